This design comes from an exercise in tuning for small area on the open sky130 flow, not from production work. Function was checked by simulation only, so behaviour that the tests miss may differ from the original. Order is by start time. A run may have started before the one above it ended, and the first run may already hold edits. Some runs may be left out. An edit can pass the tests and still lose a function that they never use. Power is estimated from default activity; no workload was simulated.

$ cat design.v
module block_nms_top (
    input  logic       clk,
    input  logic       rst_n,
    input  logic       cfg_valid,
    input  logic [6:0] cfg_width,
    input  logic [6:0] cfg_height,
    input  logic       in_valid,
    input  logic [7:0] in_score,
    output logic       out_valid,
    output logic [7:0] out_score,
    output logic       out_last
);
    logic       armed;
    logic [5:0] wm1;         
    logic [3:0] bands_left;  
    logic [5:0] x_cnt;
    logic [1:0] y_off;
    logic accept, row_last, band_last, frame_last;
    assign accept     = in_valid && armed;
    assign row_last   = (x_cnt == wm1);
    assign band_last  = row_last && (y_off == 2'd3);
    assign frame_last = band_last && (bands_left == 4'd0);
    always_ff @(posedge clk or negedge rst_n) begin
        if (!rst_n) begin
            armed <= 1'b0;
            x_cnt <= '0;
            y_off <= '0;
        end else begin
            if (cfg_valid && !armed) begin
                armed <= 1'b1;
            end
            if (accept) begin
                if (row_last) begin
                    x_cnt <= '0;
                    y_off <= y_off + 1'b1;
                    if (frame_last) begin
                        armed <= 1'b0;
                    end
                end else begin
                    x_cnt <= x_cnt + 1'b1;
                end
            end
        end
    end
    always_ff @(posedge clk) begin
        if (cfg_valid && !armed) begin
            wm1        <= 6'(cfg_width - 7'd1);
            bands_left <= 4'(cfg_height[6:2] - 5'd1);
        end else if (accept && band_last) begin
            bands_left <= bands_left - 1'b1;
        end
    end
    logic [7:0] acc_score [16];
    logic [3:0] acc_pos   [16];
    logic [3:0] blk;
    logic       first;
    logic       upd;
    assign blk   = x_cnt[5:2];
    assign first = (y_off == 2'd0) && (x_cnt[1:0] == 2'd0);
    assign upd   = accept && (first || (in_score > acc_score[blk]));
    always_ff @(posedge clk) begin
        if (upd) begin
            acc_score[blk] <= in_score;
            acc_pos[blk]   <= {y_off, x_cnt[1:0]};
        end
    end
    logic band_done;
    logic band_end;
    always_ff @(posedge clk or negedge rst_n) begin
        if (!rst_n) begin
            band_done <= 1'b0;
            band_end  <= 1'b0;
        end else begin
            band_done <= accept && band_last;
            band_end  <= frame_last;
        end
    end
    logic [7:0] drn_score [16];
    logic [3:0] drn_pos   [16];
    logic [5:0] drn_wm1;
    always_ff @(posedge clk) begin
        if (band_done) begin
            for (int k = 0; k < 16; k++) begin
                drn_score[k] <= acc_score[k];
                drn_pos[k]   <= acc_pos[k];
            end
            drn_wm1   <= wm1;
        end
    end
    logic       active;
    logic       drn_end;
    logic [5:0] d_col;
    logic [1:0] d_row;
    logic       d_row_end, d_last;
    assign d_row_end = (d_col == drn_wm1);
    assign d_last    = d_row_end && (d_row == 2'd3);
    always_ff @(posedge clk or negedge rst_n) begin
        if (!rst_n) begin
            active  <= 1'b0;
            drn_end <= 1'b0;
            d_col   <= '0;
            d_row   <= '0;
        end else if (band_done) begin
            active  <= 1'b1;
            drn_end <= band_end;
            d_col   <= '0;
            d_row   <= '0;
        end else if (active) begin
            if (d_row_end) begin
                d_col <= '0;
                d_row <= d_row + 1'b1;
                if (d_row == 2'd3) begin
                    active <= 1'b0;
                end
            end else begin
                d_col <= d_col + 1'b1;
            end
        end
    end
    logic [7:0] rd_score;
    logic [3:0] rd_pos;
    logic       hit;
    assign rd_score = drn_score[d_col[5:2]];
    assign rd_pos   = drn_pos[d_col[5:2]];
    assign hit      = (rd_pos == {d_row, d_col[1:0]});
    logic       v_q, l_q;
    logic [7:0] s_q;
    always_ff @(posedge clk or negedge rst_n) begin
        if (!rst_n) begin
            v_q       <= 1'b0;
            l_q       <= 1'b0;
            out_valid <= 1'b0;
            out_last  <= 1'b0;
        end else begin
            v_q       <= active;
            l_q       <= active && d_last && drn_end;
            out_valid <= v_q;
            out_last  <= l_q;
        end
    end
    always_ff @(posedge clk) begin
        s_q       <= hit ? rd_score : 8'd0;
        out_score <= s_q;
    end
endmodule
$ cat run.sh
#!/bin/bash
# synth_recipe.tcl (not shown) runs the flow's synth.tcl, then flattens the netlist and writes it again
# the make line also repeats each setting of config.mk as NAME=value (left out here)
make -C /OpenROAD-flow-scripts/flow DESIGN_CONFIG=/design/flow/config.mk WORK_HOME=/design/flow/orfs CLKGATE_MAP_FILE= SYNTH_SCRIPT=/design/flow/synth_recipe.tcl finish
$ cat config.mk
export PLATFORM = sky130hd
export DESIGN_NAME = block_nms_top
export DESIGN_NICKNAME = block_nms_top
export VERILOG_FILES = /design/flow/design.v
export SDC_FILE = /design/flow/constraint.sdc
export NUM_CORES = 4
export LEC_CHECK = 0
export CAP_MARGIN = 20
export CORE_MARGIN = 2
export CORE_UTILIZATION = 40
export SLEW_MARGIN = 20
$ cat constraint.sdc
create_clock -name core_clock -period 8.0 [get_ports {clk}]
set_input_delay 1.6000 -clock core_clock [delete_from_list [all_inputs] [get_ports {clk}]]
set_output_delay 1.6000 -clock core_clock [all_outputs]
set_load 0.01 [all_outputs]
==> results.py, run 1 <==
metrics = {
    "global_routing": {
        "grt_pass1_wl_mm": 58.3,
        "first_global_vias": 8981,
        "grt_overflow": 0,
        "grt_use_total": 0.181,
        "antenna_found_initial": 0,
        "grt_max_degree": 66,
    },
    "setup_path": {
        "timing.rr.start": "x_cnt[2]$_DFFE_PN0P_",
        "rr_endpoint": "acc_pos[6][2]$_DFFE_PP_",
        "end_kind": "flip-flop",
        "startpoint": "x_cnt[2]$_DFFE_PN0P_",
        "crit_type": "reg2reg",
        "crit_end": "acc_pos[6][2]$_DFFE_PP_",
        "rrSetupSlack_ns": 2.87,
        "critPathArrivalTime_ns": 5.41,
        "crit_fanout": 37,
        "reg2reg_depth": 12,
        "crit_path_start_kind": "flip-flop",
        "cp.required_ns": 8.28,
    },
    "drt": {
        "wl_met2_mm": 18.9,
        "route.met3.wl_mm": 2.95,
        "wl_per_cell_um": 24.8,
        "wl_met1_mm": 16.5,
        "firstDrtPassIters": 5,
        "drcViolationCount": 0,
        "vias": 8950,
        "via_per_inst": 5.60,
        "ant_nets": 0,
        "highest_layer": "met4",
        "wl_mm": 39.6,
        "drt_iter0_drc": 813,
    },
    "clock_network": {
        "cts_buffers": 44,
        "clock_sinks": 441,
        "ctsHoldBuffers": 0,
        "cts_resized": 0,
        "cts_tree": "built",
        "cts-root-buf": "clkbuf_16",
        "clk_pin_slew_ns": 0.06,
        "clkLatencyLatePin_ns": 0.54,
        "htree_levels": 2,
        "clock_path_buffers": 3,
        "cts_setup_buffers": 0,
    },
    "finish": {
        "antennaDiodeCount": 0,
        "syn_to_final_growth_pct": 14.4,
        "drive_gt1_frac": 0.170,
        "nFillCells": 3529,
        "nets": 1069,
    },
    "synthesis": {
        "avgSynthCellArea_um2": 17.7,
        "yosysTopAreaCell": "edfxtp_1",
        "netlist_area_mm2": 0.0172,
        "synthTopCellsByCount": "edfxtp_1 (400), mux2i_1 (45), mux4_2 (43), nor2_1 (43), nand2_1 (30)",
        "ys_seq_elements": 441,
        "synth_area_leaders": "edfxtp_1 (70%), mux4_2 (5.6%), dfrtp_1 (3.6%), mux2i_1 (2.6%), dfxtp_1 (1.9%)",
        "syn_inst": 969,
        "synth_edf_count": 400,
        "synthDistinctLibCells": 70,
        "syn_nets": 1011,
        "synth_warnings": 3,
        "synth_flop_cell": "edfxtp_1",
        "synthArstFlopShare": 0.0567,
        "synth_top_area_frac": 0.699,
        "yosysMostFrequentCell": "edfxtp_1",
        "ys_seq_area_frac": 0.754,
    },
    "floorplan": {
        "die_x_um": 211,
        "io_pins": 36,
        "die-area_mm2": 0.0446,
        "start_util": 0.408,
        "rows": 75,
        "core_area_mm2": 0.0421,
        "die_h_um": 211,
    },
    "timing": {
        "period_share": 0.641,
        "relSlewSlack": 0.289,
        "fin_crit_ns": 5.13,
        "fin_skew_ns": 0.0178,
        "slew_violations": 0,
        "setup_viol": 0,
        "hold_viol": 0,
        "rsz0062_at_grt": "false",
        "fin_hold_ws_ns": 0.327,
        "tightestPinTransition_ns": 1.07,
        "tns_ns": 0,
        "clock.fmax_ghz": 0.195,
    },
    "placed_design": {
        "gp_congestion": 0.789,
        "dp_hpwl_mm": 24.3,
        "io_buffers": 31,
    },
    "min_path": {
        "hold_depth": 0,
        "min_path_type": "reg2reg",
    },
    "run": {
        "cap_violations": 0,
    },
    "pwr": {
        "power_density_mw_per_mm2": 313,
        "p_leak_nw": 6.24,
        "ir_drop_mv": 0.181,
    },
    "run_status": {
        "status": "no timing/DRC/antenna violations",
    },
}
-- report_power, final --
part | leakage [nW] | switching (W) | internal, W
logic | 1.52 | 0.000795 | 0.000521
clock network | 0.691 | 0.000819 | 0.00119
registers | 4.03 | 0.000154 | 0.00268
-- logic make-up (layout without fill, tap and decap cells) --
logic type      after synthesis  in the layout  synth area share
flops                       441            441             0.754
simple gates                180            180            0.0558
compound gates              141            141            0.0593
mux                          95             95            0.0872
buf+inv                      72            162            0.0198
xor+xnor                     24             24            0.0122
fa+ha+maj                    16             16            0.0116
-- placed cells by master (no fill, tap or decap), types with 15 or more instances in the layout --
cell type | synthesis | routed
clkbuf_16 | 0 | 45
mux2i_1 | 45 | 45
mux4_2 | 43 | 43
inv_1 | 22 | 22
dfxtp_1 | 16 | 16
buf_4 | 2 | 31
clkdlybuf4s50_1 | 0 | 31
ha_1 | 16 | 16
a21oi_1 | 23 | 23
nor2b_1 | 15 | 15
nor3_1 | 16 | 16
edfxtp_1 | 400 | 400
dfrtp_1 | 25 | 18
nor2_1 | 43 | 43
nand2_1 | 30 | 30
o21ai_0 | 24 | 24
-- flip-flops by register name, indices dropped and copies added (netlist names), 4 cells and up --
register / count
acc_pos: 64
acc_score: 128
bands_left: 4
d_col: 6
drn_pos: 64
drn_score: 128
drn_wm1: 6
out_score: 8
s_q: 8
wm1: 6
x_cnt: 6
-- layer usage --
metal	vias up	GRT usage
met5	-	0
met4	0	0.0585
met3	79	0.0355
met2	338	0.291
met1	4560	0.248
li1	3973	-
-- stage by stage --
stage               utilization  area, um^2  power [W]  std cells  worst slack [ns]
floorplan                     -       17200    0.00368        969              2.65
global placement          0.433       18200    0.00419       1520              2.55
detailed placement        0.433       18200    0.00420       1520              2.51
CTS                       0.466       19600    0.00620       1598              2.78
global route              0.466       19700    0.00640       1598              2.58
finish                    0.466       19700    0.00616       1598              2.87
-- cell type report --
cell class | count | area [um^2] | share of cell area
clock buffer | 54 | 1160 | 0.0590
clock inverter | 24 | 235 | 0.0120
inverter | 22 | 82.6 | 0.00420
multi-input combinational | 456 | 3990 | 0.203
sequential | 441 | 13000 | 0.660
tap | 539 | 674 | 0.0343
timing repair buffer | 62 | 543 | 0.0276
-- worst max-delay path, stage by stage (launching register included) --
cell      delay [ns]
dfrtp_2         0.49
buf_4           0.67
mux4_2          0.60
mux4_2          0.47
inv_1           0.11
ha_1            0.25
nor2b_1         0.13
o21a_1          0.15
o21ai_0         0.22
a21oi_1         0.13
o22ai_2         0.86
a211oi_2        0.42
buf_4           0.33
-- worst min-delay path by stage --
stage	end	startpoint	slack [ns]
after global placement	out_score[2]$_DFF_P_	s_q[2]$_SDFF_PP0_	0.31
after CTS	out_score[4]$_DFF_P_	s_q[4]$_SDFF_PP0_	0.33
after floorplan	out_score[0]$_DFF_P_	s_q[0]$_SDFF_PP0_	0.31
after global routing	out_score[2]$_DFF_P_	s_q[2]$_SDFF_PP0_	0.33
final	out_score[2]$_DFF_P_	s_q[2]$_SDFF_PP0_	0.33
after detailed placement	out_score[1]$_DFF_P_	s_q[1]$_SDFF_PP0_	0.32
==> run 2: changes to the inputs <==
--- a/config.mk
+++ b/config.mk
@@ -6,6 +6,9 @@
 export NUM_CORES = 4
 export LEC_CHECK = 0
-export CAP_MARGIN = 20
+export CAP_MARGIN = 0
 export CORE_MARGIN = 2
-export CORE_UTILIZATION = 40
-export SLEW_MARGIN = 20
+export CORE_UTILIZATION = 70
+export CTS_CLUSTER_DIAMETER = 100
+export CTS_CLUSTER_SIZE = 25
+export PLACE_DENSITY = 0.8
+export SLEW_MARGIN = 0
==> results.py, run 2 <==
metrics = {
    "floorplan": {
        "die-area_mm2": 0.0258,
        "core_area_mm2": 0.0242,
        "rows": 57,
        "die_x_um": 161,
        "start_util": 0.711,
        "io_pins": 36,
        "die_h_um": 161,
    },
    "synthesis": {
        "synth_compound_area_frac": 0.0593,
        "synth_area_leaders": "edfxtp_1 (70%), mux4_2 (5.6%), dfrtp_1 (3.6%), mux2i_1 (2.6%), dfxtp_1 (1.9%)",
        "ys_seq_area_frac": 0.754,
        "yosysMostFrequentCell": "edfxtp_1",
        "muxShareOfSynthArea": 0.0872,
        "synth_xor_xnor_area_share": 0.0122,
        "avgSynthCellArea_um2": 17.7,
        "netlist_area_mm2": 0.0172,
        "synth_flop_cell": "edfxtp_1",
        "synthArstFlopShare": 0.0567,
        "ys_seq_elements": 441,
        "synth_fa_ha_area_frac": 0.0116,
        "synthDistinctLibCells": 70,
        "synth_top_area_frac": 0.699,
        "synthTopCellsByCount": "edfxtp_1 (400), mux2i_1 (45), mux4_2 (43), nor2_1 (43), nand2_1 (30)",
        "yosysTopAreaCell": "edfxtp_1",
        "syn_nets": 1011,
        "synth_comb_area_leader": "multiplexers",
        "synth_warnings": 3,
        "synth-simple-area-share": 0.0558,
        "synth_edf_count": 400,
        "syn_inst": 969,
    },
    "drt": {
        "wl_per_cell_um": 27.9,
        "vias": 9086,
        "wl_mm": 37.3,
        "via_per_inst": 6.79,
        "firstDrtPassIters": 5,
        "drcViolationCount": 0,
        "ant_nets": 0,
        "drt_iter0_drc": 1125,
    },
    "finish": {
        "syn_to_final_growth_pct": 7.94,
        "mostFrequentLayoutCells": "edfxtp_1 (400), mux2i_1 (45), mux4_2 (43), nor2_1 (43), clkdlybuf4s50_1 (31)",
        "nFillCells": 1311,
        "drive_gt1_frac": 0.135,
        "largestRegisters": "acc_score (128), drn_score (128)",
        "layout_commonest_cell": "edfxtp_1",
        "antennaDiodeCount": 0,
        "nets": 1042,
    },
    "global_routing": {
        "grt_max_degree": 74,
        "first_global_vias": 8933,
        "grt_use_total": 0.298,
        "grt_pass1_wl_mm": 55.5,
        "antenna_found_initial": 0,
        "grt_overflow": 0,
    },
    "pwr": {
        "power_density_mw_per_mm2": 286,
        "seqPwrFrac": 0.537,
        "p_sw_frac": 0.301,
        "ir_drop_mv": 0.308,
        "power_frac_clock": 0.219,
        "power_switching_w": 0.00160,
        "comb_power_share": 0.244,
        "p_leak_nw": 5.82,
        "internal_power_w": 0.00370,
        "total_power_w": 0.00530,
    },
    "setup_path": {
        "crit_type": "reg2reg",
        "cp.required_ns": 8.29,
        "crit_path_start_kind": "flip-flop",
        "critPathArrivalTime_ns": 5.38,
        "cp_slowest_stage_delay_ns": 0.97,
        "critPathSlowestCell": "dfrtp_2",
        "crit_fanout": 25,
        "end_kind": "flip-flop",
        "crit_chain": "buf_4, mux4_2, mux4_2, inv_1, ha_1, a21oi_1, nor2b_1, o21ai_0, nand2b_1, o22ai_2, a211oi_2, buf_4",
    },
    "clock_network": {
        "clk_pin_slew_ns": 0.09,
        "cts_tree": "built",
        "cts_setup_buffers": 0,
        "ctsHoldBuffers": 0,
        "clkLatencyLatePin_ns": 0.55,
        "htree_levels": 1,
        "clock_sinks": 441,
        "clock_path_buffers": 3,
        "cts_resized": 0,
        "cts-root-buf": "clkbuf_16",
        "cts_buffers": 21,
    },
    "timing": {
        "relSlewSlack": 0.276,
        "tns_ns": 0,
        "rsz0062_at_grt": "false",
        "period_share": 0.637,
        "hold_viol": 0,
        "fin_hold_ws_ns": 0.332,
        "setup_viol": 0,
        "fin_skew_ns": 0.0298,
        "tightestPinTransition_ns": 1.08,
        "slew_violations": 0,
        "fin_crit_ns": 5.09,
        "clock.fmax_ghz": 0.196,
    },
    "placed_design": {
        "gp_congestion": 0.826,
        "dp_hpwl_mm": 23.3,
        "io_buffers": 31,
    },
    "min_path": {
        "min_path_type": "reg2reg",
    },
    "run_status": {
        "status": "no timing/DRC/antenna violations",
    },
    "run": {
        "cap_violations": 0,
    },
}
-- run 2: changes by cell type in the layout (fill, tap and decap cells not counted) --
cell       before  now
clkbuf_16      45   21
clkinv_2       11    0
clkinv_1        8    0
clkbuf_1        9   15
bufinv_16       5    0
buf_4          31   27
a2111oi_2       3    4
a2111oi_4       1    0
dfrtp_1        18   19
dfrtp_2         6    5
inv_6           0    1
inv_8           0    1
-- run 2: routing by layer --
metal	GRT usage	vias to the layer above	part of all wire
met5	0	-	0
met4	0.0938	0	0.035
met3	0.0540	90	0.10
met2	0.497	503	0.50
met1	0.410	4590	0.36
li1	-	3903	-
-- run 2: area by class of cell --
class	instances	area [um^2]	share of cell area
Inverter	22	82.6	0.00445
Timing Repair Buffer	58	513	0.0277
Sequential cell	441	13000	0.699
Tap cell	324	405	0.0219
Multi-Input combinational cell	456	3980	0.214
Clock buffer	36	582	0.0314
Clock inverter	2	20.0	0.00108
-- run 2: path summary, 6_finish.rpt --
| path | from | end | slack [ns] | cells past startpoint |
|---|---|---|---|---|
| worst min-delay path | s_q[6]$_SDFF_PP0_ | out_score[6]$_DFF_P_ | 0.33 | 0 |
| worst max-delay path | x_cnt[2]$_DFFE_PN0P_ | acc_score[2][3]$_DFFE_PP_ | 2.91 | 12 |
| max in group asynchronous | rst_n | band_done$_DFF_PN0_ | 5.58 | 1 |
| worst min register to register | s_q[6]$_SDFF_PP0_ | out_score[6]$_DFF_P_ | 0.33 | 0 |
| worst max register to register | x_cnt[2]$_DFFE_PN0P_ | acc_score[2][3]$_DFFE_PP_ | 2.91 | 12 |
| min in group asynchronous | rst_n | d_col[3]$_DFFE_PN0P_ | 1.64 | 1 |
-- run 2: power by group through the flow --
| stage | clock (W) | combinational, W | sequential [W] |
|---|---|---|---|
| after floorplan | 0 | 0.000875 | 0.00281 |
| after global placement | 0 | 0.00124 | 0.00289 |
| after detailed placement | 0 | 0.00127 | 0.00290 |
| after CTS | 0.00118 | 0.00128 | 0.00285 |
| after global routing | 0.00125 | 0.00136 | 0.00287 |
| final | 0.00116 | 0.00129 | 0.00285 |
-- run 2: cell families (layout without fill, tap and decap cells) --
| logic type | count (synthesis) | after routing |
|---|---|---|
| flip-flops | 441 | 441 |
| AND/OR/NAND/NOR | 180 | 180 |
| buffers and inverters | 72 | 118 |
| XOR/XNOR | 24 | 24 |
| adder cells (fa/ha/maj) | 16 | 16 |
| multiplexers | 95 | 95 |
| AO/OA/AOI/OAI | 141 | 141 |
-- run 2: stage by stage --
step                      std cells  instance area [um^2]  setup WS [ns]  utilization
final                          1339                 18500           2.91        0.767
after global routing           1339                 18500           2.56        0.767
after CTS                      1339                 18500           2.88        0.767
after detailed placement       1301                 17900           2.61        0.742
after global placement         1301                 17900           2.67        0.742
after floorplan                 969                 17200           2.65            -
-- run 2: critical path, delay by kind of cell (launching register included) --
kind,cells,cell delay (ns)
AOI/OAI and AO/OA,4,1.52
adders and majority gates,1,0.23
buffers and inverters,3,0.90
DFF,1,0.97
muxes,2,1.03
and+or+nand+nor,2,0.14
==> run 3: changes to the inputs <==
--- a/config.mk
+++ b/config.mk
@@ -6,9 +6,9 @@
 export NUM_CORES = 4
 export LEC_CHECK = 0
-export CAP_MARGIN = 0
+export CAP_MARGIN = 20
 export CORE_MARGIN = 2
 export CORE_UTILIZATION = 70
 export CTS_CLUSTER_DIAMETER = 100
-export CTS_CLUSTER_SIZE = 25
+export CTS_CLUSTER_SIZE = 30
 export PLACE_DENSITY = 0.8
-export SLEW_MARGIN = 0
+export SLEW_MARGIN = 20
==> results.py, run 3 <==
metrics = {
    "synthesis": {
        "netlist_area_mm2": 0.0172,
        "synth_fa_ha_area_frac": 0.0116,
        "synth_area_leaders": "edfxtp_1 (70%), mux4_2 (5.6%), dfrtp_1 (3.6%), mux2i_1 (2.6%), dfxtp_1 (1.9%)",
        "ys_seq_area_frac": 0.754,
        "avgSynthCellArea_um2": 17.7,
        "synth-simple-area-share": 0.0558,
        "synthDistinctLibCells": 70,
        "yosysTopAreaCell": "edfxtp_1",
        "muxShareOfSynthArea": 0.0872,
        "syn_inst": 969,
        "synth_comb_area_leader": "multiplexers",
        "synth_warnings": 3,
        "yosysMostFrequentCell": "edfxtp_1",
        "synthTopCellsByCount": "edfxtp_1 (400), mux2i_1 (45), mux4_2 (43), nor2_1 (43), nand2_1 (30)",
        "syn_nets": 1011,
        "synthArstFlopShare": 0.0567,
        "synth_top_area_frac": 0.699,
        "synth_edf_count": 400,
        "ys_seq_elements": 441,
        "synth_compound_area_frac": 0.0593,
        "synth_xor_xnor_area_share": 0.0122,
        "synth_flop_cell": "edfxtp_1",
    },
    "pwr": {
        "seqPwrFrac": 0.543,
        "p_sw_frac": 0.303,
        "comb_power_share": 0.247,
        "power_density_mw_per_mm2": 284,
        "p_leak_nw": 5.79,
        "power_frac_clock": 0.210,
        "power_switching_w": 0.00159,
        "ir_drop_mv": 0.416,
        "internal_power_w": 0.00365,
    },
    "drt": {
        "via_per_inst": 6.81,
        "drcViolationCount": 0,
        "drt_iter0_drc": 1134,
        "wl_met2_mm": 18.7,
        "highest_layer": "met5",
        "firstDrtPassIters": 5,
        "wl_mm": 37.4,
        "wl_per_cell_um": 28.1,
        "route.met3.wl_mm": 3.64,
        "ant_nets": 0,
        "wl_met1_mm": 13.5,
        "vias": 9074,
    },
    "clock_network": {
        "clk_pin_slew_ns": 0.11,
        "cts_tree": "built",
        "cts_setup_buffers": 0,
        "cts-root-buf": "clkbuf_16",
        "clkLatencyLatePin_ns": 0.54,
        "cts_resized": 0,
        "htree_levels": 1,
        "ctsHoldBuffers": 0,
        "clock_path_buffers": 3,
        "cts_buffers": 18,
        "clock_sinks": 441,
    },
    "finish": {
        "syn_to_final_growth_pct": 7.50,
        "mostFrequentLayoutCells": "edfxtp_1 (400), mux2i_1 (45), mux4_2 (43), nor2_1 (43)",
        "antennaDiodeCount": 0,
        "layout_commonest_cell": "edfxtp_1",
        "finalInstanceArea_mm2": 0.0185,
        "nets": 1039,
        "nFillCells": 1317,
        "drive_gt1_frac": 0.134,
        "largestRegisters": "acc_score (128), drn_score (128)",
    },
    "floorplan": {
        "die_x_um": 161,
        "die_h_um": 161,
        "core_area_mm2": 0.0242,
        "io_pins": 36,
        "rows": 57,
        "die-area_mm2": 0.0258,
        "start_util": 0.711,
    },
    "placed_design": {
        "dp_hpwl_mm": 23.3,
        "gp_congestion": 0.826,
        "io_buffers": 31,
        "placed_area_mm2": 0.0179,
    },
    "setup_path": {
        "timing.rr.start": "x_cnt[2]$_DFFE_PN0P_",
        "cp.required_ns": 8.24,
        "crit_fanout": 25,
        "rr_endpoint": "acc_score[4][0]$_DFFE_PP_",
        "rrSetupSlack_ns": 2.86,
        "crit_type": "reg2reg",
        "end_kind": "flip-flop",
        "crit_path_start_kind": "flip-flop",
        "reg2reg_depth": 10,
        "critPathArrivalTime_ns": 5.38,
    },
    "timing": {
        "hold_viol": 0,
        "tightestPinTransition_ns": 1.07,
        "relSlewSlack": 0.278,
        "period_share": 0.643,
        "fin_skew_ns": 0.0235,
        "fin_hold_ws_ns": 0.336,
        "rsz0062_at_grt": "false",
        "tns_ns": 0,
        "slew_violations": 0,
        "fin_crit_ns": 5.14,
        "clock.fmax_ghz": 0.194,
        "setup_viol": 0,
    },
    "run": {
        "cap_violations": 0,
    },
    "global_routing": {
        "first_global_vias": 8945,
        "grt_pass1_wl_mm": 55.6,
        "grt_max_degree": 74,
        "antenna_found_initial": 1,
        "grt_use_total": 0.299,
        "grt_overflow": 0,
    },
    "min_path": {
        "min-delay-start": "s_q[6]$_SDFF_PP0_",
        "hold_depth": 0,
        "min_path_type": "reg2reg",
        "min_to": "out_score[6]$_DFF_P_",
    },
    "run_status": {
        "status": "no timing/DRC/antenna violations",
    },
}
==> run 3: logic make-up (layout without fill, tap and decap cells) <==
family	after synthesis	in the layout
compound gates	141	141
flops	441	441
xor+xnor	24	24
mux	95	95
simple gates	180	180
buf+inv	72	112
fa+ha+maj	16	16
==> run 3: power by group through the flow <==
stage | sequential [W] | clock (W) | combinational, W
CTS | 0.00285 | 0.00110 | 0.00128
floorplan | 0.00281 | 0 | 0.000875
detailed placement | 0.00290 | 0 | 0.00127
global placement | 0.00289 | 0 | 0.00124
global route | 0.00287 | 0.00118 | 0.00137
finish | 0.00285 | 0.00110 | 0.00130
==> run 3: area by class of cell <==
| type | instances | area, um^2 | share of cell area |
|---|---|---|---|
| clock inverter | 1 | 11.3 | 0.000610 |
| clock buffer | 31 | 520 | 0.0282 |
| inverter | 22 | 82.6 | 0.00447 |
| tap | 324 | 405 | 0.0219 |
| multi-input combinational | 456 | 3980 | 0.215 |
| timing repair buffer | 58 | 508 | 0.0275 |
| sequential | 441 | 13000 | 0.702 |
==> run 3: worst max-delay path, stage by stage (launching register included) <==
cell and delay [ns]:
dfrtp_2 0.97, buf_4 0.50, mux4_2 0.56, mux4_2 0.48, inv_1 0.07, ha_1 0.15
nand4_1 0.16, a21oi_1 0.21, o22ai_2 0.36, a2111oi_2 0.99, buf_4 0.35
==> run 3: how the worst max path moves through the flow <==
stage,startpoint,end,slack (ns)
5_1_grt,x_cnt[2]$_DFFE_PN0P_,acc_score[2][3]$_DFFE_PP_,2.54
6_report,x_cnt[2]$_DFFE_PN0P_,acc_score[4][0]$_DFFE_PP_,2.86
3_5_place_dp,in_score[1],acc_score[4][0]$_DFFE_PP_,2.61
4_1_cts,x_cnt[2]$_DFFE_PN0P_,acc_score[4][0]$_DFFE_PP_,2.77
2_1_floorplan,band_done$_DFF_PN0_,d_col[5]$_DFFE_PN0P_,2.65
3_3_place_gp,in_score[1],acc_pos[4][3]$_DFFE_PP_,2.67
==> run 3: routing by layer <==
metal,vias up,track usage
met5,-,0
met4,2,0.105
met3,108,0.0483
met2,535,0.498
met1,4555,0.412
li1,3874,-
==> run 3: per-stage QoR <==
stage                     instances  setup WS (ns)   util  power [W]
after floorplan                 969           2.65      -    0.00368
after global placement         1301           2.67  0.742    0.00413
after detailed placement       1301           2.61  0.742    0.00417
after CTS                      1333           2.77  0.764    0.00524
after global routing           1333           2.54  0.764    0.00542
final                          1333           2.86  0.764    0.00524
==> run 4: changes to the inputs <==
--- a/design.v
+++ b/design.v
@@ -11,5 +11,4 @@
     output logic       out_last
 );
-    logic       armed;
     logic [5:0] wm1;         
     logic [3:0] bands_left;  
@@ -17,5 +16,5 @@
     logic [1:0] y_off;
     logic accept, row_last, band_last, frame_last;
-    assign accept     = in_valid && armed;
+    assign accept     = in_valid;
     assign row_last   = (x_cnt == wm1);
     assign band_last  = row_last && (y_off == 2'd3);
@@ -23,18 +22,11 @@
     always_ff @(posedge clk or negedge rst_n) begin
         if (!rst_n) begin
-            armed <= 1'b0;
             x_cnt <= '0;
             y_off <= '0;
         end else begin
-            if (cfg_valid && !armed) begin
-                armed <= 1'b1;
-            end
             if (accept) begin
                 if (row_last) begin
                     x_cnt <= '0;
                     y_off <= y_off + 1'b1;
-                    if (frame_last) begin
-                        armed <= 1'b0;
-                    end
                 end else begin
                     x_cnt <= x_cnt + 1'b1;
@@ -44,5 +36,5 @@
     end
     always_ff @(posedge clk) begin
-        if (cfg_valid && !armed) begin
+        if (cfg_valid) begin
             wm1        <= 6'(cfg_width - 7'd1);
             bands_left <= 4'(cfg_height[6:2] - 5'd1);
@@ -70,10 +62,9 @@
         if (!rst_n) begin
             band_done <= 1'b0;
-            band_end  <= 1'b0;
         end else begin
             band_done <= accept && band_last;
-            band_end  <= frame_last;
         end
     end
+    assign band_end = (bands_left == 4'hf);
     logic [7:0] drn_score [16];
     logic [3:0] drn_pos   [16];
--- a/config.mk
+++ b/config.mk
@@ -6,9 +6,10 @@
 export NUM_CORES = 4
 export LEC_CHECK = 0
+export ABC_AREA = 1
 export CAP_MARGIN = 20
 export CORE_MARGIN = 2
-export CORE_UTILIZATION = 70
+export CORE_UTILIZATION = 75
 export CTS_CLUSTER_DIAMETER = 100
 export CTS_CLUSTER_SIZE = 30
-export PLACE_DENSITY = 0.8
+export PLACE_DENSITY = 0.85
 export SLEW_MARGIN = 20
==> results.py, run 4 <==
metrics = {
    "finish": {
        "nFillCells": 1063,
        "antennaDiodeCount": 0,
        "mostFrequentLayoutCells": "edfxtp_1 (400), nand2_1 (235), nor2_1 (74)",
        "finalInstanceArea_mm2": 0.0179,
        "syn_to_final_growth_pct": 7.38,
        "drive_gt1_frac": 0.0794,
        "layout_commonest_cell": "edfxtp_1",
        "nets": 1227,
        "largestRegisters": "acc_score (128), drn_score (128)",
    },
    "synthesis": {
        "netlist_area_mm2": 0.0167,
        "yosysTopAreaCell": "edfxtp_1",
        "ys_seq_area_frac": 0.774,
        "synth_area_leaders": "edfxtp_1 (72%), nand2_1 (5.3%), dfrtp_1 (3.5%), a22oi_1 (2.9%), dfxtp_1 (1.9%)",
        "synthArstFlopShare": 0.0524,
        "ys_seq_elements": 439,
        "yosysMostFrequentCell": "edfxtp_1",
        "synthTopCellsByCount": "edfxtp_1 (400), nand2_1 (235), nor2_1 (78)",
        "synth_edf_count": 400,
        "avgSynthCellArea_um2": 14.6,
        "syn_inst": 1144,
        "synth_flop_cell": "edfxtp_1",
        "synth_warnings": 3,
        "syn_nets": 1186,
        "synthDistinctLibCells": 35,
        "synth_top_area_frac": 0.721,
    },
    "placed_design": {
        "dp_hpwl_mm": 24.0,
        "post-place-ws_ns": 2.60,
        "io_buffers": 31,
        "placed_area_mm2": 0.0174,
        "gp_congestion": 0.847,
    },
    "clock_network": {
        "cts_resized": 0,
        "cts_setup_buffers": 0,
        "ctsHoldBuffers": 0,
        "cts_buffers": 18,
        "cts-root-buf": "clkbuf_16",
        "cts_tree": "built",
        "htree_levels": 1,
        "clock_sinks": 439,
        "clk_pin_slew_ns": 0.11,
        "clock_path_buffers": 3,
        "clkLatencyLatePin_ns": 0.53,
    },
    "global_routing": {
        "grt_use_total": 0.323,
        "first_global_vias": 9565,
        "grt_max_degree": 77,
        "grt_overflow": 0,
        "grt_pass1_wl_mm": 56.1,
        "antenna_found_initial": 0,
    },
    "drt": {
        "drt_iter0_drc": 1435,
        "via_per_inst": 6.59,
        "ant_nets": 0,
        "wl_mm": 37.0,
        "vias": 9735,
        "drcViolationCount": 0,
        "wl_per_cell_um": 25.1,
        "firstDrtPassIters": 7,
    },
    "floorplan": {
        "start_util": 0.764,
        "core_area_mm2": 0.0218,
        "rows": 54,
        "die_x_um": 153,
        "io_pins": 36,
        "die_h_um": 153,
        "die-area_mm2": 0.0234,
    },
    "min_path": {
        "min_path_type": "reg2reg",
    },
    "timing": {
        "finalWorstSetupSlack_ns": 2.42,
        "relSlewSlack": 0.273,
        "fin_crit_ns": 5.58,
        "fin_skew_ns": 0.0195,
        "hold_viol": 0,
        "clock.fmax_ghz": 0.179,
        "period_share": 0.698,
        "tns_ns": 0,
        "tightestPinTransition_ns": 1.09,
        "slew_violations": 0,
        "setup_viol": 0,
        "rsz0062_at_grt": "false",
    },
    "pwr": {
        "power_frac_clock": 0.202,
        "ir_drop_mv": 0.300,
        "power_switching_w": 0.00182,
        "p_leak_nw": 6.17,
        "internal_power_w": 0.00362,
        "total_power_w": 0.00545,
        "power_density_mw_per_mm2": 304,
        "p_sw_frac": 0.334,
        "seqPwrFrac": 0.539,
        "comb_power_share": 0.259,
    },
    "run_status": {
        "status": "no timing/DRC/antenna violations",
    },
    "run": {
        "cap_violations": 0,
    },
    "setup_path": {
        "crit_chain": "nand2_1, inv_1, buf_4, a22oi_1, a21boi_0, nor4_1, ha_1, nand2_1, o21ai_0, a21oi_1, o21ai_0, nand2_1, nor2_1, buf_4",
        "cp.required_ns": 8.24,
        "end_kind": "flip-flop",
        "crit_top_cell": "nand2_1",
        "crit_path_start_kind": "flip-flop",
        "cp_slowest_stage_delay_ns": 0.77,
        "crit_fanout": 19,
        "critPathArrivalTime_ns": 5.82,
        "critPathSlowestCell": "nor2_1",
        "crit_type": "reg2reg",
    },
}
==> run 4: worst paths after layout <==
check,from,to,slack (ns),cells past startpoint
worst max-delay path,x_cnt[2]$_DFFE_PN0P_,acc_pos[9][0]$_DFFE_PP_,2.42,14
worst min-delay path,s_q[1]$_SDFF_PP0_,out_score[1]$_DFF_P_,0.34,0
worst max register to register,x_cnt[2]$_DFFE_PN0P_,acc_pos[9][0]$_DFFE_PP_,2.42,14
worst min register to register,s_q[1]$_SDFF_PP0_,out_score[1]$_DFF_P_,0.34,0
max in group asynchronous,rst_n,band_done$_DFF_PN0_,6.57,1
min in group asynchronous,rst_n,d_row[1]$_DFFE_PN0P_,1.03,1
==> run 4: per-layer routing <==
| metal | track usage | share of wire |
|---|---|---|
| met2 | 0.534 | 0.49 |
| met1 | 0.471 | 0.36 |
| met4 | 0.0758 | 0.024 |
| met5 | 0 | 0 |
| met3 | 0.0462 | 0.13 |
==> run 4: kinds of logic (layout without fill, tap and decap cells) <==
family	Yosys count	after routing	share of synthesized area
XOR/XNOR	20	20	0.0105
adder cells (fa/ha/maj)	16	16	0.0120
flip-flops	439	439	0.774
buffers and inverters	83	136	0.0230
AND/OR/NAND/NOR	446	446	0.121
AO/OA/AOI/OAI	137	137	0.0575
multiplexers	3	3	0.00180
==> run 4: cell type report <==
cell class	instances	area, um^2	area share
Clock buffer	31	520	0.0291
Sequential cell	439	12900	0.721
Timing Repair Buffer	52	463	0.0259
Clock inverter	1	16.3	0.000909
Inverter	52	208	0.0116
Multi-Input combinational cell	622	3430	0.192
Tap cell	280	350	0.0196
==> run 4: per-stage QoR <==
stage               hold slack [ns]  instances  utilization
global placement              0.313       1445        0.796
detailed placement            0.314       1445        0.796
CTS                           0.339       1477        0.820
floorplan                     0.310       1144            -
finish                        0.338       1477        0.820
global route                  0.344       1477        0.820
==> run 4: power groups by stage <==
stage               logic, W  registers (W)  clock network [W]
floorplan           0.000905        0.00288                  0
global placement     0.00130        0.00297                  0
detailed placement   0.00137        0.00298                  0
CTS                  0.00138        0.00293            0.00109
global route         0.00152        0.00295            0.00117
finish               0.00141        0.00294            0.00110
==> run 4: worst max-delay path: cells and delay by family, from the launching register on <==
| family | cells | cell delay (ns) |
|---|---|---|
| and+or+nand+nor | 5 | 1.78 |
| adders and majority gates | 1 | 0.33 |
| DFF | 1 | 0.62 |
| buffers and inverters | 3 | 1.43 |
| AOI/OAI and AO/OA | 5 | 1.11 |
==> run 5: changes to the inputs <==
--- a/design.v
+++ b/design.v
@@ -59,10 +59,6 @@
     logic band_done;
     logic band_end;
-    always_ff @(posedge clk or negedge rst_n) begin
-        if (!rst_n) begin
-            band_done <= 1'b0;
-        end else begin
-            band_done <= accept && band_last;
-        end
+    always_ff @(posedge clk) begin
+        band_done <= accept && band_last;
     end
     assign band_end = (bands_left == 4'hf);
@@ -88,10 +84,13 @@
     always_ff @(posedge clk or negedge rst_n) begin
         if (!rst_n) begin
-            active  <= 1'b0;
-            drn_end <= 1'b0;
-            d_col   <= '0;
-            d_row   <= '0;
+            active <= 1'b0;
         end else if (band_done) begin
-            active  <= 1'b1;
+            active <= 1'b1;
+        end else if (active && d_last) begin
+            active <= 1'b0;
+        end
+    end
+    always_ff @(posedge clk) begin
+        if (band_done) begin
             drn_end <= band_end;
             d_col   <= '0;
@@ -101,7 +100,4 @@
                 d_col <= '0;
                 d_row <= d_row + 1'b1;
-                if (d_row == 2'd3) begin
-                    active <= 1'b0;
-                end
             end else begin
                 d_col <= d_col + 1'b1;
@@ -117,18 +113,9 @@
     logic       v_q, l_q;
     logic [7:0] s_q;
-    always_ff @(posedge clk or negedge rst_n) begin
-        if (!rst_n) begin
-            v_q       <= 1'b0;
-            l_q       <= 1'b0;
-            out_valid <= 1'b0;
-            out_last  <= 1'b0;
-        end else begin
-            v_q       <= active;
-            l_q       <= active && d_last && drn_end;
-            out_valid <= v_q;
-            out_last  <= l_q;
-        end
-    end
     always_ff @(posedge clk) begin
+        v_q       <= active;
+        l_q       <= active && d_last && drn_end;
+        out_valid <= v_q;
+        out_last  <= l_q;
         s_q       <= hit ? rd_score : 8'd0;
         out_score <= s_q;
==> flow/run.sh (new file) <==
#!/bin/bash
# The standard layout with two changes:
# - synthesis: ABC maps the combinational logic with an area-oriented script
#   (flow/abc_area.script) instead of ORFS's. Registers, flattening and
#   renaming are the standard synthesis's, since only the ABC script differs.
# - placement: every input and output port still gets a buffer, but the
#   smallest one (buf_1); repair_design sizes it up where a net needs it.
set -e -o pipefail
W=$PWD

# a private copy of the ORFS scripts with the ABC script replaced
rm -rf "$W/scripts"
cp -r "$FLOW_HOME/scripts" "$W/scripts"
cp "$W/flow/abc_area.script" "$W/scripts/abc_area.script"
export SCRIPTS_DIR="$W/scripts"

export BUFFER_PORTS_ARGS="-buffer_cell sky130_fd_sc_hd__buf_1"

bash standard.sh > "$W/standard.log" 2>&1
==> flow/abc_area.script (new file) <==
strash
ifraig
dc2
strash
&get -n
&dch -f
&nf -a -R 1000
&put
topo
==> standard.sh (new file) <==
#!/bin/bash
# synth_recipe.tcl (not shown) runs the flow's synth.tcl, then flattens the netlist and writes it again
# the make line also repeats each setting of config.mk as NAME=value (left out here)
make -C /OpenROAD-flow-scripts/flow DESIGN_CONFIG=/design/flow/config.mk WORK_HOME=/design/flow/orfs CLKGATE_MAP_FILE= SYNTH_SCRIPT=/design/flow/synth_recipe.tcl "${@:-finish}"
removed: run.sh
==> results.py, run 5 <==
metrics = {
    "finish": {
        "mostFrequentLayoutCells": "edfxtp_1 (401), a22oi_1 (87), a21oi_1 (40)",
        "largestRegisters": "acc_score (128), drn_score (128)",
        "seqCellArea_mm2": 0.0129,
        "nFillCells": 941,
        "drive_gt1_frac": 0.0782,
        "multi_input_area_mm2": 0.00271,
        "syn_to_final_growth_pct": 8.62,
        "finish.utilization": 0.831,
        "stdcell_count": 1204,
        "nets": 964,
        "layout_commonest_cell": "edfxtp_1",
    },
    "timing": {
        "fin_skew_ns": 0.0221,
        "tightestPinTransition_ns": 1.09,
        "tns_ns": 0,
        "hold_viol": 0,
        "relSlewSlack": 0.275,
        "rsz0062_at_grt": "false",
        "slew_violations": 0,
        "clock.fmax_ghz": 0.182,
        "fin_hold_ws_ns": 0.337,
        "setup_viol": 0,
        "finalWorstSetupSlack_ns": 2.49,
        "period_share": 0.688,
        "fin_crit_ns": 5.51,
    },
    "synthesis": {
        "synthTopCellsByCount": "edfxtp_1 (401), a22oi_1 (87), nor2_1 (46)",
        "syn_inst": 839,
        "synth_edf_count": 401,
        "synthArstFlopShare": 0.0205,
        "synth_area_leaders": "edfxtp_1 (78%), a22oi_1 (4.2%), dfxtp_1 (3.7%), a222oi_1 (2.4%), dfrtp_1 (1.5%)",
        "ys_seq_area_frac": 0.827,
        "ys_seq_elements": 439,
        "netlist_area_mm2": 0.0155,
        "synth_top_area_frac": 0.775,
        "yosysTopAreaCell": "edfxtp_1",
        "avgSynthCellArea_um2": 18.5,
        "synth_flop_cell": "edfxtp_1",
        "synthDistinctLibCells": 39,
        "syn_nets": 881,
        "synth_warnings": 3,
        "yosysMostFrequentCell": "edfxtp_1",
    },
    "setup_path": {
        "reg2reg_depth": 15,
        "rr_endpoint": "acc_score[5][5]$_DFFE_PP_",
        "rrSetupSlack_ns": 2.49,
        "cp.required_ns": 8.23,
        "crit_fanout": 33,
        "crit_type": "reg2reg",
        "critPathArrivalTime_ns": 5.74,
        "timing.rr.start": "x_cnt[3]$_DFFE_PN0P_",
        "end_kind": "flip-flop",
        "crit_path_start_kind": "flip-flop",
    },
    "placed_design": {
        "dp_hpwl_mm": 22.1,
        "post-place-ws_ns": 2.82,
        "gp_congestion": 0.893,
        "io_buffers": 31,
        "dp.cells": 1172,
    },
    "clock_network": {
        "cts_tree": "built",
        "clkLatencyLatePin_ns": 0.54,
        "htree_levels": 1,
        "clock_sinks": 439,
        "cts_buffers": 18,
        "cts_resized": 0,
        "ctsHoldBuffers": 0,
        "clock_path_buffers": 3,
        "clk_pin_slew_ns": 0.11,
        "cts-root-buf": "clkbuf_16",
        "cts_setup_buffers": 0,
    },
    "run": {
        "cap_violations": 0,
    },
    "min_path": {
        "min-delay-start": "s_q[7]$_SDFF_PP0_",
        "min_to": "out_score[7]$_DFF_P_",
        "hold_depth": 0,
        "min_path_type": "reg2reg",
    },
    "pwr": {
        "p_leak_nw": 5.29,
        "ir_drop_mv": 0.240,
        "power_density_mw_per_mm2": 299,
    },
    "global_routing": {
        "first_global_vias": 8666,
        "grt_overflow": 0,
        "antenna_found_initial": 0,
        "grt_max_degree": 98,
        "grt_pass1_wl_mm": 54.2,
        "grt_use_total": 0.352,
    },
    "floorplan": {
        "start_util": 0.765,
        "core_area_mm2": 0.0203,
        "die_x_um": 148,
        "die-area_mm2": 0.0219,
        "rows": 52,
        "io_pins": 36,
        "die_h_um": 148,
    },
    "drt": {
        "wl_per_cell_um": 31.2,
        "drcViolationCount": 0,
        "via_per_inst": 7.38,
        "ant_nets": 0,
        "wl_mm": 37.6,
        "vias": 8885,
        "firstDrtPassIters": 6,
        "drt_iter0_drc": 1614,
    },
    "run_status": {
        "status": "no timing/DRC/antenna violations",
    },
}
[run 5: worst max path at each step]
stage,slack [ns],start,end
after floorplan,2.55,band_done$_DFF_P_,d_col[5]$_SDFFE_PP0P_
after global placement,2.99,in_score[0],acc_score[3][0]$_DFFE_PP_
after detailed placement,2.82,in_score[0],acc_score[3][0]$_DFFE_PP_
after CTS,2.70,x_cnt[3]$_DFFE_PN0P_,acc_score[3][5]$_DFFE_PP_
after global routing,2.38,x_cnt[3]$_DFFE_PN0P_,acc_score[5][5]$_DFFE_PP_
final,2.49,x_cnt[3]$_DFFE_PN0P_,acc_score[5][5]$_DFFE_PP_
[run 5: where the power goes]
part | switching, W | internal, W | total, W
Clock | 0.000640 | 0.000454 | 0.00109
Combinational | 0.000757 | 0.000341 | 0.00110
Sequential | 0.000150 | 0.00270 | 0.00285
Total | 0.00155 | 0.00349 | 0.00504
[run 5: kinds of logic after synthesis]
| logic type | Yosys count | share of synthesized area |
|---|---|---|
| flops | 439 | 0.827 |
| compound gates | 199 | 0.0969 |
| simple gates | 139 | 0.0425 |
| xor+xnor | 21 | 0.0118 |
| buf+inv | 19 | 0.00459 |
| fa+ha+maj | 16 | 0.0129 |
| mux | 6 | 0.00387 |
[run 5: layout make-up]
type | instances | share of cell area
Multi-Input combinational cell | 381 | 0.161
Clock inverter | 1 | 0.000964
Clock buffer | 30 | 0.0306
Timing Repair Buffer | 63 | 0.0216
Antenna cell | 1 | 0.000148
Sequential cell | 439 | 0.762
Tap cell | 270 | 0.0200
Inverter | 19 | 0.00423
[run 5: layer usage]
metal	part of all wire	global-route usage	up-vias
met1	0.33	0.485	4309
met4	0.046	0.143	0
met3	0.15	0.0901	141
li1	-	-	3644
met2	0.47	0.556	791
met5	0	0	-
[run 5: through the flow]
stage               power [W]  cell area (um^2)
finish                0.00504             16900
global route          0.00516             16900
CTS                   0.00498             16900
detailed placement    0.00394             16300
global placement      0.00387             16300
floorplan             0.00344             15500
[run 5: worst max-delay path: stages (launching register included)]
cell      delay [ns]
dfrtp_1         0.50
clkinv_1        0.21
nor2_4          0.83
a22oi_1         0.27
a21oi_1         0.25
nor4_1          0.14
ha_1            0.32
nand3_1         0.13
o211ai_1        0.20
a21oi_1         0.10
o211ai_1        0.20
o31ai_1         0.16
a21oi_1         0.40
nand2_1         0.19
nor2_1          0.89
buf_4           0.37
==> run 6: changes to the inputs <==
--- a/design.v
+++ b/design.v
@@ -59,6 +59,10 @@
     logic band_done;
     logic band_end;
-    always_ff @(posedge clk) begin
-        band_done <= accept && band_last;
+    always_ff @(posedge clk or negedge rst_n) begin
+        if (!rst_n) begin
+            band_done <= 1'b0;
+        end else begin
+            band_done <= accept && band_last;
+        end
     end
     assign band_end = (bands_left == 4'hf);
@@ -84,13 +88,10 @@
     always_ff @(posedge clk or negedge rst_n) begin
         if (!rst_n) begin
-            active <= 1'b0;
+            active  <= 1'b0;
+            drn_end <= 1'b0;
+            d_col   <= '0;
+            d_row   <= '0;
         end else if (band_done) begin
-            active <= 1'b1;
-        end else if (active && d_last) begin
-            active <= 1'b0;
-        end
-    end
-    always_ff @(posedge clk) begin
-        if (band_done) begin
+            active  <= 1'b1;
             drn_end <= band_end;
             d_col   <= '0;
@@ -100,4 +101,7 @@
                 d_col <= '0;
                 d_row <= d_row + 1'b1;
+                if (d_row == 2'd3) begin
+                    active <= 1'b0;
+                end
             end else begin
                 d_col <= d_col + 1'b1;
@@ -113,9 +117,18 @@
     logic       v_q, l_q;
     logic [7:0] s_q;
+    always_ff @(posedge clk or negedge rst_n) begin
+        if (!rst_n) begin
+            v_q       <= 1'b0;
+            l_q       <= 1'b0;
+            out_valid <= 1'b0;
+            out_last  <= 1'b0;
+        end else begin
+            v_q       <= active;
+            l_q       <= active && d_last && drn_end;
+            out_valid <= v_q;
+            out_last  <= l_q;
+        end
+    end
     always_ff @(posedge clk) begin
-        v_q       <= active;
-        l_q       <= active && d_last && drn_end;
-        out_valid <= v_q;
-        out_last  <= l_q;
         s_q       <= hit ? rd_score : 8'd0;
         out_score <= s_q;
==> flow/run.sh (replaced) <==
#!/bin/bash
# The standard layout, with one change to synthesis: ABC maps the
# combinational logic with an area-oriented script (flow/abc_area.script)
# instead of ORFS's. Registers, flattening and renaming are the standard
# synthesis's, since only the ABC script differs.
set -e -o pipefail
W=$PWD

# a private copy of the ORFS scripts with the ABC script replaced
rm -rf "$W/scripts"
cp -r "$FLOW_HOME/scripts" "$W/scripts"
cp "$W/flow/abc_area.script" "$W/scripts/abc_area.script"
export SCRIPTS_DIR="$W/scripts"

bash standard.sh > "$W/standard.log" 2>&1
==> results.py, run 6 <==
metrics = {
    "setup_path": {
        "critPathSlowestCell": "nor2_1",
        "crit_top_cell": "a21oi_1",
        "cp.required_ns": 8.23,
        "cp_top_family": "simple AND/OR/NAND/NOR gates",
        "crit_type": "reg2reg",
        "end_kind": "flip-flop",
        "crit_fanout": 18,
        "critPathArrivalTime_ns": 5.82,
        "path_buf_inv": 3,
        "crit_chain": "clkinv_1, nor2_2, buf_4, a22oi_1, a21oi_1, nor4_1, ha_1, a21o_1, a21oi_1, o21ai_0, nand2b_1, a31oi_1, a21oi_1, nor2b_1, nand2_1, nor2_1, buf_4",
        "cp_slowest_stage_delay_ns": 0.87,
        "crit_path_start_kind": "flip-flop",
    },
    "synthesis": {
        "synthTopCellsByCount": "edfxtp_1 (400), a22oi_1 (81), nor2_1 (62)",
        "synthDistinctLibCells": 35,
        "yosysMostFrequentCell": "edfxtp_1",
        "synth_flop_cell": "edfxtp_1",
        "yosysTopAreaCell": "edfxtp_1",
        "synth_warnings": 3,
        "avgSynthCellArea_um2": 18.3,
        "synth_area_leaders": "edfxtp_1 (77%), a22oi_1 (3.9%), dfrtp_1 (3.7%), a222oi_1 (2.4%), dfxtp_1 (2.1%)",
        "ys_seq_area_frac": 0.828,
        "synthArstFlopShare": 0.0524,
        "syn_inst": 852,
        "synth_top_area_frac": 0.770,
        "syn_nets": 894,
        "ys_seq_elements": 439,
        "netlist_area_mm2": 0.0156,
        "synth_edf_count": 400,
    },
    "timing": {
        "rsz0062_at_grt": "false",
        "fin_skew_ns": 0.0210,
        "hold_viol": 0,
        "slew_violations": 0,
        "clock.fmax_ghz": 0.179,
        "setup_viol": 0,
        "tightestPinTransition_ns": 1.29,
        "tns_ns": 0,
        "period_share": 0.699,
        "relSlewSlack": 0.137,
        "fin_crit_ns": 5.59,
        "fin_hold_ws_ns": 0.336,
    },
    "drt": {
        "wl_mm": 39.6,
        "via_per_inst": 7.46,
        "drt_iter0_drc": 1663,
        "ant_nets": 0,
        "vias": 9086,
        "wl_per_cell_um": 32.5,
        "drcViolationCount": 0,
        "firstDrtPassIters": 9,
    },
    "global_routing": {
        "first_global_vias": 9152,
        "grt_max_degree": 88,
        "grt_pass1_wl_mm": 57.4,
        "grt_overflow": 0,
        "antenna_found_initial": 1,
        "grt_use_total": 0.373,
    },
    "run_status": {
        "status": "no timing/DRC/antenna violations",
    },
    "clock_network": {
        "cts_tree": "built",
        "clock_path_buffers": 3,
        "cts_buffers": 18,
        "ctsHoldBuffers": 0,
        "clk_pin_slew_ns": 0.11,
        "clock_sinks": 439,
        "htree_levels": 1,
        "cts_setup_buffers": 0,
        "cts_resized": 0,
        "cts-root-buf": "clkbuf_16",
        "clkLatencyLatePin_ns": 0.54,
    },
    "floorplan": {
        "io_pins": 36,
        "die_x_um": 148,
        "die_h_um": 148,
        "rows": 52,
        "core_area_mm2": 0.0203,
        "die-area_mm2": 0.0220,
        "start_util": 0.768,
    },
    "pwr": {
        "ir_drop_mv": 0.301,
        "p_leak_nw": 5.44,
        "power_density_mw_per_mm2": 305,
    },
    "finish": {
        "mostFrequentLayoutCells": "edfxtp_1 (400), a22oi_1 (81), nor2_1 (52)",
        "nets": 978,
        "nFillCells": 912,
        "layout_commonest_cell": "edfxtp_1",
        "syn_to_final_growth_pct": 9.63,
        "largestRegisters": "acc_score (128), drn_score (128)",
        "antennaDiodeCount": 0,
        "drive_gt1_frac": 0.0759,
        "finish.utilization": 0.842,
    },
    "placed_design": {
        "io_buffers": 31,
        "dp_hpwl_mm": 23.8,
        "gp_congestion": 0.913,
    },
    "min_path": {
        "min_path_type": "reg2reg",
    },
    "run": {
        "cap_violations": 0,
    },
}
## run 6: changes by cell type after synthesis, moves of 4 or more
cell | before | now
a22oi_1 | 87 | 81
a211oi_1 | 4 | 0
nor2_1 | 46 | 62
a221oi_1 | 11 | 18
nand3_1 | 16 | 21
and4_1 | 5 | 0
dfrtp_1 | 9 | 23
dfxtp_1 | 29 | 16
## run 6: logic make-up after synthesis
| logic type | share of synthesized area |
|---|---|
| AOI/OAI and AO/OA | 0.0933 |
| xor gates and xnor gates | 0.0118 |
| adders and majority gates | 0.0128 |
| buffers and inverters | 0.00481 |
| DFF | 0.828 |
| muxes | 0.00385 |
| and+or+nand+nor | 0.0458 |
## run 6: metal layers
layer	global-route usage	vias up	part of all wire
li1	-	3671	-
met1	0.497	4351	0.31
met2	0.592	915	0.48
met3	0.101	149	0.17
met4	0.170	0	0.052
met5	0	-	0
## run 6: area by class of cell
type                            count  area, um^2  share of cell area
Sequential cell                   439       12900               0.755
Multi-Input combinational cell    393        2680               0.157
Timing Repair Buffer               64         553              0.0323
Clock buffer                       31         520              0.0304
Tap cell                          270         338              0.0198
Inverter                           20        75.1             0.00439
Clock inverter                      1        16.3            0.000951
## run 6: worst paths after layout
check                                     start  slack (ns)                      end  cells past startpoint
max                        x_cnt[3]$_DFFE_PN0P_        2.41  acc_pos[2][1]$_DFFE_PP_                     17
min                           s_q[4]$_SDFF_PP0_        0.34     out_score[4]$_DFF_P_                      0
max reg2reg                x_cnt[3]$_DFFE_PN0P_        2.41  acc_pos[2][1]$_DFFE_PP_                     17
min reg2reg                   s_q[4]$_SDFF_PP0_        0.34     out_score[4]$_DFF_P_                      0
max in group asynchronous                 rst_n        6.58      band_done$_DFF_PN0_                      1
min in group asynchronous                 rst_n        1.03     y_off[1]$_DFFE_PN0P_                      1
## run 6: stage by stage
step	instance area [um^2]	power, W	cells	setup WS [ns]
floorplan	15600	0.00351	852	1.94
global placement	16600	0.00399	1186	2.53
detailed placement	16600	0.00408	1186	2.49
CTS	17100	0.00515	1218	2.70
global route	17100	0.00534	1218	2.30
finish	17100	0.00522	1218	2.41
## run 6: worst register-to-register path: cells and delay by family (launching register included)
| family | cells | cell delay [ns] |
|---|---|---|
| adders and majority gates | 1 | 0.33 |
| DFF | 1 | 0.43 |
| and+or+nand+nor | 6 | 2.41 |
| buffers and inverters | 3 | 1.00 |
| AOI/OAI and AO/OA | 7 | 1.14 |
## run 6: where the power goes
part           internal, W  total (W)  switching [W]
sequential         0.00271    0.00286       0.000150
clock             0.000457    0.00111       0.000651
combinational     0.000405    0.00125       0.000848
==> run 7: changes to the inputs <==
--- a/design.v
+++ b/design.v
@@ -59,10 +59,6 @@
     logic band_done;
     logic band_end;
-    always_ff @(posedge clk or negedge rst_n) begin
-        if (!rst_n) begin
-            band_done <= 1'b0;
-        end else begin
-            band_done <= accept && band_last;
-        end
+    always_ff @(posedge clk) begin
+        band_done <= accept && band_last;
     end
     assign band_end = (bands_left == 4'hf);
@@ -88,10 +84,13 @@
     always_ff @(posedge clk or negedge rst_n) begin
         if (!rst_n) begin
-            active  <= 1'b0;
-            drn_end <= 1'b0;
-            d_col   <= '0;
-            d_row   <= '0;
+            active <= 1'b0;
         end else if (band_done) begin
-            active  <= 1'b1;
+            active <= 1'b1;
+        end else if (active && d_last) begin
+            active <= 1'b0;
+        end
+    end
+    always_ff @(posedge clk) begin
+        if (band_done) begin
             drn_end <= band_end;
             d_col   <= '0;
@@ -101,7 +100,4 @@
                 d_col <= '0;
                 d_row <= d_row + 1'b1;
-                if (d_row == 2'd3) begin
-                    active <= 1'b0;
-                end
             end else begin
                 d_col <= d_col + 1'b1;
@@ -117,18 +113,9 @@
     logic       v_q, l_q;
     logic [7:0] s_q;
-    always_ff @(posedge clk or negedge rst_n) begin
-        if (!rst_n) begin
-            v_q       <= 1'b0;
-            l_q       <= 1'b0;
-            out_valid <= 1'b0;
-            out_last  <= 1'b0;
-        end else begin
-            v_q       <= active;
-            l_q       <= active && d_last && drn_end;
-            out_valid <= v_q;
-            out_last  <= l_q;
-        end
-    end
     always_ff @(posedge clk) begin
+        v_q       <= active;
+        l_q       <= active && d_last && drn_end;
+        out_valid <= v_q;
+        out_last  <= l_q;
         s_q       <= hit ? rd_score : 8'd0;
         out_score <= s_q;
==> flow/run.sh (replaced) <==
#!/bin/bash
# The standard layout with two changes:
# - synthesis: ABC maps the combinational logic with an area-oriented script
#   (flow/abc_area.script) instead of ORFS's. Registers, flattening and
#   renaming are the standard synthesis's, since only the ABC script differs.
# - placement: every input and output port still gets a buffer, but the
#   smallest one (buf_1); repair_design sizes it up where a net needs it.
# - clock tree: no dummy loads, and clkbuf_8 above the leaf level.
set -e -o pipefail
W=$PWD

# a private copy of the ORFS scripts with the ABC script replaced
rm -rf "$W/scripts"
cp -r "$FLOW_HOME/scripts" "$W/scripts"
cp "$W/flow/abc_area.script" "$W/scripts/abc_area.script"
export SCRIPTS_DIR="$W/scripts"

# settings ORFS reads from the design config
cat >> "$W/config.mk" <<'EOC'
export BUFFER_PORTS_ARGS = -buffer_cell sky130_fd_sc_hd__buf_1
export CTS_ARGS = -sink_clustering_enable -repair_clock_nets -sink_clustering_size 30 -sink_clustering_max_diameter 100 -dont_use_dummy_load -root_buf sky130_fd_sc_hd__clkbuf_8 -tree_buf sky130_fd_sc_hd__clkbuf_8 -buf_list sky130_fd_sc_hd__clkbuf_16
EOC

bash standard.sh > "$W/standard.log" 2>&1
--- a/config.mk
+++ b/config.mk
@@ -9,7 +9,7 @@
 export CAP_MARGIN = 20
 export CORE_MARGIN = 2
-export CORE_UTILIZATION = 75
-export CTS_CLUSTER_DIAMETER = 100
-export CTS_CLUSTER_SIZE = 30
-export PLACE_DENSITY = 0.85
+export CORE_UTILIZATION = 80
+export PLACE_DENSITY = 0.88
 export SLEW_MARGIN = 20
+export BUFFER_PORTS_ARGS = -buffer_cell sky130_fd_sc_hd__buf_1
+export CTS_ARGS = -sink_clustering_enable -repair_clock_nets -sink_clustering_size 30 -sink_clustering_max_diameter 100 -dont_use_dummy_load -root_buf sky130_fd_sc_hd__clkbuf_8 -tree_buf sky130_fd_sc_hd__clkbuf_8 -buf_list sky130_fd_sc_hd__clkbuf_16
==> results.py, run 7 <==
metrics = {
    "timing": {
        "hold_viol": 0,
        "period_share": 0.710,
        "relSlewSlack": 0.180,
        "tns_ns": 0,
        "slew_violations": 0,
        "setup_viol": 0,
        "rsz0062_at_grt": "false",
        "fin_skew_ns": 0.0345,
        "fin_crit_ns": 5.68,
        "clock.fmax_ghz": 0.176,
        "tightestPinTransition_ns": 1.23,
    },
    "clock_network": {
        "cts_resized": 0,
        "ctsHoldBuffers": 0,
        "cts_tree": "built",
        "clk_pin_slew_ns": 0.11,
        "clock_path_buffers": 3,
        "cts-root-buf": "clkbuf_8",
        "htree_levels": 1,
        "clkLatencyLatePin_ns": 0.60,
        "cts_setup_buffers": 0,
        "cts_buffers": 18,
        "clock_sinks": 439,
    },
    "pwr": {
        "p_leak_nw": 5.22,
        "ir_drop_mv": 0.237,
        "total_power_w": 0.00498,
        "power_density_mw_per_mm2": 298,
    },
    "drt": {
        "firstDrtPassIters": 9,
        "wl_mm": 40.9,
        "wl_met1_mm": 12.1,
        "highest_layer": "met4",
        "wl_met2_mm": 19.3,
        "wl_per_cell_um": 34.7,
        "via_per_inst": 7.88,
        "ant_nets": 0,
        "vias": 9274,
        "drcViolationCount": 0,
        "drt_iter0_drc": 1855,
        "route.met3.wl_mm": 6.85,
    },
    "global_routing": {
        "first_global_vias": 9244,
        "grt_max_degree": 101,
        "grt_pass1_wl_mm": 58.7,
        "antenna_found_initial": 0,
        "grt_use_total": 0.414,
        "grt_overflow": 0,
    },
    "floorplan": {
        "die_h_um": 143,
        "start_util": 0.822,
        "core_area_mm2": 0.0189,
        "rows": 50,
        "die-area_mm2": 0.0205,
        "io_pins": 36,
        "die_x_um": 143,
    },
    "synthesis": {
        "synth_flop_cell": "edfxtp_1",
        "syn_nets": 881,
        "synth_area_leaders": "edfxtp_1 (78%), a22oi_1 (4.2%), dfxtp_1 (3.7%), a222oi_1 (2.4%), dfrtp_1 (1.5%)",
        "ys_seq_area_frac": 0.827,
        "ys_seq_elements": 439,
        "avgSynthCellArea_um2": 18.5,
        "synth_edf_count": 401,
        "synthTopCellsByCount": "edfxtp_1 (401), a22oi_1 (87), nor2_1 (46)",
        "synth_warnings": 3,
        "syn_inst": 839,
        "synth_top_area_frac": 0.775,
        "netlist_area_mm2": 0.0155,
        "synthArstFlopShare": 0.0205,
        "synthDistinctLibCells": 39,
        "yosysTopAreaCell": "edfxtp_1",
        "yosysMostFrequentCell": "edfxtp_1",
    },
    "run_status": {
        "status": "no timing/DRC/antenna violations",
    },
    "setup_path": {
        "end_kind": "flip-flop",
        "timing.rr.start": "x_cnt[3]$_DFFE_PN0P_",
        "crit_fanout": 33,
        "critPathArrivalTime_ns": 5.97,
        "rrSetupSlack_ns": 2.32,
        "startpoint": "x_cnt[3]$_DFFE_PN0P_",
        "crit_type": "reg2reg",
        "rr_endpoint": "acc_pos[8][1]$_DFFE_PP_",
        "crit_path_start_kind": "flip-flop",
        "cp.required_ns": 8.29,
        "reg2reg_depth": 15,
    },
    "placed_design": {
        "dp_hpwl_mm": 23.6,
        "io_buffers": 31,
        "gp_congestion": 0.878,
    },
    "finish": {
        "multi_input_area_mm2": 0.00270,
        "nFillCells": 728,
        "seqCellArea_mm2": 0.0129,
        "largestRegisters": "acc_score (128), drn_score (128)",
        "syn_to_final_growth_pct": 7.55,
        "drive_gt1_frac": 0.0699,
        "nets": 960,
        "mostFrequentLayoutCells": "edfxtp_1 (401), a22oi_1 (87), a21oi_1 (40)",
        "layout_commonest_cell": "edfxtp_1",
    },
    "min_path": {
        "min-delay-start": "l_q$_DFF_P_",
        "min_to": "out_last$_DFF_P_",
        "hold_depth": 0,
        "min_path_type": "reg2reg",
    },
    "run": {
        "cap_violations": 0,
    },
}
==> run 7: final cells by class <==
class / count / share of cell area
inverter: 19 / 0.00427
multi-input combinational: 381 / 0.162
timing repair buffer: 59 / 0.0198
antenna: 1 / 0.000150
clock buffer: 18 / 0.0249
sequential: 439 / 0.769
tap: 260 / 0.0195
==> run 7: power by group <==
| part | leakage (nW) | internal [W] | total, W | switching, W |
|---|---|---|---|---|
| sequential | 3.97 | 0.00270 | 0.00286 | 0.000161 |
| clock | 0.206 | 0.000372 | 0.000990 | 0.000618 |
| combinational | 1.05 | 0.000343 | 0.00113 | 0.000786 |
==> run 7: logic make-up after synthesis <==
family / synth area share
AND/OR/NAND/NOR: 0.0425
buffers and inverters: 0.00459
multiplexers: 0.00387
adder cells (fa/ha/maj): 0.0129
XOR/XNOR: 0.0118
AO/OA/AOI/OAI: 0.0969
flip-flops: 0.827
==> run 7: worst max-delay path by stage <==
stage	end	slack, ns	cells after the start
final	acc_pos[8][1]$_DFFE_PP_	2.32	15
after global routing	acc_pos[8][1]$_DFFE_PP_	2.25	15
after CTS	acc_score[7][4]$_DFFE_PP_	2.47	15
after detailed placement	acc_pos[7][2]$_DFFE_PP_	2.55	15
after global placement	acc_pos[7][2]$_DFFE_PP_	2.79	11
after floorplan	d_col[5]$_SDFFE_PP0P_	2.55	1
==> run 7: worst max-delay path, cell delays in order (launching register included) <==
cell and delay [ns]:
dfrtp_1 0.54, clkinv_1 0.22, nor2_4 0.89, a22oi_1 0.27, a21oi_1 0.23, nor4_1 0.13, ha_1 0.33, nand3_1 0.16
o211ai_1 0.36, a21oi_1 0.16, o211ai_1 0.20, o31ai_1 0.11, a21oi_1 0.32, nand2_1 0.19, nor2_1 0.92, buf_4 0.36
==> run 7: metrics by stage <==
stage	hold slack, ns	setup WS [ns]	utilization	area [um^2]	std cells
6_report	0.334	2.32	0.884	16700	1177
5_1_grt	0.341	2.25	0.884	16700	1176
4_1_cts	0.337	2.47	0.884	16700	1176
3_5_place_dp	0.314	2.55	0.861	16300	1158
3_3_place_gp	0.311	2.79	0.861	16300	1158
2_1_floorplan	0.310	2.55	-	15500	839
==> run 7: routing by layer <==
layer,vias up,GRT usage
met4,0,0.211
li1,3618,-
met1,4403,0.541
met2,1023,0.648
met5,-,0
met3,230,0.127
==> run 8: changes to the inputs <==
--- a/design.v
+++ b/design.v
@@ -50,5 +50,14 @@
     assign blk   = x_cnt[5:2];
     assign first = (y_off == 2'd0) && (x_cnt[1:0] == 2'd0);
-    assign upd   = accept && (first || (in_score > acc_score[blk]));
+    logic [15:0] cmp_sel;
+    logic [7:0]  cur_score;
+    always_comb begin
+        cur_score = '0;
+        for (int k = 0; k < 16; k++) begin
+            cmp_sel[k] = (blk == 4'(k));
+            cur_score  = cur_score | ({8{cmp_sel[k]}} & acc_score[k]);
+        end
+    end
+    assign upd   = accept && (first || (in_score > cur_score));
     always_ff @(posedge clk) begin
         if (upd) begin
@@ -108,6 +117,14 @@
     logic [3:0] rd_pos;
     logic       hit;
-    assign rd_score = drn_score[d_col[5:2]];
-    assign rd_pos   = drn_pos[d_col[5:2]];
+    logic [15:0] rd_sel;
+    always_comb begin
+        rd_score = '0;
+        rd_pos   = '0;
+        for (int k = 0; k < 16; k++) begin
+            rd_sel[k] = (d_col[5:2] == 4'(k));
+            rd_score  = rd_score | ({8{rd_sel[k]}} & drn_score[k]);
+            rd_pos    = rd_pos   | ({4{rd_sel[k]}} & drn_pos[k]);
+        end
+    end
     assign hit      = (rd_pos == {d_row, d_col[1:0]});
     logic       v_q, l_q;
==> results.py, run 8 <==
metrics = {
    "run_status": {
        "status": "no timing/DRC/antenna violations",
    },
    "finish": {
        "largestRegisters": "acc_score (128), drn_score (128)",
        "nFillCells": 696,
        "stdcell_count": 1152,
        "nets": 935,
        "layout_commonest_cell": "edfxtp_1",
        "finalInstanceArea_mm2": 0.0166,
        "drive_gt1_frac": 0.0718,
        "syn_to_final_growth_pct": 7.68,
        "mostFrequentLayoutCells": "edfxtp_1 (401), a222oi_1 (68), nor2_1 (39), nand2_1 (39), a22oi_1 (34)",
    },
    "global_routing": {
        "grt_overflow": 0,
        "grt_pass1_wl_mm": 57.0,
        "grt_use_total": 0.407,
        "first_global_vias": 8943,
        "grt_max_degree": 83,
        "antenna_found_initial": 0,
    },
    "synthesis": {
        "synthDistinctLibCells": 37,
        "ys_seq_elements": 439,
        "avgSynthCellArea_um2": 18.9,
        "synth_edf_count": 401,
        "netlist_area_mm2": 0.0155,
        "ys_seq_area_frac": 0.831,
        "synth_flop_cell": "edfxtp_1",
        "yosysMostFrequentCell": "edfxtp_1",
        "syn_nets": 861,
        "synthTopCellsByCount": "edfxtp_1 (401), a222oi_1 (68), nor2_1 (47)",
        "synth_warnings": 3,
        "syn_inst": 819,
        "synth_area_leaders": "edfxtp_1 (78%), a222oi_1 (4.4%), dfxtp_1 (3.8%), a22oi_1 (1.7%), dfrtp_1 (1.5%)",
        "yosysTopAreaCell": "edfxtp_1",
        "synth_top_area_frac": 0.779,
        "synthArstFlopShare": 0.0205,
    },
    "pwr": {
        "power_density_mw_per_mm2": 297,
        "ir_drop_mv": 0.290,
        "power_switching_w": 0.00153,
        "total_power_w": 0.00494,
        "seqPwrFrac": 0.583,
        "power_frac_clock": 0.203,
        "p_leak_nw": 5.29,
        "comb_power_share": 0.214,
        "internal_power_w": 0.00341,
        "p_sw_frac": 0.310,
    },
    "floorplan": {
        "die_h_um": 143,
        "start_util": 0.821,
        "core_area_mm2": 0.0188,
        "rows": 50,
        "io_pins": 36,
        "die-area_mm2": 0.0205,
        "die_x_um": 143,
    },
    "clock_network": {
        "clock_sinks": 439,
        "cts_resized": 0,
        "cts_setup_buffers": 0,
        "cts_tree": "built",
        "clkLatencyLatePin_ns": 0.62,
        "htree_levels": 1,
        "ctsHoldBuffers": 0,
        "cts-root-buf": "clkbuf_8",
        "cts_buffers": 18,
        "clk_pin_slew_ns": 0.12,
        "clock_path_buffers": 3,
    },
    "setup_path": {
        "crit_type": "reg2reg",
        "crit_fanout": 12,
        "reg2reg_depth": 14,
        "end_kind": "flip-flop",
        "crit_chain": "nand2_1, nor2_1, a222oi_1, nand2_1, nor2_1, ha_1, nand3_1, o211ai_1, a21oi_1, nor2_1, a2111oi_0, o21ai_0, nand2_1, nor3_4",
        "critPathSlowestCell": "nor2_1",
        "crit_path_start_kind": "flip-flop",
        "cp.required_ns": 8.19,
        "cp_slowest_stage_delay_ns": 1.09,
        "critPathArrivalTime_ns": 6.32,
    },
    "timing": {
        "fin_skew_ns": 0.0535,
        "relSlewSlack": 0.125,
        "clock.fmax_ghz": 0.163,
        "rsz0062_at_grt": "false",
        "slew_violations": 0,
        "hold_viol": 0,
        "period_share": 0.766,
        "tightestPinTransition_ns": 1.31,
        "tns_ns": 0,
        "fin_hold_ws_ns": 0.337,
        "setup_viol": 0,
        "fin_crit_ns": 6.13,
    },
    "run": {
        "cap_violations": 0,
    },
    "placed_design": {
        "placed_area_mm2": 0.0162,
        "io_buffers": 31,
        "dp_hpwl_mm": 23.9,
        "dp.cells": 1133,
        "gp_congestion": 0.925,
    },
    "drt": {
        "wl_per_cell_um": 35.0,
        "firstDrtPassIters": 10,
        "wl_mm": 40.4,
        "drcViolationCount": 0,
        "ant_nets": 0,
        "via_per_inst": 7.79,
        "drt_iter0_drc": 2022,
        "vias": 8979,
    },
    "min_path": {
        "min_path_type": "reg2reg",
        "hold_depth": 0,
    },
}
==> run 8: cells by family after synthesis <==
group,share of synthesized area
AO/OA/AOI/OAI,0.0802
XOR/XNOR,0.0136
buffers and inverters,0.00340
flip-flops,0.831
multiplexers,0.00388
adder cells (fa/ha/maj),0.0129
AND/OR/NAND/NOR,0.0550
==> run 8: final cells by class <==
type,count,area [um^2],area share
antenna,1,2.50,0.000150
timing repair buffer,54,289,0.0174
tap,260,325,0.0195
inverter,14,52.6,0.00316
multi-input combinational,366,2710,0.163
sequential,439,12900,0.772
clock buffer,18,417,0.0250
==> run 8: critical path: cells and delay by family, from the launching register on <==
kind,cells,cell delay [ns]
AOI/OAI and AO/OA,5,1.21
adders and majority gates,1,0.32
DFF,1,0.61
and+or+nand+nor,8,3.53
==> run 8: power by group through the flow <==
stage          clock network, W  registers [W]  logic, W
2_1_floorplan                 0        0.00287  0.000534
3_3_place_gp                  0        0.00289  0.000912
3_5_place_dp                  0        0.00292  0.000984
4_1_cts                0.000980        0.00287   0.00100
5_1_grt                 0.00104        0.00290   0.00109
6_report                0.00100        0.00288   0.00106
==> run 8: through the flow <==
step                      worst slack (ns)  utilization
after floorplan                       2.60            -
after global placement                2.55        0.861
after detailed placement              2.36        0.862
after CTS                             2.19        0.884
after global routing                  1.77        0.884
final                                 1.87        0.884
==> run 8: final timing paths <==
| check | slack, ns | to | start |
|---|---|---|---|
| setup reg to reg | 1.87 | acc_pos[15][3]$_DFFE_PP_ | x_cnt[2]$_DFFE_PN0P_ |
| setup / recovery | 1.87 | acc_pos[15][3]$_DFFE_PP_ | x_cnt[2]$_DFFE_PN0P_ |
| max in group asynchronous | 6.64 | y_off[1]$_DFFE_PN0P_ | rst_n |
| hold reg to reg | 0.34 | out_score[2]$_DFF_P_ | s_q[2]$_SDFF_PP0_ |
| hold / removal | 0.34 | out_score[2]$_DFF_P_ | s_q[2]$_SDFF_PP0_ |
| min in group asynchronous | 0.94 | x_cnt[2]$_DFFE_PN0P_ | rst_n |
==> run 8: metal layers <==
layer / global-route usage / wire length (um) / vias up
met4: 0.236 / 3080 / 2
met2: 0.626 / 18500 / 962
li1: - / - / 3582
met3: 0.116 / 6910 / 252
met1: 0.532 / 11800 / 4181
met5: 0.0201 / 46 / -
==> run 9: changes to the inputs <==
--- a/config.mk
+++ b/config.mk
@@ -7,9 +7,9 @@
 export LEC_CHECK = 0
 export ABC_AREA = 1
-export CAP_MARGIN = 20
+export CAP_MARGIN = 5
 export CORE_MARGIN = 2
 export CORE_UTILIZATION = 80
 export PLACE_DENSITY = 0.88
-export SLEW_MARGIN = 20
+export SLEW_MARGIN = 5
 export BUFFER_PORTS_ARGS = -buffer_cell sky130_fd_sc_hd__buf_1
 export CTS_ARGS = -sink_clustering_enable -repair_clock_nets -sink_clustering_size 30 -sink_clustering_max_diameter 100 -dont_use_dummy_load -root_buf sky130_fd_sc_hd__clkbuf_8 -tree_buf sky130_fd_sc_hd__clkbuf_8 -buf_list sky130_fd_sc_hd__clkbuf_16
==> results.py, run 9 <==
metrics = {
    "synthesis": {
        "yosysMostFrequentCell": "edfxtp_1",
        "avgSynthCellArea_um2": 18.9,
        "synth_xor_xnor_area_share": 0.0136,
        "synth_warnings": 3,
        "syn_inst": 819,
        "synth_area_leaders": "edfxtp_1 (78%), a222oi_1 (4.4%), dfxtp_1 (3.8%), a22oi_1 (1.7%), dfrtp_1 (1.5%)",
        "ys_seq_area_frac": 0.831,
        "synth_fa_ha_area_frac": 0.0129,
        "synthArstFlopShare": 0.0205,
        "muxShareOfSynthArea": 0.00388,
        "syn_nets": 861,
        "synth_flop_cell": "edfxtp_1",
        "synth-simple-area-share": 0.0550,
        "netlist_area_mm2": 0.0155,
        "synth_top_area_frac": 0.779,
        "synth_edf_count": 401,
        "synthDistinctLibCells": 37,
        "synth_compound_area_frac": 0.0802,
        "synthTopCellsByCount": "edfxtp_1 (401), a222oi_1 (68), nor2_1 (47)",
        "yosysTopAreaCell": "edfxtp_1",
        "ys_seq_elements": 439,
        "synth_comb_area_leader": "compound AO/OA/AOI/OAI gates",
    },
    "floorplan": {
        "die_x_um": 143,
        "io_pins": 36,
        "core_area_mm2": 0.0188,
        "start_util": 0.821,
        "rows": 50,
        "die_h_um": 143,
        "die-area_mm2": 0.0205,
    },
    "clock_network": {
        "clock_path_buffers": 3,
        "ctsHoldBuffers": 0,
        "clkLatencyLatePin_ns": 0.61,
        "htree_levels": 1,
        "clk_pin_slew_ns": 0.10,
        "cts-root-buf": "clkbuf_8",
        "clock_sinks": 439,
        "cts_tree": "built",
        "cts_buffers": 18,
        "cts_resized": 0,
        "cts_setup_buffers": 0,
    },
    "timing": {
        "clock.fmax_ghz": 0.162,
        "finalWorstSetupSlack_ns": 1.82,
        "hold_viol": 0,
        "setup_viol": 0,
        "slew_violations": 0,
        "period_share": 0.773,
        "fin_crit_ns": 6.18,
        "tns_ns": 0,
        "tightestPinTransition_ns": 1.43,
        "relSlewSlack": 0.0440,
        "fin_skew_ns": 0.0521,
        "rsz0062_at_grt": "false",
    },
    "placed_design": {
        "dp_hpwl_mm": 24.0,
        "post-place-ws_ns": 2.37,
        "placed_area_mm2": 0.0162,
        "gp_congestion": 0.925,
        "io_buffers": 31,
    },
    "global_routing": {
        "grt_pass1_wl_mm": 56.2,
        "grt_use_total": 0.402,
        "first_global_vias": 8811,
        "grt_max_degree": 83,
        "grt_overflow": 0,
        "antenna_found_initial": 1,
    },
    "finish": {
        "nFillCells": 701,
        "nets": 935,
        "drive_gt1_frac": 0.0707,
        "multi_input_area_mm2": 0.00270,
        "mostFrequentLayoutCells": "edfxtp_1 (401), a222oi_1 (68), nor2_1 (40)",
        "finalInstanceArea_mm2": 0.0166,
        "layout_commonest_cell": "edfxtp_1",
        "finish.utilization": 0.883,
        "largestRegisters": "acc_score (128), drn_score (128)",
        "syn_to_final_growth_pct": 7.61,
        "seqCellArea_mm2": 0.0129,
    },
    "min_path": {
        "min-delay-start": "s_q[5]$_SDFF_PP0_",
        "min_path_type": "reg2reg",
    },
    "setup_path": {
        "crit_chain": "nand2b_1, nor2_1, a222oi_1, nand4_1, nor2_1, ha_1, nand3_1, o211ai_1, a21oi_1, nor2_1, a2111oi_0, o21ai_0, nand2_1, nor3_4",
        "critPathSlowestCell": "nor2_1",
        "end_kind": "flip-flop",
        "crit_path_start_kind": "flip-flop",
        "critPathArrivalTime_ns": 6.36,
        "cp.required_ns": 8.18,
        "crit_top_cell": "nor2_1",
        "crit_fanout": 12,
        "crit_type": "reg2reg",
        "cp_slowest_stage_delay_ns": 1.17,
        "timing.rr.start": "x_cnt[2]$_DFFE_PN0P_",
        "startpoint": "x_cnt[2]$_DFFE_PN0P_",
    },
    "drt": {
        "drcViolationCount": 0,
        "firstDrtPassIters": 9,
        "drt_iter0_drc": 1973,
        "via_per_inst": 7.78,
        "ant_nets": 0,
        "vias": 8963,
        "wl_mm": 39.9,
        "wl_per_cell_um": 34.6,
    },
    "pwr": {
        "total_power_w": 0.00491,
        "p_leak_nw": 5.28,
        "power_density_mw_per_mm2": 295,
        "ir_drop_mv": 0.307,
    },
    "run_status": {
        "status": "no timing/DRC/antenna violations",
    },
    "run": {
        "cap_violations": 0,
    },
}
==> run 9: area by class of cell <==
type	count	share of cell area
sequential	439	0.772
multi-input combinational	366	0.162
clock buffer	18	0.0250
tap	260	0.0196
timing repair buffer	54	0.0174
inverter	14	0.00316
antenna	1	0.000150
==> run 9: worst max-delay path, delay by kind of cell, from the launching register on <==
| kind | cells | cell delay, ns |
|---|---|---|
| simple gates | 8 | 3.69 |
| compound gates | 5 | 1.12 |
| fa+ha+maj | 1 | 0.32 |
| flops | 1 | 0.62 |
==> run 9: worst paths after layout <==
kind	endpoint	slack (ns)	cells after the start
min	out_score[5]$_DFF_P_	0.34	0
max	acc_pos[15][3]$_DFFE_PP_	1.82	14
max reg2reg	acc_pos[15][3]$_DFFE_PP_	1.82	14
min in group asynchronous	x_cnt[2]$_DFFE_PN0P_	0.94	1
max in group asynchronous	y_off[1]$_DFFE_PN0P_	6.67	1
min reg2reg	out_score[5]$_DFF_P_	0.34	0
==> run 9: power by group <==
part           switching (W)  internal, W  total (W)
sequential          0.000165      0.00271    0.00288
combinational       0.000719     0.000322    0.00104
clock               0.000624     0.000371   0.000995
==> run 9: per-stage QoR <==
| stage | hold slack [ns] | cells |
|---|---|---|
| 3_3_place_gp | 0.310 | 1133 |
| 2_1_floorplan | 0.310 | 819 |
| 5_1_grt | 0.342 | 1151 |
| 6_report | 0.336 | 1152 |
| 4_1_cts | 0.337 | 1151 |
| 3_5_place_dp | 0.314 | 1133 |
==> run 9: cells by family after synthesis <==
group                    count (synthesis)
buffers and inverters                   14
AO/OA/AOI/OAI                          142
AND/OR/NAND/NOR                        178
flip-flops                             439
XOR/XNOR                                24
multiplexers                             6
adder cells (fa/ha/maj)                 16
==> run 9: layer usage <==
metal	up-vias	global-route usage	part of all wire
met2	912	0.634	0.47
met1	4267	0.525	0.30
met3	208	0.119	0.17
met5	-	0	0
met4	0	0.196	0.063
li1	3576	-	-
==> run 10: changes to the inputs <==
--- a/config.mk
+++ b/config.mk
@@ -7,9 +7,10 @@
 export LEC_CHECK = 0
 export ABC_AREA = 1
-export CAP_MARGIN = 5
+export CAP_MARGIN = 20
 export CORE_MARGIN = 2
 export CORE_UTILIZATION = 80
+export GPL_TIMING_DRIVEN = 0
 export PLACE_DENSITY = 0.88
-export SLEW_MARGIN = 5
+export SLEW_MARGIN = 20
 export BUFFER_PORTS_ARGS = -buffer_cell sky130_fd_sc_hd__buf_1
 export CTS_ARGS = -sink_clustering_enable -repair_clock_nets -sink_clustering_size 30 -sink_clustering_max_diameter 100 -dont_use_dummy_load -root_buf sky130_fd_sc_hd__clkbuf_8 -tree_buf sky130_fd_sc_hd__clkbuf_8 -buf_list sky130_fd_sc_hd__clkbuf_16
==> results.py, run 10 <==
metrics = {
    "clock_network": {
        "clk_pin_slew_ns": 0.11,
        "clock_sinks": 439,
        "clkLatencyLatePin_ns": 0.62,
        "htree_levels": 1,
        "cts_setup_buffers": 0,
        "cts-root-buf": "clkbuf_8",
        "ctsHoldBuffers": 0,
        "clock_path_buffers": 3,
        "cts_resized": 0,
        "cts_buffers": 18,
        "cts_tree": "built",
    },
    "min_path": {
        "min_path_type": "reg2reg",
        "min-delay-start": "s_q[2]$_SDFF_PP0_",
    },
    "drt": {
        "firstDrtPassIters": 8,
        "drt_iter0_drc": 1796,
        "wl_per_cell_um": 37.3,
        "vias": 9519,
        "via_per_inst": 8.05,
        "ant_nets": 0,
        "drcViolationCount": 0,
        "wl_mm": 44.1,
    },
    "setup_path": {
        "crit_type": "reg2reg",
        "timing.rr.start": "x_cnt[2]$_DFFE_PN0P_",
        "crit_fanout": 11,
        "critPathArrivalTime_ns": 6.71,
        "cp.required_ns": 8.30,
        "rrSetupSlack_ns": 1.59,
        "crit_path_start_kind": "flip-flop",
        "end_kind": "flip-flop",
        "startpoint": "x_cnt[2]$_DFFE_PN0P_",
    },
    "timing": {
        "rsz0062_at_grt": "false",
        "tns_ns": 0,
        "period_share": 0.801,
        "tightestPinTransition_ns": 1.25,
        "fin_crit_ns": 6.41,
        "slew_violations": 0,
        "clock.fmax_ghz": 0.156,
        "hold_viol": 0,
        "fin_skew_ns": 0.0412,
        "relSlewSlack": 0.163,
        "setup_viol": 0,
    },
    "synthesis": {
        "synthArstFlopShare": 0.0205,
        "synth_warnings": 3,
        "synthTopCellsByCount": "edfxtp_1 (401), a222oi_1 (68), nor2_1 (47)",
        "synthDistinctLibCells": 37,
        "syn_inst": 819,
        "netlist_area_mm2": 0.0155,
        "yosysMostFrequentCell": "edfxtp_1",
        "synth_area_leaders": "edfxtp_1 (78%), a222oi_1 (4.4%), dfxtp_1 (3.8%), a22oi_1 (1.7%), dfrtp_1 (1.5%)",
        "avgSynthCellArea_um2": 18.9,
        "synth_top_area_frac": 0.779,
        "synth_flop_cell": "edfxtp_1",
        "ys_seq_elements": 439,
        "yosysTopAreaCell": "edfxtp_1",
        "ys_seq_area_frac": 0.831,
        "synth_edf_count": 401,
        "syn_nets": 861,
    },
    "placed_design": {
        "dp_hpwl_mm": 28.3,
        "io_buffers": 31,
        "gp_congestion": 0.905,
    },
    "run": {
        "cap_violations": 0,
    },
    "pwr": {
        "p_leak_nw": 5.46,
        "ir_drop_mv": 0.281,
        "power_density_mw_per_mm2": 296,
    },
    "finish": {
        "drive_gt1_frac": 0.117,
        "mostFrequentLayoutCells": "edfxtp_1 (401), a222oi_1 (68), nand2_1 (39)",
        "nets": 966,
        "layout_commonest_cell": "edfxtp_1",
        "finish.utilization": 0.906,
        "antennaDiodeCount": 0,
        "largestRegisters": "acc_score (128), drn_score (128)",
        "syn_to_final_growth_pct": 10.4,
    },
    "global_routing": {
        "grt_use_total": 0.450,
        "grt_max_degree": 67,
        "antenna_found_initial": 0,
        "grt_overflow": 0,
        "first_global_vias": 9460,
        "grt_pass1_wl_mm": 62.2,
    },
    "floorplan": {
        "die_x_um": 143,
        "core_area_mm2": 0.0188,
        "die-area_mm2": 0.0205,
        "die_h_um": 143,
        "start_util": 0.821,
        "io_pins": 36,
        "rows": 50,
    },
    "run_status": {
        "status": "no timing/DRC/antenna violations",
    },
}
[run 10: cell counts after synthesis]
Identical to the previous run, type by type.
[run 10: worst paths after layout]
| check | to | depth (start not counted) |
|---|---|---|
| min in group asynchronous | x_cnt[3]$_DFFE_PN0P_ | 1 |
| setup / recovery | acc_score[10][2]$_DFFE_PP_ | 15 |
| hold / removal | out_score[2]$_DFF_P_ | 0 |
| setup reg to reg | acc_score[10][2]$_DFFE_PP_ | 15 |
| max in group asynchronous | x_cnt[0]$_DFFE_PN0P_ | 1 |
| hold reg to reg | out_score[2]$_DFF_P_ | 0 |
[run 10: final cells by class]
class                           instances  area, um^2
Sequential cell                       439       12900
Multi-Input combinational cell        366        2710
Fill cell                             569        1770
Timing Repair Buffer                   85         711
Clock buffer                           18         417
Tap cell                              260         325
Inverter                               14        52.6
[run 10: stage by stage]
| step | worst slack, ns | area, um^2 | total power [W] | cells | hold WS (ns) |
|---|---|---|---|---|---|
| 2_1_floorplan | 2.60 | 15500 | 0.00340 | 819 | 0.310 |
| 3_3_place_gp | 0.617 | 15900 | 0.00374 | 1110 | 0.310 |
| 3_5_place_dp | 2.31 | 16600 | 0.00396 | 1164 | 0.318 |
| 4_1_cts | 2.01 | 17100 | 0.00494 | 1182 | 0.341 |
| 5_1_grt | 1.57 | 17100 | 0.00512 | 1182 | 0.349 |
| 6_report | 1.59 | 17100 | 0.00504 | 1182 | 0.341 |
[run 10: logic make-up (layout without fill, tap and decap cells)]
group,Yosys count,after routing,synth area share
buffers and inverters,14,117,0.00340
adder cells (fa/ha/maj),16,16,0.0129
AO/OA/AOI/OAI,142,142,0.0802
AND/OR/NAND/NOR,178,178,0.0550
flip-flops,439,439,0.831
XOR/XNOR,24,24,0.0136
multiplexers,6,6,0.00388
[run 10: worst max-delay path, stage by stage (launching register included)]
cell and delay, ns:
dfrtp_1 0.70, nand2_1 0.40, nor2_1 1.01, a222oi_1 0.34
nand4_1 0.20, nor2_1 0.09, ha_1 0.33, nand3_1 0.18
o211ai_1 0.31, a21oi_1 0.13, nor2_1 0.10, a2111oi_0 0.07
o21ai_0 0.61, nand2_1 0.52, nor3_2 0.74, buf_4 0.34
[run 10: routing by layer]
layer  GRT usage  up-vias  wire length, um
met1       0.530     4500            12200
met3       0.167      319             7460
met5           0        -                0
met4       0.321        0             4070
met2       0.691     1060            20300
li1            -     3640                -
[run 10: where the power goes]
part	internal, W	leakage [nW]	switching (W)
Combinational	0.000367	1.29	0.000790
Clock	0.000371	0.206	0.000624
Sequential	0.00271	3.96	0.000181
Total	0.00345	5.46	0.00159
==> run 11: changes to the inputs <==
--- a/config.mk
+++ b/config.mk
@@ -9,7 +9,6 @@
 export CAP_MARGIN = 20
 export CORE_MARGIN = 2
-export CORE_UTILIZATION = 80
-export GPL_TIMING_DRIVEN = 0
-export PLACE_DENSITY = 0.88
+export CORE_UTILIZATION = 65
+export PLACE_DENSITY = 0.95
 export SLEW_MARGIN = 20
 export BUFFER_PORTS_ARGS = -buffer_cell sky130_fd_sc_hd__buf_1
==> results.py, run 11 <==
metrics = {
    "clock_network": {
        "cts_buffers": 18,
        "htree_levels": 1,
        "cts_resized": 0,
        "ctsHoldBuffers": 0,
        "clock_sinks": 439,
        "clock_path_buffers": 3,
        "cts-root-buf": "clkbuf_8",
        "cts_setup_buffers": 0,
        "clk_pin_slew_ns": 0.12,
        "clkLatencyLatePin_ns": 0.63,
        "cts_tree": "built",
    },
    "synthesis": {
        "muxShareOfSynthArea": 0.00388,
        "synthArstFlopShare": 0.0205,
        "synthDistinctLibCells": 37,
        "synth_xor_xnor_area_share": 0.0136,
        "ys_seq_elements": 439,
        "ys_seq_area_frac": 0.831,
        "synthTopCellsByCount": "edfxtp_1 (401), a222oi_1 (68), nor2_1 (47)",
        "synth_top_area_frac": 0.779,
        "synth_flop_cell": "edfxtp_1",
        "yosysMostFrequentCell": "edfxtp_1",
        "syn_inst": 819,
        "avgSynthCellArea_um2": 18.9,
        "synth_fa_ha_area_frac": 0.0129,
        "synth_warnings": 3,
        "synth_area_leaders": "edfxtp_1 (78%), a222oi_1 (4.4%), dfxtp_1 (3.8%), a22oi_1 (1.7%), dfrtp_1 (1.5%)",
        "netlist_area_mm2": 0.0155,
        "yosysTopAreaCell": "edfxtp_1",
        "synth-simple-area-share": 0.0550,
        "synth_comb_area_leader": "compound AO/OA/AOI/OAI gates",
        "synth_edf_count": 401,
        "synth_compound_area_frac": 0.0802,
        "syn_nets": 861,
    },
    "min_path": {
        "min_path_type": "reg2reg",
        "hold_depth": 0,
    },
    "timing": {
        "fin_crit_ns": 6.40,
        "fin_skew_ns": 0.0503,
        "tns_ns": 0,
        "finalWorstSetupSlack_ns": 1.60,
        "period_share": 0.800,
        "relSlewSlack": 0.186,
        "setup_viol": 0,
        "rsz0062_at_grt": "false",
        "clock.fmax_ghz": 0.156,
        "hold_viol": 0,
        "tightestPinTransition_ns": 1.22,
        "slew_violations": 0,
    },
    "setup_path": {
        "critPathSlowestCell": "nor2_1",
        "crit_fanout": 10,
        "reg2reg_depth": 15,
        "cp_slowest_stage_delay_ns": 1.01,
        "end_kind": "flip-flop",
        "crit_top_cell": "nor2_1",
        "critPathArrivalTime_ns": 6.71,
        "crit_path_start_kind": "flip-flop",
        "crit_chain": "nand2_1, nor2_1, a222oi_1, nand4_1, nor2_1, ha_1, nand3_1, o211ai_1, a21oi_1, nor2_1, a2111oi_0, o21ai_0, nand2_1, nor3_2, buf_4",
        "crit_type": "reg2reg",
        "cp.required_ns": 8.31,
    },
    "global_routing": {
        "grt_max_degree": 86,
        "grt_pass1_wl_mm": 58.4,
        "first_global_vias": 9027,
        "antenna_found_initial": 0,
        "grt_overflow": 0,
        "grt_use_total": 0.335,
    },
    "floorplan": {
        "io_pins": 36,
        "start_util": 0.661,
        "die_x_um": 158,
        "core_area_mm2": 0.0234,
        "die_h_um": 158,
        "die-area_mm2": 0.0250,
        "rows": 56,
    },
    "finish": {
        "largestRegisters": "acc_score (128), drn_score (128)",
        "antennaDiodeCount": 0,
        "nFillCells": 1256,
        "finalInstanceArea_mm2": 0.0168,
        "mostFrequentLayoutCells": "edfxtp_1 (401), a222oi_1 (68), nor2_1 (44)",
        "syn_to_final_growth_pct": 8.36,
        "layout_commonest_cell": "edfxtp_1",
        "drive_gt1_frac": 0.0809,
        "nets": 946,
        "stdcell_count": 1221,
    },
    "drt": {
        "ant_nets": 0,
        "wl_per_cell_um": 33.7,
        "vias": 9159,
        "via_per_inst": 7.50,
        "drt_iter0_drc": 1934,
        "wl_mm": 41.2,
        "firstDrtPassIters": 10,
        "drcViolationCount": 0,
    },
    "placed_design": {
        "gp_congestion": 0.952,
        "io_buffers": 31,
        "dp_hpwl_mm": 23.9,
        "placed_area_mm2": 0.0163,
        "post-place-ws_ns": 2.21,
        "dp.cells": 1203,
    },
    "pwr": {
        "p_leak_nw": 5.30,
        "total_power_w": 0.00495,
        "power_density_mw_per_mm2": 296,
        "ir_drop_mv": 0.183,
    },
    "run": {
        "cap_violations": 0,
    },
    "run_status": {
        "status": "no timing/DRC/antenna violations",
    },
}
## run 11: final timing paths
path                                 startpoint                       end  slack [ns]
max reg2reg                x_cnt[4]$_DFFE_PN0P_  acc_pos[14][2]$_DFFE_PP_        1.60
min reg2reg                         l_q$_DFF_P_          out_last$_DFF_P_        0.34
min in group asynchronous                 rst_n      x_cnt[3]$_DFFE_PN0P_        0.94
min                                 l_q$_DFF_P_          out_last$_DFF_P_        0.34
max                        x_cnt[4]$_DFFE_PN0P_  acc_pos[14][2]$_DFFE_PP_        1.60
max in group asynchronous                 rst_n      x_cnt[5]$_DFFE_PN0P_        6.67
## run 11: layout make-up
type                    count  area (um^2)  area share
flip-flops and latches    439        12900       0.767
multi-input cells         366         2660       0.159
clock buffers              18          417      0.0249
well taps                 319          399      0.0238
repair buffers             65          372      0.0222
inverters                  14         52.6     0.00314
## run 11: metal layers
metal  GRT usage  routed length (um)  part of all wire
met4       0.188                2890             0.070
met1       0.418               12500              0.30
met5           0                   0                 0
met3       0.104                6450              0.16
met2       0.529               19400              0.47
## run 11: report_power, final
part | leakage [nW] | switching (W) | internal (W) | total, W
Combinational | 1.13 | 0.000729 | 0.000327 | 0.00106
Clock | 0.206 | 0.000639 | 0.000371 | 0.00101
Sequential | 3.96 | 0.000172 | 0.00271 | 0.00288
## run 11: logic make-up after synthesis
| kind of cell | Yosys count |
|---|---|
| flops | 439 |
| simple gates | 178 |
| compound gates | 142 |
| xor+xnor | 24 |
| fa+ha+maj | 16 |
| buf+inv | 14 |
| mux | 6 |
## run 11: worst max-delay path, delay by kind of cell, from the launching register on
kind	cells	cell delay, ns
compound gates	5	1.36
fa+ha+maj	1	0.33
buf+inv	1	0.34
flops	1	0.69
simple gates	8	3.34
## run 11: per-stage QoR
step / util / hold WS (ns)
global placement: 0.698 / 0.310
global route: 0.716 / 0.345
floorplan: - / 0.310
CTS: 0.716 / 0.341
detailed placement: 0.698 / 0.312
finish: 0.716 / 0.337

==> what the ideal ports hide <==
The results above use ideal ports. As a check the final layouts listed here were re-extracted and re-timed, cells and wires unchanged.
Step 1 (the two cells are an assumption about what drives the block):
set clk [get_ports {clk}]
set_driving_cell -lib_cell sky130_fd_sc_hd__clkbuf_16 $clk
set_driving_cell -lib_cell sky130_fd_sc_hd__buf_2 [delete_from_list [all_inputs] $clk]
Step 2 adds t to the input delays and takes it off the output delays; t is the mean of the earliest and latest rising clock arrival at the registers after step 1. Input paths then give back, and output paths get back, about the clock's delay inside the block.
Three values: ideal, step 1, step 2; two values: the first two.
run	t (ns)	setup slack, ns	hold WS [ns]	worst data-port slew with drivers (ns)
run 1	0.583	2.869 / 2.869 / 2.540	0.327 / 0.327 / 0.327	0.06
run 2	0.588	2.908 / 2.908 / 2.623	0.332 / 0.332 / 0.332	0.07
run 3	0.574	2.857 / 2.857 / 2.529	0.336 / 0.336 / 0.336	0.07
run 4	0.573	2.419 / 2.419 / 2.419	0.338 / 0.338 / 0.338	0.03
run 5	0.577	2.495 / 2.495 / 2.495	0.337 / 0.337 / 0.337	0.07
run 6	0.577	2.406 / 2.406 / 2.104	0.336 / 0.336 / 0.336	0.06
run 7	0.628	2.321 / 2.321 / 2.321	0.334 / 0.334 / 0.334	0.07
run 8	0.632	1.870 / 1.870 / 1.870	0.337 / 0.337 / 0.337	0.04
run 9	0.627	1.820 / 1.820 / 1.820	0.336 / 0.336 / 0.336	0.05
run 10	0.650	1.591 / 1.591 / 1.591	0.341 / 0.341 / 0.341	0.05
run 11	0.655	1.601 / 1.600 / 1.600	0.337 / 0.337 / 0.337	0.06
After both steps setup and hold are still met in every run listed. The setup slack of run 1, which loses most, moves by 0.000 ns with the drivers and by -0.329 ns with both steps.
